This design comes from an exercise in tuning for small area on the open sky130 flow, not from production work. RTL that was checked went through simulation tests only; none was proved equivalent to the original. Order is by start time. A run may have started before the one above it ended, and the first run may already hold edits. Not every run is shown, and edits may drop behaviour that the tests do not exercise. The RTL of runs 1 and 3 to 5 was laid out without a check of its function.

$ cat design/flow/run.sh
#!/bin/bash
# synth_recipe.tcl (not shown) runs the flow's synth.tcl, then flattens the netlist and writes it again
# the make line also repeats each setting of config.mk as NAME=value (left out here)
make -C /OpenROAD-flow-scripts/flow DESIGN_CONFIG=/design/flow/config.mk WORK_HOME=/design/flow/orfs CLKGATE_MAP_FILE= SYNTH_SCRIPT=/design/flow/synth_recipe.tcl finish
$ cat design/flow/config.mk
export PLATFORM = sky130hd
export DESIGN_NAME = spmv_mem_port
export DESIGN_NICKNAME = spmv_mem_port
export VERILOG_FILES = /design/flow/design.v
export SDC_FILE = /design/flow/constraint.sdc
export NUM_CORES = 4
export LEC_CHECK = 0
export CAP_MARGIN = 20
export CORE_MARGIN = 2
export CORE_UTILIZATION = 40
export SLEW_MARGIN = 20
$ cat design/flow/constraint.sdc
create_clock -name core_clock -period 4.0 [get_ports {clk}]
set_input_delay 0.8000 -clock core_clock [delete_from_list [all_inputs] [get_ports {clk}]]
set_output_delay 0.8000 -clock core_clock [all_outputs]
set_load 0.01 [all_outputs]
$ cat design/flow/design.v
package spmv_mem_pkg;
    localparam int ADDR_W  = 48;
    localparam int DATA_W  = 64;
    localparam int TAG_W   = 3;
    localparam int RDCTL_W = 32;
endpackage
module spmv_sync_fifo #(
    parameter int WIDTH = 8,
    parameter int DEPTH = 8
) (
    input  logic                   clk,
    input  logic                   rst_n,
    input  logic                   push,
    input  logic [WIDTH-1:0]       din,
    input  logic                   pop,
    output logic [WIDTH-1:0]       dout,
    output logic [$clog2(DEPTH):0] count,
    output logic                   full,
    output logic                   empty
);
    localparam int AW = $clog2(DEPTH);
    localparam logic [AW:0] FULL_CNT = (AW+1)'(DEPTH);
    logic [WIDTH-1:0] mem [DEPTH];
    logic [AW-1:0]    wr_ptr;
    logic [AW-1:0]    rd_ptr;
    logic             do_push;
    logic             do_pop;
    assign do_push = push && !full;
    assign do_pop  = pop && !empty;
    assign full    = (count == FULL_CNT);
    assign empty   = (count == '0);
    assign dout    = mem[rd_ptr];
    always_ff @(posedge clk) begin
        if (do_push) mem[wr_ptr] <= din;
    end
    always_ff @(posedge clk or negedge rst_n) begin
        if (!rst_n) begin
            wr_ptr <= '0;
            rd_ptr <= '0;
            count  <= '0;
        end else begin
            if (do_push) wr_ptr <= wr_ptr + 1'b1;
            if (do_pop)  rd_ptr <= rd_ptr + 1'b1;
            case ({do_push, do_pop})
                2'b10:   count <= count + 1'b1;
                2'b01:   count <= count - 1'b1;
                default: ;
            endcase
        end
    end
endmodule
import spmv_mem_pkg::*;
module spmv_mem_port #(
    parameter int REQ_DEPTH    = 8,
    parameter int RSP_DEPTH    = 8,
    parameter int STALL_MARGIN = 2
) (
    input  logic               clk,
    input  logic               rst_n,
    input  logic               req_mem_ld,
    input  logic               req_mem_st,
    input  logic [ADDR_W-1:0]  req_mem_addr,
    input  logic [DATA_W-1:0]  req_mem_d_or_tag,
    output logic               req_mem_stall,
    output logic               rsp_mem_push,
    output logic [TAG_W-1:0]   rsp_mem_tag,
    output logic [DATA_W-1:0]  rsp_mem_q,
    input  logic               rsp_mem_stall,
    output logic               mc_req_ld,
    output logic               mc_req_st,
    output logic [ADDR_W-1:0]  mc_req_vadr,
    output logic [DATA_W-1:0]  mc_req_wrd_rdctl,
    input  logic               mc_rd_rq_stall,
    input  logic               mc_wr_rq_stall,
    input  logic               mc_rsp_push,
    input  logic [RDCTL_W-1:0] mc_rsp_rdctl,
    input  logic [DATA_W-1:0]  mc_rsp_data,
    output logic               mc_rsp_stall,
    output logic               idle,
    output logic               err
);
    typedef struct packed {
        logic              is_st;
        logic [ADDR_W-1:0] addr;
        logic [DATA_W-1:0] data;
    } mem_req_t;
    typedef struct packed {
        logic [TAG_W-1:0]  tag;
        logic [DATA_W-1:0] data;
    } mem_rsp_t;
    function automatic logic [DATA_W-1:0] rdctl_word(input logic [DATA_W-1:0] d);
        rdctl_word = {{(DATA_W-TAG_W){1'b0}}, d[TAG_W-1:0]};
    endfunction
    localparam int RQ_CW = $clog2(REQ_DEPTH) + 1;
    localparam int CR_W  = $clog2(RSP_DEPTH) + 1;
    localparam logic [RQ_CW-1:0] STALL_LVL = RQ_CW'(REQ_DEPTH - STALL_MARGIN);
    localparam logic [CR_W-1:0]  CRED_MAX  = CR_W'(RSP_DEPTH);
    mem_req_t          req_in, req_head;
    mem_rsp_t          rsp_in, rsp_head;
    logic [RQ_CW-1:0]  req_count;
    logic [CR_W-1:0]   rsp_count;
    logic              req_full, req_empty, rsp_full, rsp_empty;
    logic [CR_W-1:0]   credits, credits_nxt;
    logic [CR_W:0]     claimed;
    logic [RQ_CW-1:0]  req_left;
    logic              req_one, req_push, req_bad;
    logic              issue_ld, issue_st, issue;
    logic              rsp_ok, rsp_push, rsp_bad, rsp_pop;
    logic              unused_rdctl;
    assign unused_rdctl = ^mc_rsp_rdctl[RDCTL_W-1:TAG_W];
    assign req_one  = req_mem_ld ^ req_mem_st;
    assign req_push = req_one && !req_full;
    assign req_bad  = (req_mem_ld && req_mem_st) || (req_one && req_full);
    assign req_in   = {req_mem_st, req_mem_addr, req_mem_d_or_tag};
    assign req_mem_stall = (req_count >= STALL_LVL);
    assign mc_rsp_stall  = 1'b0;
    spmv_sync_fifo #(.WIDTH(1 + ADDR_W + DATA_W), .DEPTH(REQ_DEPTH)) u_req_fifo (
        .clk   (clk),
        .rst_n (rst_n),
        .push  (req_push),
        .din   (req_in),
        .pop   (issue),
        .dout  (req_head),
        .count (req_count),
        .full  (req_full),
        .empty (req_empty)
    );
    assign issue_ld = !req_empty && !req_head.is_st && !mc_rd_rq_stall && (credits != '0);
    assign issue_st = !req_empty &&  req_head.is_st && !mc_wr_rq_stall;
    assign issue    = issue_ld || issue_st;
    assign claimed  = {1'b0, credits} + {1'b0, rsp_count};
    assign rsp_ok   = (claimed < {1'b0, CRED_MAX});
    assign rsp_push = mc_rsp_push && rsp_ok;
    assign rsp_bad  = mc_rsp_push && !rsp_ok;
    assign rsp_in   = {mc_rsp_rdctl[TAG_W-1:0], mc_rsp_data};
    assign rsp_pop  = !rsp_empty && !rsp_mem_stall;
    spmv_sync_fifo #(.WIDTH(TAG_W + DATA_W), .DEPTH(RSP_DEPTH)) u_rsp_fifo (
        .clk   (clk),
        .rst_n (rst_n),
        .push  (rsp_push),
        .din   (rsp_in),
        .pop   (rsp_pop),
        .dout  (rsp_head),
        .count (rsp_count),
        .full  (rsp_full),
        .empty (rsp_empty)
    );
    always_comb begin
        credits_nxt = credits;
        case ({issue_ld, rsp_pop})
            2'b10:   credits_nxt = credits - 1'b1;
            2'b01:   credits_nxt = credits + 1'b1;
            default: ;
        endcase
    end
    assign req_left = req_count - RQ_CW'(issue);
    always_ff @(posedge clk or negedge rst_n) begin
        if (!rst_n) begin
            credits <= CRED_MAX;
            err     <= 1'b0;
            idle    <= 1'b1;
        end else begin
            credits <= credits_nxt;
            if (req_bad || rsp_bad) err <= 1'b1;
            idle <= !req_push && (req_left == '0) && (credits_nxt == CRED_MAX);
        end
    end
    always_ff @(posedge clk or negedge rst_n) begin
        if (!rst_n) begin
            mc_req_ld        <= 1'b0;
            mc_req_st        <= 1'b0;
            mc_req_vadr      <= '0;
            mc_req_wrd_rdctl <= '0;
        end else begin
            mc_req_ld <= issue_ld;
            mc_req_st <= issue_st;
            if (issue) begin
                mc_req_vadr      <= req_head.addr;
                mc_req_wrd_rdctl <= req_head.is_st ? req_head.data : rdctl_word(req_head.data);
            end
        end
    end
    always_ff @(posedge clk or negedge rst_n) begin
        if (!rst_n) begin
            rsp_mem_push <= 1'b0;
            rsp_mem_tag  <= '0;
            rsp_mem_q    <= '0;
        end else begin
            rsp_mem_push <= rsp_pop;
            if (rsp_pop) begin
                rsp_mem_tag <= rsp_head.tag;
                rsp_mem_q   <= rsp_head.data;
            end
        end
    end
endmodule
==> impl_metrics.py, run 1 <==
metrics = {
    "run_status": {
        "status": "timing/DRC/antenna clean",
    },
    "cells_and_area": {
        "nets": 3465,
        "syn_to_final_growth_pct": 20.54,
        "mostFrequentLayoutCells": "edfxtp_1, clkdlybuf4s50_1, mux4_2, dfrtp_1, clkbuf_16",
        "final_cells": 5426,
        "drive_gt1_frac": 0.2508,
        "fin_area_um2": 74780,
        "fillers": 12397,
        "final_common_cell": "edfxtp_1",
    },
    "sta": {
        "drv_slew": 0,
        "rsz0062_at_grt": "false",
        "setup_viol": 0,
        "fin_crit_ns": 3.168,
        "clock.fmax_mhz": 315.7,
        "hold_viol": 0,
        "slew_headroom": 0.2842,
        "fin_crit_sh": 0.7920,
        "holdWs_ns": 0.4860,
        "fin_skew_ns": 0.05167,
        "worstMarginPinSlew_ns": 1.074,
    },
    "synthesis": {
        "synth_seq_cells": 1648,
        "synth_ff_type": "edfxtp_1",
        "avgSynthCellArea_um2": 22.79,
        "synth_top_cell_area_share": 0.6971,
        "synthMuxAreaShare": 0.1739,
        "syn-cell-area_um2": 62030,
        "async_flop_share": 0.1262,
        "ys_warn_count": 3,
        "synth.area.top_cells": "edfxtp_1, mux4_2, dfrtp_1",
        "yosysSeqAreaShare": 0.7810,
        "synth_xor_area_frac": 0.002683,
        "synth_edf_count": 1440,
        "synth_compound_area_frac": 0.01654,
        "yosysUniqueCellTypes": 42,
        "synthSimpleGateAreaFrac": 0.008713,
        "synth-adder-area-share": 0.004599,
        "synth_comb_area_leader": "multiplexers",
        "syn_nets": 2959,
        "synthCells": 2722,
        "yosys.area.top_type": "edfxtp_1",
    },
    "drt": {
        "routedWlPerCell_um": 25.01,
        "first_iter_violations": 1925,
        "dr_total_vias": 28475,
        "wirelength_mm": 135.7,
        "antenna_left": 0,
        "drc_errors": 0,
        "viasPerCell": 5.248,
        "dr.pass1.iters": 4,
    },
    "grt": {
        "grt_pass1_vias": 29871,
        "overflow": 0,
        "antenna_found_initial": 31,
        "grt_max_degree": 139,
        "grt_pass1_wl_mm": 200.5,
        "track_usage": 0.1719,
    },
    "critical_path": {
        "cpMaxStageDelayCell": "dfrtp_4",
        "rr_worst_depth": 12,
        "critPathTopFamily": "compound AO/OA/AOI/OAI gates",
        "rr_startpoint": "u_req_fifo.rd_ptr[0]",
        "start_kind": "flop",
        "path_buf_inv": 1,
        "critPathLaunch": "u_req_fifo.rd_ptr[0]",
        "end_kind": "flop",
        "critical_path_class": "reg2reg",
        "slowest_delay_ns": 0.53,
        "worstPathCellList": "mux2i_1, a22oi_1, a211o_1, and2_4, clkinv_8, ha_1, ha_1, a21o_1, a21oi_1, xnor2_1, nor2_1, xor2_1",
        "path_common_cell": "ha_1",
        "reg2reg_to": "u_req_fifo.count[3]",
        "cp.required_ns": 4.64,
        "rrSetupSlack_ns": 0.83,
        "critPathArrivalTime_ns": 3.81,
        "endpoint": "u_req_fifo.count[3]",
        "cp_max_fo": 25,
        "cp.depth": 12,
    },
    "floorplan": {
        "initial_utilization": 0.4027,
        "core-area_um2": 154000,
        "die_area_um2": 158200,
        "fp.dieH_um": 397.8,
        "rows": 144,
        "die_w_um": 397.8,
        "boundaryPins": 402,
    },
    "place": {
        "port_buffers": 371,
        "place_inst": 5098,
        "gp_congestion": 0.7144,
        "dpl_cell_area_um2": 69190,
        "dpl.hpwl_mm": 74.33,
    },
    "clock_network": {
        "cts_root_buf": "clkbuf_16",
        "clk_latency_ns": 0.79,
        "clk_pin_slew_worst_paths_ns": 0.06,
        "cts_buffers": 171,
        "postCtsResizedCells": 0,
        "cts_htree_levels": 4,
        "clock_path_buffers": 3,
        "cts_tree": "built",
        "cts.sinks": 1648,
    },
    "flow_run": {
        "drv_cap": 0,
    },
    "hold_path": {
        "holdCritPathClass": "reg2reg",
        "hold_start": "mc_req_wrd_rdctl[16]",
    },
}
## stage by stage
| stage | worst slack [ns] | TNS (ns) | util |
|---|---|---|---|
| 5_1_grt | 0.6197 | 0 | 0.4854 |
| 4_1_cts | 0.7854 | 0 | 0.4853 |
| 3_3_place_gp | 0.3781 | 0 | 0.4491 |
| 6_report | 0.8319 | 0 | 0.4854 |
| 3_5_place_dp | 0.3781 | 0 | 0.4491 |
| 2_1_floorplan | -1.429 | -400.79 | - |
## layer usage
| metal | share of wire | vias to the layer above | GRT usage |
|---|---|---|---|
| li1 | - | 12344 | - |
| met1 | 0.43 | 15058 | 0.2355 |
| met2 | 0.47 | 792 | 0.2680 |
| met3 | 0.081 | 231 | 0.05494 |
| met4 | 0.019 | 50 | 0.04167 |
| met5 | 0.0025 | - | 0 |
## registers in the layout, indices dropped and copies added (netlist names)
name and cells:
credits 4, err 1, idle 1, mc_req_ld 1, mc_req_st 1, mc_req_vadr 48
mc_req_wrd_rdctl 64, rsp_mem_push 1, rsp_mem_q 64, rsp_mem_tag 3, u_req_fifo.count 4, u_req_fifo.mem 904
u_req_fifo.rd_ptr 3, u_req_fifo.wr_ptr 3, u_rsp_fifo.count 4, u_rsp_fifo.mem 536, u_rsp_fifo.rd_ptr 3, u_rsp_fifo.wr_ptr 3
## synth_stat cells, drive strengths merged, types with 5 or more instances
cell type and count:
mux2i 133, clkbuf 74, buf 64, a21o 5, xor2 7, ha 18
inv 17, dfrtp 206, xnor2 12, edfxtp 1440, mux2 107, nand2b 6
o2bb2ai 61, nor3 9, mux4 358, a21oi 73, o21ai 5, nor2 82
nand2 19
## kinds of logic after synthesis
logic type,count (synthesis)
XOR/XNOR,19
multiplexers,598
other,1
AND/OR/NAND/NOR,128
buffers and inverters,156
flip-flops,1648
AO/OA/AOI/OAI,151
adder cells (fa/ha/maj),21
## worst min path at each step
stage	to	slack, ns	cells after the start
floorplan	u_rsp_fifo.wr_ptr[0]	0.48	2
global placement	err	0.47	2
detailed placement	mc_req_wrd_rdctl[8]	0.47	1
CTS	err	0.49	2
global route	mc_req_wrd_rdctl[6]	0.50	1
finish	mc_req_wrd_rdctl[16]	0.49	1
## repair_timing
item | in CTS | in global routing
endpoints found under the hold margin | 40 | 0
setup buffers | 0 | 0
hold buffers | 1 | 0
## final cells by class
cell class                 count  area, um2  area share
sequential                  1648      48470      0.6482
multi-input combinational    918      13000      0.1738
timing repair buffer         471       5085     0.06800
clock buffer                 258       4908     0.06564
tap                         2044       2557     0.03420
clock inverter                64      659.4    0.008818
inverter                      18      87.58    0.001171
antenna                        5      12.51   0.0001673
Power of run 1 is not shown: the default activity estimate is doubtful for this run.
==> run 2, diff against run 1 <==
==> design/flow/design.v (replaced) <==
package spmv_mem_pkg;
    localparam int ADDR_W  = 48;
    localparam int DATA_W  = 64;
    localparam int TAG_W   = 3;
    localparam int RDCTL_W = 32;
endpackage
module spmv_sync_fifo #(
    parameter int WIDTH   = 8,
    parameter int DEPTH   = 8,
    parameter int MASK_LO = WIDTH
) (
    input  logic                   clk,
    input  logic                   rst_n,
    input  logic                   push,
    input  logic [WIDTH-1:0]       din,
    input  logic                   pop,
    input  logic                   last_hi_en,
    output logic [WIDTH-1:0]       head,
    output logic [WIDTH-1:0]       last,
    output logic [$clog2(DEPTH):0] count
);
    localparam int AW = $clog2(DEPTH);
    logic [WIDTH-1:0] mem [DEPTH];
    logic [AW-1:0]    wr_ptr;
    logic [AW-1:0]    rd_ptr;
    logic [DEPTH-1:0] rd_sel, last_sel, last_sel_hi;
    always_comb begin
        for (int k = 0; k < DEPTH; k++) begin
            rd_sel[k] = (rd_ptr == AW'(k));
        end
        for (int k = 0; k < DEPTH; k++) begin
            last_sel[k]    = rd_sel[(k + 1) % DEPTH];
            last_sel_hi[k] = last_sel[k] && last_hi_en;
        end
    end
    always_comb begin
        head = '0;
        last = '0;
        for (int k = 0; k < DEPTH; k++) begin
            head = head | (mem[k] & {WIDTH{rd_sel[k]}});
            for (int b = 0; b < WIDTH; b++) begin
                if (b < MASK_LO) last[b] = last[b] | (mem[k][b] & last_sel[k]);
                else             last[b] = last[b] | (mem[k][b] & last_sel_hi[k]);
            end
        end
    end
    always_ff @(posedge clk) begin
        for (int k = 0; k < DEPTH; k++) begin
            if (push && wr_ptr == AW'(k)) mem[k] <= din;
        end
    end
    always_ff @(posedge clk or negedge rst_n) begin
        if (!rst_n) begin
            wr_ptr <= '0;
            rd_ptr <= '0;
            count  <= '0;
        end else begin
            if (push) wr_ptr <= wr_ptr + 1'b1;
            if (pop)  rd_ptr <= rd_ptr + 1'b1;
            case ({push, pop})
                2'b10:   count <= count + 1'b1;
                2'b01:   count <= count - 1'b1;
                default: ;
            endcase
        end
    end
endmodule
import spmv_mem_pkg::*;
module spmv_mem_port #(
    parameter int REQ_DEPTH    = 8,
    parameter int RSP_DEPTH    = 8,
    parameter int STALL_MARGIN = 2
) (
    input  logic               clk,
    input  logic               rst_n,
    input  logic               req_mem_ld,
    input  logic               req_mem_st,
    input  logic [ADDR_W-1:0]  req_mem_addr,
    input  logic [DATA_W-1:0]  req_mem_d_or_tag,
    output logic               req_mem_stall,
    output logic               rsp_mem_push,
    output logic [TAG_W-1:0]   rsp_mem_tag,
    output logic [DATA_W-1:0]  rsp_mem_q,
    input  logic               rsp_mem_stall,
    output logic               mc_req_ld,
    output logic               mc_req_st,
    output logic [ADDR_W-1:0]  mc_req_vadr,
    output logic [DATA_W-1:0]  mc_req_wrd_rdctl,
    input  logic               mc_rd_rq_stall,
    input  logic               mc_wr_rq_stall,
    input  logic               mc_rsp_push,
    input  logic [RDCTL_W-1:0] mc_rsp_rdctl,
    input  logic [DATA_W-1:0]  mc_rsp_data,
    output logic               mc_rsp_stall,
    output logic               idle,
    output logic               err
);
    localparam int RQ_W  = DATA_W + ADDR_W + 1;
    localparam int RQ_HI = ADDR_W + 1 + TAG_W;
    localparam int RS_W  = TAG_W + DATA_W;
    localparam int RQ_CW = $clog2(REQ_DEPTH) + 1;
    localparam int CR_W  = $clog2(RSP_DEPTH) + 1;
    localparam logic [RQ_CW-1:0] STALL_LVL = RQ_CW'(REQ_DEPTH - STALL_MARGIN);
    localparam logic [RQ_CW-1:0] REQ_FULL  = RQ_CW'(REQ_DEPTH);
    localparam logic [CR_W-1:0]  CRED_MAX  = CR_W'(RSP_DEPTH);
    logic [RQ_W-1:0]   req_in, req_head, req_last;
    logic [RS_W-1:0]   rsp_in, rsp_head, rsp_last;
    logic [RQ_CW-1:0]  req_count;
    logic [CR_W-1:0]   rsp_count;
    logic              req_full, req_empty, rsp_empty;
    logic              head_is_st;
    logic [CR_W-1:0]   credits, credits_nxt;
    logic [CR_W:0]     claimed;
    logic [RQ_CW-1:0]  req_left;
    logic              req_one, req_push, req_bad;
    logic              issue_ld, issue_st, issue;
    logic              rsp_ok, rsp_push, rsp_bad, rsp_pop;
    logic              unused_rdctl;
    assign unused_rdctl = ^{mc_rsp_rdctl[RDCTL_W-1:TAG_W], req_head, rsp_head};
    assign req_full  = (req_count == REQ_FULL);
    assign req_empty = (req_count == '0);
    assign rsp_empty = (rsp_count == '0);
    assign req_one  = req_mem_ld ^ req_mem_st;
    assign req_push = req_one && !req_full;
    assign req_bad  = (req_mem_ld && req_mem_st) || (req_one && req_full);
    assign req_in   = {req_mem_d_or_tag[DATA_W-1:TAG_W], req_mem_addr, req_mem_st,
                       req_mem_d_or_tag[TAG_W-1:0]};
    assign req_mem_stall = (req_count >= STALL_LVL);
    assign mc_rsp_stall  = 1'b0;
    spmv_sync_fifo #(.WIDTH(RQ_W), .DEPTH(REQ_DEPTH), .MASK_LO(RQ_HI)) u_req_fifo (
        .clk        (clk),
        .rst_n      (rst_n),
        .push       (req_push),
        .din        (req_in),
        .pop        (issue),
        .last_hi_en (mc_req_st),
        .head       (req_head),
        .last       (req_last),
        .count      (req_count)
    );
    assign head_is_st = req_head[TAG_W];
    assign issue_ld = !req_empty && !head_is_st && !mc_rd_rq_stall && (credits != '0);
    assign issue_st = !req_empty &&  head_is_st && !mc_wr_rq_stall;
    assign issue    = issue_ld || issue_st;
    assign mc_req_vadr      = req_last[TAG_W+1 +: ADDR_W];
    assign mc_req_wrd_rdctl = {req_last[RQ_W-1:RQ_HI], req_last[TAG_W-1:0]};
    assign claimed  = {1'b0, credits} + {1'b0, rsp_count};
    assign rsp_ok   = (claimed < {1'b0, CRED_MAX});
    assign rsp_push = mc_rsp_push && rsp_ok;
    assign rsp_bad  = mc_rsp_push && !rsp_ok;
    assign rsp_in   = {mc_rsp_rdctl[TAG_W-1:0], mc_rsp_data};
    assign rsp_pop  = !rsp_empty && !rsp_mem_stall;
    spmv_sync_fifo #(.WIDTH(RS_W), .DEPTH(RSP_DEPTH)) u_rsp_fifo (
        .clk        (clk),
        .rst_n      (rst_n),
        .push       (rsp_push),
        .din        (rsp_in),
        .pop        (rsp_pop),
        .last_hi_en (1'b1),
        .head       (rsp_head),
        .last       (rsp_last),
        .count      (rsp_count)
    );
    assign rsp_mem_tag = rsp_last[RS_W-1 -: TAG_W];
    assign rsp_mem_q   = rsp_last[DATA_W-1:0];
    always_comb begin
        credits_nxt = credits;
        case ({issue_ld, rsp_pop})
            2'b10:   credits_nxt = credits - 1'b1;
            2'b01:   credits_nxt = credits + 1'b1;
            default: ;
        endcase
    end
    assign req_left = req_count - RQ_CW'(issue);
    always_ff @(posedge clk or negedge rst_n) begin
        if (!rst_n) begin
            credits      <= CRED_MAX;
            err          <= 1'b0;
            idle         <= 1'b1;
            mc_req_ld    <= 1'b0;
            mc_req_st    <= 1'b0;
            rsp_mem_push <= 1'b0;
        end else begin
            credits      <= credits_nxt;
            if (req_bad || rsp_bad) err <= 1'b1;
            idle         <= !req_push && (req_left == '0) && (credits_nxt == CRED_MAX);
            mc_req_ld    <= issue_ld;
            mc_req_st    <= issue_st;
            rsp_mem_push <= rsp_pop;
        end
    end
endmodule
==> run 2 against run 1 <==
  * Highest routed layer unchanged
  * Synthesized area decreased by 13%
  * Critical path depth decreased by 7
  * Cell count decreased by 7.2%
==> impl_metrics.py, run 2 <==
metrics = {
    "grt": {
        "track_usage": 0.1955,
        "antenna_found_initial": 30,
        "grt_pass1_vias": 29752,
        "grt_pass1_wl_mm": 197.1,
        "overflow": 0,
        "grt_max_degree": 85,
    },
    "cells_and_area": {
        "top_regs": "u_req_fifo.mem: 904 flops, u_rsp_fifo.mem: 536 flops",
        "mostFrequentLayoutCells": "edfxtp_1, clkdlybuf4s50_1, a222oi_1, mux2_2, clkbuf_16",
        "syn_to_final_growth_pct": 22.00,
        "drive_gt1_frac": 0.1802,
        "largest_reg_flops": 904,
        "final_common_cell": "edfxtp_1",
        "regMostFlops": "u_req_fifo.mem",
        "nets": 3395,
    },
    "drt": {
        "routedWlPerCell_um": 27.18,
        "dr_total_vias": 28924,
        "first_iter_violations": 3593,
        "antenna_left": 0,
        "dr.pass1.iters": 8,
        "viasPerCell": 5.745,
        "wirelength_mm": 136.9,
        "drc_errors": 0,
    },
    "synthesis": {
        "synth_commonest_cells": "edfxtp_1, a222oi_1, mux2_2",
        "synth_seq_cells": 1469,
        "synth_top_cell_area_share": 0.8040,
        "synthCells": 2679,
        "yosys.area.top_type": "edfxtp_1",
        "avgSynthCellArea_um2": 20.08,
        "ys_warn_count": 5,
        "syn-cell-area_um2": 53780,
        "syn_nets": 2936,
        "synth_ff_type": "edfxtp_1",
        "async_flop_share": 0.01974,
        "synth_edf_count": 1440,
        "yosysSeqAreaShare": 0.8175,
        "synth.area.top_cells": "edfxtp_1, a222oi_1, mux2_2",
        "yosysUniqueCellTypes": 42,
        "yosysMostFrequentCell": "edfxtp_1",
    },
    "hold_path": {
        "holdCritPathClass": "in2async",
    },
    "critical_path": {
        "rr_worst_depth": 14,
        "start_kind": "flop",
        "cp.required_ns": 3.20,
        "critPathArrivalTime_ns": 3.10,
        "critical_path_class": "reg2out",
        "reg2reg_to": "idle",
        "rrSetupSlack_ns": 0.24,
        "rr_startpoint": "u_req_fifo.rd_ptr[0]",
        "end_kind": "output port",
        "cp_max_fo": 79,
    },
    "sta": {
        "fin_crit_sh": 0.9745,
        "rsz0062_at_grt": "true",
        "hold_viol": 0,
        "clock.fmax_mhz": 256.6,
        "fin_crit_ns": 3.898,
        "drv_slew": 0,
        "fin_skew_ns": 0.04455,
        "setup_viol": 0,
        "slew_headroom": 0.4768,
        "worstMarginPinSlew_ns": 0.7848,
        "holdWs_ns": 0.1005,
    },
    "place": {
        "dpl.hpwl_mm": 73.28,
        "gp_congestion": 0.7616,
        "port_buffers": 371,
    },
    "clock_network": {
        "clk_pin_slew_worst_paths_ns": 0.06,
        "cts_htree_levels": 4,
        "ctsHoldBuffers": 0,
        "clock_path_buffers": 3,
        "cts_root_buf": "clkbuf_16",
        "cts.sinks": 1469,
        "clk_latency_ns": 0.78,
        "cts_tree": "built",
        "cts_buffers": 151,
    },
    "floorplan": {
        "boundaryPins": 402,
        "fp.dieH_um": 370.7,
        "core-area_um2": 133500,
        "die_w_um": 370.7,
        "initial_utilization": 0.4030,
        "rows": 134,
        "die_area_um2": 137400,
    },
    "flow_run": {
        "drv_cap": 0,
    },
    "run_status": {
        "status": "timing/DRC/antenna clean",
    },
}
==> run 2: layout make-up <==
type                    instances  area (um2)
fillers                     10777       67840
multi-input cells            1017        9220
diodes                         10       25.02
clock inverters                78       827.0
inverters                      23       86.33
clock buffers                 194        3960
well taps                    1768        2212
repair buffers                476        5309
flip-flops and latches       1469       43970
==> run 2: kinds of logic (layout without fill, tap and decap cells) <==
family / after synthesis / in the layout / synth area share
AO/OA/AOI/OAI: 517 / 517 / 0.08570
XOR/XNOR: 17 / 17 / 0.002768
adder cells (fa/ha/maj): 41 / 41 / 0.009957
buffers and inverters: 193 / 771 / 0.01410
flip-flops: 1469 / 1469 / 0.8175
multiplexers: 258 / 258 / 0.05341
other: 1 / 11 / 0.00006972
AND/OR/NAND/NOR: 183 / 183 / 0.01645
==> run 2: worst max-delay path by stage <==
stage | startpoint | to | slack [ns] | cells after the start
after floorplan | u_rsp_fifo.count[1] | u_rsp_fifo.mem[5][0] | 0.29 | 6
after global placement | u_req_fifo.rd_ptr[1] | mc_req_wrd_rdctl[60] | 0.19 | 8
after detailed placement | u_req_fifo.rd_ptr[1] | mc_req_wrd_rdctl[60] | 0.19 | 8
after CTS | u_req_fifo.rd_ptr[1] | mc_req_vadr[1] | -0.005 | 8
after global routing | u_rsp_fifo.rd_ptr[2] | rsp_mem_q[63] | -0.03 | 5
final | u_rsp_fifo.rd_ptr[2] | rsp_mem_q[24] | 0.10 | 5
==> run 2: critical path, stage by stage, from the launching register on <==
cell and delay (ns):
dfrtp_4 0.51, buf_16 0.39, mux2_2 0.40, a222oi_1 0.29, nand2_1 0.16, clkdlybuf4s50_1 0.51
==> run 2: repair_timing <==
item,4_1_cts,5_1_grt
pin swaps,13,15
gates cloned,5,0
setup buffers,3,0
setup endpoints to repair,172,39
gates resized for setup,119,26
==> run 2: routing by layer <==
metal | track usage | part of all wire | up-vias
met5 | 0 | 0.0019 | -
met4 | 0.05676 | 0.020 | 42
met3 | 0.05781 | 0.097 | 252
met2 | 0.3258 | 0.49 | 1259
met1 | 0.2473 | 0.39 | 14955
li1 | - | - | 12416
==> run 2: metrics by stage <==
step	utilization	setup WS, ns	instances	TNS [ns]	area [um2]
finish	0.4916	0.1021	5035	0	65610
global route	0.4915	-0.03323	5027	-0.1978	65590
CTS	0.4913	-0.005422	5025	-0.005422	65560
detailed placement	0.4540	0.1884	4745	0	60590
global placement	0.4540	0.1919	4745	0	60590
floorplan	-	0.2862	2679	0	53790
Power of run 2 is not shown: the default activity estimate is doubtful for this run.
==> run 3, diff against run 2 <==
--- a/design/flow/design.v
+++ b/design/flow/design.v
@@ -22,12 +22,8 @@
     localparam int AW = $clog2(DEPTH);
     logic [WIDTH-1:0] mem [DEPTH];
     logic [AW-1:0]    wr_ptr;
-    logic [AW-1:0]    rd_ptr;
     logic [DEPTH-1:0] rd_sel, last_sel, last_sel_hi;
     always_comb begin
-        for (int k = 0; k < DEPTH; k++) begin
-            rd_sel[k] = (rd_ptr == AW'(k));
-        end
         for (int k = 0; k < DEPTH; k++) begin
             last_sel[k]    = rd_sel[(k + 1) % DEPTH];
             last_sel_hi[k] = last_sel[k] && last_hi_en;
@@ -52,11 +48,11 @@
     always_ff @(posedge clk or negedge rst_n) begin
         if (!rst_n) begin
             wr_ptr <= '0;
-            rd_ptr <= '0;
+            rd_sel <= DEPTH'(1);
             count  <= '0;
         end else begin
             if (push) wr_ptr <= wr_ptr + 1'b1;
-            if (pop)  rd_ptr <= rd_ptr + 1'b1;
+            if (pop)  rd_sel <= {rd_sel[DEPTH-2:0], rd_sel[DEPTH-1]};
             case ({push, pop})
                 2'b10:   count <= count + 1'b1;
                 2'b01:   count <= count - 1'b1;
==> design/flow/flow/run.sh (new file) <==
#!/bin/bash
# Standard layout with three changes: ports are buffered with buf_1, the clock tree
# uses small clock buffers with larger sink clusters, and CTS adds no dummy loads.
set -euo pipefail
bash standard.sh synth > synth_make.log 2>&1
bash standard.sh finish \
  "BUFFER_PORTS_ARGS=-buffer_cell sky130_fd_sc_hd__buf_1" \
  "CTS_ARGS=-sink_clustering_enable -repair_clock_nets -dont_use_dummy_load -buf_list {sky130_fd_sc_hd__clkbuf_4 sky130_fd_sc_hd__clkbuf_8} -sink_clustering_size 20 -sink_clustering_max_diameter 60" \
  > layout_make.log 2>&1
==> design/flow/standard.sh (new file) <==
#!/bin/bash
# synth_recipe.tcl (not shown) runs the flow's synth.tcl, then flattens the netlist and writes it again
# the make line also repeats each setting of config.mk as NAME=value (left out here)
make -C /OpenROAD-flow-scripts/flow DESIGN_CONFIG=/design/flow/config.mk WORK_HOME=/design/flow/orfs CLKGATE_MAP_FILE= SYNTH_SCRIPT=/design/flow/synth_recipe.tcl "${@:-finish}"
removed: design/flow/run.sh
==> run 3 against run 2 <==
  * Worst hold slack improved by 0.053 ns
  * Global-route usage is 0.38 points lower
  * Die area decreased by 1.3%
  * Flip-flop and latch count grew 10
  * Maximum frequency up 2.7%
  * Cell area shrank 10%
  * Still clean
  * Worst setup slack better by 0.10 ns
  * Cell count is 1.9% lower
==> impl_metrics.py, run 3 <==
metrics = {
    "grt": {
        "grt_pass1_vias": 28209,
        "grt_pass1_wl_mm": 193.4,
        "overflow": 0,
        "track_usage": 0.1916,
        "grt_max_degree": 84,
        "antenna_found_initial": 12,
    },
    "floorplan": {
        "initial_utilization": 0.4034,
        "boundaryPins": 402,
        "die_area_um2": 135700,
        "die_w_um": 368.3,
        "core-area_um2": 131600,
        "rows": 133,
        "fp.dieH_um": 368.3,
    },
    "cells_and_area": {
        "mostFrequentLayoutCells": "edfxtp_1, a22oi_1, buf_1, a22o_1, nand4_1",
        "final_common_cell": "edfxtp_1",
        "post-route-util": 0.4468,
        "fin_area_um2": 58820,
        "syn_to_final_growth_pct": 10.77,
        "regMostFlops": "u_req_fifo.mem",
        "largest_reg_flops": 904,
        "top_regs": "u_req_fifo.mem: 904 flops, u_rsp_fifo.mem: 536 flops",
        "nets": 3424,
        "drive_gt1_frac": 0.08467,
    },
    "drt": {
        "dr_total_vias": 28461,
        "viasPerCell": 5.764,
        "antenna_left": 0,
        "first_iter_violations": 2727,
        "dr.pass1.iters": 6,
        "drc_errors": 0,
        "routedWlPerCell_um": 26.94,
        "wirelength_mm": 133.1,
    },
    "synthesis": {
        "synthCells": 2779,
        "yosysSeqAreaShare": 0.8328,
        "synth_top_cell_area_share": 0.8144,
        "syn-cell-area_um2": 53100,
        "avgSynthCellArea_um2": 19.11,
        "synth_edf_count": 1440,
        "synth.area.top_cells": "edfxtp_1, a22oi_1, a22o_1",
        "synth_seq_cells": 1479,
        "synth_commonest_cells": "edfxtp_1, a22oi_1, clkbuf_1",
        "async_flop_share": 0.02637,
        "yosys.area.top_type": "edfxtp_1",
        "yosysUniqueCellTypes": 40,
        "ys_warn_count": 5,
        "yosysMostFrequentCell": "edfxtp_1",
        "synth_ff_type": "edfxtp_1",
        "syn_nets": 3024,
    },
    "sta": {
        "setup_viol": 0,
        "hold_viol": 0,
        "final.setup.tns_ns": 0,
        "rsz0062_at_grt": "false",
        "slew_headroom": 0.3398,
        "fin_crit_ns": 3.796,
        "worstMarginPinSlew_ns": 0.9903,
        "clock.fmax_mhz": 263.4,
        "drv_slew": 0,
        "fin_skew_ns": 0.1057,
        "fin_crit_sh": 0.9490,
    },
    "place": {
        "port_buffers": 371,
        "dpl.hpwl_mm": 74.60,
        "gp_congestion": 0.7549,
        "dpl_cell_area_um2": 57320,
    },
    "clock_network": {
        "cts_buffers": 107,
        "cts_root_buf": "clkbuf_8",
        "clock_path_buffers": 3,
        "cts_htree_levels": 3,
        "cts.sinks": 1479,
        "clk_pin_slew_worst_paths_ns": 0.09,
        "cts_tree": "built",
        "clk_latency_ns": 0.88,
    },
    "run_status": {
        "status": "timing/DRC/antenna clean",
    },
    "critical_path": {
        "cp.required_ns": 3.20,
        "cp_max_fo": 48,
        "worstPathCellList": "buf_4, buf_4, a22oi_1, nand4_1, buf_1",
        "critPathArrivalTime_ns": 3.00,
        "path_buf_inv": 3,
        "end_kind": "output port",
        "critPathTopFamily": "buffers and inverters",
        "slowest_delay_ns": 0.63,
        "path_common_cell": "buf_4",
        "critical_path_class": "reg2out",
        "start_kind": "flop",
        "cpMaxStageDelayCell": "buf_4",
    },
    "hold_path": {
        "holdCritPathClass": "in2async",
    },
    "flow_run": {
        "drv_cap": 0,
    },
}
-- run 3: changes by cell type after synthesis, moves of 30 or more --
cell and change:
a222oi_1 -271, a221o_1 -30, a22o_1 +122, a221oi_1 -44, nand4_1 +118, nand2_1 -66
o21ai_0 +38, mux2_2 -205, a22oi_1 +469
-- run 3: per-layer routing --
layer,vias to the layer above,share of wire,track usage
li1,12328,-,-
met1,15037,0.43,0.2700
met2,943,0.48,0.3107
met3,143,0.065,0.03198
met4,10,0.018,0.04772
met5,-,0.00052,0
-- run 3: metrics by stage --
step	hold slack (ns)	worst slack, ns	std cells
after floorplan	0.4749	0.5224	2779
after global placement	0.4741	0.7520	4825
after detailed placement	0.4757	0.7189	4825
after CTS	0.1132	0.04292	4932
after global routing	0.1528	0.03390	4936
final	0.1533	0.2040	4938
-- run 3: cell type report --
class                      count  area [um2]
antenna                        6       15.01
fill                       11355       72810
multi-input combinational   1103        8184
tap                         1755        2196
inverter                      19       71.32
sequential                  1479       44270
clock buffer                 107        1473
timing repair buffer         469        2613
-- run 3: worst paths after layout --
check	from	slack, ns	to	cells after the start
max	u_req_fifo.rd_sel[4]	0.20	mc_req_vadr[3]	5
min	rst_n	0.15	u_req_fifo.rd_sel[3]	1
max reg2reg	u_req_fifo.rd_sel[6]	0.84	idle	10
min reg2reg	err	0.49	err	2
max in group asynchronous	rst_n	3.12	u_req_fifo.rd_sel[1]	1
min in group core_clock	req_mem_addr[45]	0.26	u_req_fifo.mem[2][49]	1
-- run 3: cell families after synthesis --
group,count (synthesis),synth area share
flops,1479,0.8328
compound gates,802,0.1130
simple gates,238,0.02587
buf+inv,197,0.01435
fa+ha+maj,29,0.007258
mux,22,0.004807
xor+xnor,11,0.001815
other cells,1,0.00007062
-- run 3: timing repair --
item,4_1_cts,5_1_grt
hold buffers,0,0
setup endpoints to repair,29,0
setup buffers,0,0
resized for setup,3,0
Power of run 3 is not shown: the default activity estimate is doubtful for this run.
==> run 4, diff against run 3 <==
--- a/design/flow/design.v
+++ b/design/flow/design.v
@@ -19,14 +19,16 @@
     output logic [WIDTH-1:0]       last,
     output logic [$clog2(DEPTH):0] count
 );
-    localparam int AW = $clog2(DEPTH);
     logic [WIDTH-1:0] mem [DEPTH];
-    logic [AW-1:0]    wr_ptr;
-    logic [DEPTH-1:0] rd_sel, last_sel, last_sel_hi;
+    logic [DEPTH-1:0] wr_sel, wr_sel_n, rd_sel;
+    logic [DEPTH-1:0] last_sel, last_sel_hi;
+    logic [DEPTH-1:0] row_we, row_hold;
     always_comb begin
         for (int k = 0; k < DEPTH; k++) begin
             last_sel[k]    = rd_sel[(k + 1) % DEPTH];
             last_sel_hi[k] = last_sel[k] && last_hi_en;
+            row_we[k]      = push && wr_sel[k];
+            row_hold[k]    = !push || wr_sel_n[k];
         end
     end
     always_comb begin
@@ -40,19 +42,25 @@
             end
         end
     end
-    always_ff @(posedge clk) begin
-        for (int k = 0; k < DEPTH; k++) begin
-            if (push && wr_ptr == AW'(k)) mem[k] <= din;
+    for (genvar k = 0; k < DEPTH; k++) begin : g_row
+        logic [WIDTH-1:0] row;
+        always_ff @(posedge clk) begin
+            row <= (row & {WIDTH{row_hold[k]}}) | (din & {WIDTH{row_we[k]}});
         end
+        assign mem[k] = row;
     end
     always_ff @(posedge clk or negedge rst_n) begin
         if (!rst_n) begin
-            wr_ptr <= '0;
-            rd_sel <= DEPTH'(1);
-            count  <= '0;
+            wr_sel   <= DEPTH'(1);
+            wr_sel_n <= ~DEPTH'(1);
+            rd_sel   <= DEPTH'(1);
+            count    <= '0;
         end else begin
-            if (push) wr_ptr <= wr_ptr + 1'b1;
-            if (pop)  rd_sel <= {rd_sel[DEPTH-2:0], rd_sel[DEPTH-1]};
+            if (push) begin
+                wr_sel   <= {wr_sel[DEPTH-2:0], wr_sel[DEPTH-1]};
+                wr_sel_n <= {wr_sel_n[DEPTH-2:0], wr_sel_n[DEPTH-1]};
+            end
+            if (pop) rd_sel <= {rd_sel[DEPTH-2:0], rd_sel[DEPTH-1]};
             case ({push, pop})
                 2'b10:   count <= count + 1'b1;
                 2'b01:   count <= count - 1'b1;
==> run 4 against run 3 <==
  * Still clean
  * Non-clock buffer count increased by 23
  * Maximum frequency decreased by 2.4%
  * Global-route usage increased by 6.7 points
  * Sequential share of layout area decreased by 23 points
  * Cell area decreased by 0.92%
  * Via count increased by 50%
  * Synthesized cell count increased by 72%
  * Register-to-register slack got worse by 0.28 ns
  * Critical path type unchanged
  * Largest cell class unchanged
==> impl_metrics.py, run 4 <==
metrics = {
    "sta": {
        "fin_crit_sh": 0.9719,
        "clock.fmax_mhz": 257.2,
        "hold_viol": 0,
        "rsz0062_at_grt": "false",
        "final.setup.tns_ns": 0,
        "worstMarginPinSlew_ns": 1.180,
        "slew_headroom": 0.2132,
        "drv_slew": 0,
        "fin_skew_ns": 0.1132,
        "setup_viol": 0,
        "fin_crit_ns": 3.887,
    },
    "cells_and_area": {
        "final_common_cell": "a22o_1",
        "fillers": 12666,
        "drive_gt1_frac": 0.06694,
        "largest_reg_flops": 904,
        "syn_to_final_growth_pct": 7.217,
        "multi_input_area_um2": 21000,
        "top_regs": "u_req_fifo.g_row.row: 904 flops, u_rsp_fifo.g_row.row: 536 flops",
        "mostFrequentLayoutCells": "a22o_1, dfxtp_1, a22oi_1, buf_1, nand4_1",
        "nets": 4926,
        "regMostFlops": "u_req_fifo.g_row.row",
        "final_cells": 6486,
        "regArea_um2": 30530,
    },
    "synthesis": {
        "synth_seq_cells": 1505,
        "synth_xor_area_frac": 0.001450,
        "yosysSeqAreaShare": 0.5605,
        "synthSimpleGateAreaFrac": 0.02668,
        "synth_comb_area_leader": "compound AO/OA/AOI/OAI gates",
        "ys_warn_count": 5,
        "yosysUniqueCellTypes": 42,
        "synth_commonest_cells": "a22o_1, dfxtp_1, a22oi_1",
        "synth.area.top_cells": "dfxtp_1, a22o_1, a22oi_1",
        "syn-cell-area_um2": 54350,
        "synth_ff_type": "dfxtp_1",
        "async_flop_share": 0.04319,
        "synth_top_cell_area_share": 0.5304,
        "yosysMostFrequentCell": "a22o_1",
        "yosys.area.top_type": "dfxtp_1",
        "syn_nets": 5018,
        "avgSynthCellArea_um2": 11.36,
        "synthCells": 4785,
        "synth_compound_area_frac": 0.3459,
        "synthMuxAreaShare": 0.004696,
        "synth_edf_count": 0,
        "synth-adder-area-share": 0.004328,
    },
    "place": {
        "place_inst": 6360,
        "gp_congestion": 0.7767,
        "port_buffers": 371,
        "dpl.hpwl_mm": 97.40,
    },
    "critical_path": {
        "end_kind": "output port",
        "slowest_delay_ns": 0.87,
        "critical_path_class": "reg2out",
        "path_buf_inv": 2,
        "rrSetupSlack_ns": 0.56,
        "cp.required_ns": 3.20,
        "critPathArrivalTime_ns": 3.09,
        "cpMaxStageDelayCell": "buf_4",
        "start_kind": "flop",
        "cp_max_fo": 67,
        "worstPathCellList": "buf_4, a22oi_1, a41oi_1, buf_1",
        "critPathTopFamily": "buffers and inverters",
    },
    "clock_network": {
        "cts_root_buf": "clkbuf_8",
        "clk_latency_ns": 0.89,
        "cts_buffers": 112,
        "cts.sinks": 1505,
        "clock_path_buffers": 3,
        "ctsHoldBuffers": 0,
        "postCtsResizedCells": 3,
        "clk_pin_slew_worst_paths_ns": 0.09,
        "cts_htree_levels": 3,
        "cts_tree": "built",
        "post-cts-setup-buffers": 0,
    },
    "drt": {
        "first_iter_violations": 4652,
        "wirelength_mm": 189.3,
        "dr_total_vias": 42680,
        "drc_errors": 0,
        "dr.pass1.iters": 6,
        "antenna_left": 0,
        "routedWlPerCell_um": 29.18,
        "viasPerCell": 6.580,
    },
    "flow_run": {
        "drv_cap": 0,
    },
    "grt": {
        "overflow": 0,
        "grt_max_degree": 115,
        "track_usage": 0.2588,
        "grt_pass1_vias": 41676,
        "antenna_found_initial": 25,
        "grt_pass1_wl_mm": 279.3,
    },
    "floorplan": {
        "initial_utilization": 0.4022,
        "fp.dieH_um": 372.6,
        "core-area_um2": 135100,
        "rows": 135,
        "die_area_um2": 138800,
        "boundaryPins": 402,
        "die_w_um": 372.6,
    },
    "run_status": {
        "status": "timing/DRC/antenna clean",
    },
    "hold_path": {
        "holdCritPathClass": "in2async",
    },
}
run 4: changes by cell type in the layout (fill, tap and decap cells not counted), moves of 16 or more:
cell      previous run  this run
a21o_1               4        20
dfrtp_1             20        42
a22o_1             122      1532
o21ai_0             70        50
edfxtp_1          1440         0
a22oi_1            597       628
nand2_1             12        31
nand2b_4             0        16
dfxtp_1              0      1440
run 4: final timing paths:
path                                   startpoint                endpoint  cells past startpoint
max                          u_req_fifo.rd_sel[1]     mc_req_wrd_rdctl[9]                      4
min                                         rst_n  u_rsp_fifo.wr_sel_n[3]                      1
max reg2reg                            credits[3]     u_rsp_fifo.count[3]                     10
min reg2reg                u_req_fifo.wr_sel_n[2]  u_req_fifo.wr_sel_n[3]                      2
max in group asynchronous                   rst_n    u_req_fifo.rd_sel[5]                      1
min in group core_clock               mc_rsp_push                     err                      3
run 4: metrics by stage:
step           utilization  hold slack (ns)  instance area (um2)  worst slack, ns
6_report            0.4313          0.07101                58270           0.1125
3_5_place_dp        0.4195           0.4545                56680           0.5804
3_3_place_gp        0.4195           0.4558                56680           0.6049
4_1_cts             0.4309          0.06828                58230          0.01255
5_1_grt             0.4312          0.08192                58260         0.001938
2_1_floorplan            -           0.4412                54350           0.7105
run 4: area by class of cell:
cell class,count,share of cell area
timing repair buffer,492,0.04968
inverter,13,0.0008374
multi-input combinational,2569,0.3604
antenna,14,0.0006012
tap,1781,0.03824
sequential,1505,0.5238
clock buffer,112,0.02645
run 4: kinds of logic (layout without fill, tap and decap cells):
kind of cell | after synthesis | after routing
other cells | 1 | 15
buf+inv | 711 | 617
simple gates | 257 | 257
flops | 1505 | 1505
fa+ha+maj | 17 | 17
compound gates | 2262 | 2262
mux | 23 | 23
xor+xnor | 9 | 9
run 4: per-layer routing:
metal | GRT usage | part of all wire | routed length (um) | vias to the layer above
met5 | 0 | 0.00088 | 167 | -
met4 | 0.08376 | 0.028 | 5240 | 26
met3 | 0.05829 | 0.086 | 16240 | 370
met2 | 0.4138 | 0.46 | 86860 | 2114
met1 | 0.3457 | 0.43 | 80740 | 21803
li1 | - | - | - | 18367
run 4: worst reg2reg max path, stage by stage (launching register included):
cell      delay, ns
dfstp_2        0.57
ha_1           0.24
nor3_1         0.31
o211a_4        0.43
clkinv_1       0.39
ha_1           0.38
ha_1           0.31
a21o_1         0.18
a21oi_1        0.17
mux2i_1        0.23
xnor2_1        0.13
Power of run 4 is not shown: the default activity estimate is doubtful for this run.
==> run 5, diff against run 4 <==
--- a/design/flow/design.v
+++ b/design/flow/design.v
@@ -20,15 +20,17 @@
     output logic [$clog2(DEPTH):0] count
 );
     logic [WIDTH-1:0] mem [DEPTH];
-    logic [DEPTH-1:0] wr_sel, wr_sel_n, rd_sel;
+    localparam int AW = $clog2(DEPTH);
+    logic [AW-1:0]    wr_ptr, wr_ptr_n;
+    logic [DEPTH-1:0] rd_sel;
     logic [DEPTH-1:0] last_sel, last_sel_hi;
     logic [DEPTH-1:0] row_we, row_hold;
     always_comb begin
         for (int k = 0; k < DEPTH; k++) begin
             last_sel[k]    = rd_sel[(k + 1) % DEPTH];
             last_sel_hi[k] = last_sel[k] && last_hi_en;
-            row_we[k]      = push && wr_sel[k];
-            row_hold[k]    = !push || wr_sel_n[k];
+            row_we[k]      = push && (wr_ptr == AW'(k));
+            row_hold[k]    = !push || (wr_ptr_n != ~AW'(k));
         end
     end
     always_comb begin
@@ -51,14 +53,14 @@
     end
     always_ff @(posedge clk or negedge rst_n) begin
         if (!rst_n) begin
-            wr_sel   <= DEPTH'(1);
-            wr_sel_n <= ~DEPTH'(1);
+            wr_ptr   <= '0;
+            wr_ptr_n <= '1;
             rd_sel   <= DEPTH'(1);
             count    <= '0;
         end else begin
             if (push) begin
-                wr_sel   <= {wr_sel[DEPTH-2:0], wr_sel[DEPTH-1]};
-                wr_sel_n <= {wr_sel_n[DEPTH-2:0], wr_sel_n[DEPTH-1]};
+                wr_ptr   <= wr_ptr + 1'b1;
+                wr_ptr_n <= wr_ptr_n - 1'b1;
             end
             if (pop) rd_sel <= {rd_sel[DEPTH-2:0], rd_sel[DEPTH-1]};
             case ({push, pop})
==> design/flow/flow/run.sh (replaced) <==
#!/bin/bash
# Standard layout with these changes:
#  - synthesis maps logic with an area-oriented ABC script (flow/area.abc) in
#    place of ORFS's speed script; everything else in the standard flow's synthesis script
#    is unchanged, so the registers are the standard synthesis's;
#  - ports are buffered with buf_1;
#  - the clock tree uses small clock buffers, larger sink clusters, no dummy loads.
set -euo pipefail
W=$PWD
{
  echo "proc abc {args} {"
  echo "  set i [lsearch -exact \$args -script]"
  echo "  if {\$i >= 0} { lset args [expr {\$i + 1}] $W/flow/area.abc }"
  echo "  yosys abc {*}\$args"
  echo "}"
  cat synth_recipe.tcl
} > own_synth.tcl
bash standard.sh synth "SYNTH_SCRIPT=$W/own_synth.tcl" > synth_make.log 2>&1
bash standard.sh finish "SYNTH_SCRIPT=$W/own_synth.tcl" \
  "BUFFER_PORTS_ARGS=-buffer_cell sky130_fd_sc_hd__buf_1" \
  "CTS_ARGS=-sink_clustering_enable -repair_clock_nets -dont_use_dummy_load -buf_list {sky130_fd_sc_hd__clkbuf_4 sky130_fd_sc_hd__clkbuf_8} -sink_clustering_size 16 -sink_clustering_max_diameter 50" \
  > layout_make.log 2>&1
==> design/flow/flow/area.abc (new file) <==
&get -n
&st
&syn2
&dch -f
&nf -a -R 1000
&put
--- a/design/flow/config.mk
+++ b/design/flow/config.mk
@@ -7,5 +7,5 @@
 export LEC_CHECK = 0
 export CAP_MARGIN = 20
 export CORE_MARGIN = 2
-export CORE_UTILIZATION = 40
+export CORE_UTILIZATION = 60
 export SLEW_MARGIN = 20
==> run 5 against run 4 <==
  * Flip-flop and latch count decreased by 20
  * First-iteration DRC count is 19% higher
  * Critical path type unchanged
  * Largest cell class unchanged
  * Highest routed layer unchanged
  * Clock-buffer cell count grew 22
==> impl_metrics.py, run 5 <==
metrics = {
    "cells_and_area": {
        "drive_gt1_frac": 0.06442,
        "final_cells": 5722,
        "nets": 4883,
        "regMostFlops": "u_req_fifo.g_row.row",
        "syn_to_final_growth_pct": 12.46,
        "top_regs": "u_req_fifo.g_row.row: 904 flops, u_rsp_fifo.g_row.row: 536 flops",
        "largest_reg_flops": 904,
        "post-route-util": 0.6802,
        "mostFrequentLayoutCells": "a22o_1, dfxtp_1, buf_1, a222oi_1, nand2_1",
        "fin_area_um2": 56750,
        "final_common_cell": "a22o_1",
    },
    "grt": {
        "grt_pass1_vias": 40925,
        "track_usage": 0.3693,
        "overflow": 0,
        "grt_pass1_wl_mm": 250.0,
        "grt_max_degree": 115,
        "antenna_found_initial": 28,
    },
    "floorplan": {
        "fp.dieH_um": 294,
        "die_w_um": 294,
        "die_area_um2": 86440,
        "core-area_um2": 83420,
        "rows": 106,
        "initial_utilization": 0.6049,
        "boundaryPins": 402,
    },
    "sta": {
        "hold_viol": 0,
        "clock.fmax_mhz": 257.0,
        "holdWs_ns": 0.2580,
        "worstMarginPinSlew_ns": 1.190,
        "fin_skew_ns": 0.06922,
        "slew_headroom": 0.2063,
        "rsz0062_at_grt": "false",
        "setup_viol": 0,
        "drv_slew": 0,
        "fin_crit_ns": 3.891,
        "fin_crit_sh": 0.9728,
    },
    "clock_network": {
        "cts_htree_levels": 4,
        "cts_tree": "built",
        "cts.sinks": 1485,
        "clk_latency_ns": 0.83,
        "cts_root_buf": "clkbuf_8",
        "clk_pin_slew_worst_paths_ns": 0.06,
        "cts_buffers": 134,
        "clock_path_buffers": 3,
    },
    "drt": {
        "dr.pass1.iters": 9,
        "viasPerCell": 7.358,
        "antenna_left": 0,
        "drc_errors": 0,
        "routedWlPerCell_um": 28.77,
        "wirelength_mm": 164.6,
        "dr_total_vias": 42102,
        "first_iter_violations": 5526,
    },
    "synthesis": {
        "yosys.area.top_type": "dfxtp_1",
        "yosysMostFrequentCell": "a22o_1",
        "synth_edf_count": 0,
        "async_flop_share": 0.03030,
        "synthMuxAreaShare": 0.003794,
        "syn-cell-area_um2": 50460,
        "synth_ff_type": "dfxtp_1",
        "synth-adder-area-share": 0.01012,
        "syn_nets": 4272,
        "ys_warn_count": 5,
        "synthSimpleGateAreaFrac": 0.03714,
        "yosysSeqAreaShare": 0.5939,
        "yosysUniqueCellTypes": 30,
        "synthCells": 4017,
        "synth_seq_cells": 1485,
        "synth_commonest_cells": "a22o_1, dfxtp_1, a222oi_1",
        "synth_compound_area_frac": 0.3498,
        "avgSynthCellArea_um2": 12.56,
        "synth_comb_area_leader": "compound AO/OA/AOI/OAI gates",
        "synth.area.top_cells": "dfxtp_1, a22o_1, a222oi_1",
        "synth_xor_area_frac": 0.003298,
        "synth_top_cell_area_share": 0.5713,
    },
    "place": {
        "dpl_cell_area_um2": 54830,
        "dpl.hpwl_mm": 86.03,
        "place_inst": 5571,
        "port_buffers": 371,
        "gp_congestion": 0.8044,
    },
    "critical_path": {
        "cp_max_fo": 34,
        "start_kind": "flop",
        "end_kind": "output port",
        "critPathArrivalTime_ns": 3.09,
        "critical_path_class": "reg2out",
        "cp.required_ns": 3.20,
    },
    "run_status": {
        "status": "timing/DRC/antenna clean",
    },
    "hold_path": {
        "holdCritPathClass": "in2reg",
    },
    "flow_run": {
        "drv_cap": 0,
    },
}
==> run 5: cell types whose count changed in the layout (fill, tap and decap cells not counted), sizes merged, moves of 18 or more <==
cell	change
a221oi	+39
a222oi	+304
a22o	-53
a22oi	-470
buf	-18
clkbuf	+23
clkinv	+21
dfrtp	-22
ha	+22
nand2	+226
nand3	+63
nand4	-104
o21ai	-43
==> run 5: worst paths after layout <==
path / start / endpoint / slack, ns / depth (start not counted)
max: mc_req_st / mc_req_wrd_rdctl[22] / 0.11 / 5
min: mc_wr_rq_stall / mc_req_st / 0.26 / 2
max reg2reg: u_req_fifo.rd_sel[5] / idle / 0.64 / 10
min reg2reg: u_rsp_fifo.g_row[7].row[15] / u_rsp_fifo.g_row[7].row[15] / 0.47 / 1
max in group asynchronous: rst_n / u_req_fifo.wr_ptr_n[2] / 2.55 / 3
min in group asynchronous: rst_n / u_rsp_fifo.rd_sel[7] / 0.58 / 2
==> run 5: per-layer routing <==
layer	routed length [um]	GRT usage	vias up
met4	5264	0.1496	30
met1	65610	0.4904	20986
li1	-	-	18210
met5	190	0	-
met2	75960	0.5906	2477
met3	17610	0.07477	399
==> run 5: timing repair <==
action / in CTS / in global routing
resized for setup: 2 / 5
endpoints found under the hold margin: 8 / 0
hold buffers: 1 / 0
setup buffers: 0 / 0
endpoints found under the setup margin: 25 / 17
==> run 5: stage by stage <==
step / setup slack, ns / TNS [ns]
after floorplan: -0.5474 / -247.42
after global placement: 0.6832 / 0
after detailed placement: 0.6371 / 0
after CTS: 0.01067 / 0
after global routing: 0.02679 / 0
final: 0.1087 / 0
==> run 5: area by class of cell <==
| type | count | area (um2) |
|---|---|---|
| Sequential cell | 1485 | 30010 |
| Fill cell | 6416 | 26680 |
| Multi-Input combinational cell | 2508 | 20670 |
| Timing Repair Buffer | 476 | 2745 |
| Clock buffer | 134 | 1844 |
| Tap cell | 1080 | 1351 |
| Inverter | 23 | 86.33 |
| Antenna cell | 16 | 40.04 |
==> run 5: cells by family (layout without fill, tap and decap cells) <==
logic type | Yosys count | in the layout
mux | 17 | 17
simple gates | 430 | 430
compound gates | 2002 | 2002
fa+ha+maj | 39 | 39
xor+xnor | 19 | 19
flops | 1485 | 1485
other cells | 1 | 17
buf+inv | 24 | 633
==> run 5: critical path, stage by stage, from the launching register on <==
cell      delay, ns
dfrtp_4        0.82
and2_0         0.62
buf_4          0.36
a222oi_1       0.12
nand2_1        0.21
buf_1          0.18
Power of run 5 is not shown: the default activity estimate is doubtful for this run.
==> run 6, diff against run 5 <==
--- a/design/flow/design.v
+++ b/design/flow/design.v
@@ -21,16 +21,19 @@
 );
     logic [WIDTH-1:0] mem [DEPTH];
     localparam int AW = $clog2(DEPTH);
-    logic [AW-1:0]    wr_ptr, wr_ptr_n;
+    logic [AW-1:0]    wr_ptr, wr_ptr_n, rd_ptr;
     logic [DEPTH-1:0] rd_sel;
     logic [DEPTH-1:0] last_sel, last_sel_hi;
     logic [DEPTH-1:0] row_we, row_hold;
     always_comb begin
         for (int k = 0; k < DEPTH; k++) begin
+            rd_sel[k]      = (rd_ptr == AW'(k));
+        end
+        for (int k = 0; k < DEPTH; k++) begin
             last_sel[k]    = rd_sel[(k + 1) % DEPTH];
             last_sel_hi[k] = last_sel[k] && last_hi_en;
             row_we[k]      = push && (wr_ptr == AW'(k));
-            row_hold[k]    = !push || (wr_ptr_n != ~AW'(k));
+            row_hold[k]    = !push || (wr_ptr_n != AW'(DEPTH - 1 - k));
         end
     end
     always_comb begin
@@ -55,14 +58,14 @@
         if (!rst_n) begin
             wr_ptr   <= '0;
             wr_ptr_n <= '1;
-            rd_sel   <= DEPTH'(1);
+            rd_ptr   <= '0;
             count    <= '0;
         end else begin
             if (push) begin
                 wr_ptr   <= wr_ptr + 1'b1;
                 wr_ptr_n <= wr_ptr_n - 1'b1;
             end
-            if (pop) rd_sel <= {rd_sel[DEPTH-2:0], rd_sel[DEPTH-1]};
+            if (pop) rd_ptr <= rd_ptr + 1'b1;
             case ({push, pop})
                 2'b10:   count <= count + 1'b1;
                 2'b01:   count <= count - 1'b1;
--- a/design/flow/flow/run.sh
+++ b/design/flow/flow/run.sh
@@ -18,5 +18,5 @@
 bash standard.sh synth "SYNTH_SCRIPT=$W/own_synth.tcl" > synth_make.log 2>&1
 bash standard.sh finish "SYNTH_SCRIPT=$W/own_synth.tcl" \
   "BUFFER_PORTS_ARGS=-buffer_cell sky130_fd_sc_hd__buf_1" \
-  "CTS_ARGS=-sink_clustering_enable -repair_clock_nets -dont_use_dummy_load -buf_list {sky130_fd_sc_hd__clkbuf_4 sky130_fd_sc_hd__clkbuf_8} -sink_clustering_size 16 -sink_clustering_max_diameter 50" \
+  "CTS_ARGS=-sink_clustering_enable -repair_clock_nets -dont_use_dummy_load -buf_list {sky130_fd_sc_hd__clkbuf_16} -sink_clustering_size 30 -sink_clustering_max_diameter 60" \
   > layout_make.log 2>&1
--- a/design/flow/config.mk
+++ b/design/flow/config.mk
@@ -7,5 +7,5 @@
 export LEC_CHECK = 0
 export CAP_MARGIN = 20
 export CORE_MARGIN = 2
-export CORE_UTILIZATION = 60
+export CORE_UTILIZATION = 45
 export SLEW_MARGIN = 20
==> run 6 against run 5 <==
  * Cell count grew 4.3%
  * Clock skew up 0.025 ns
  * Die area rose by 31%
  * Critical path depth increased by 1
  * First-iteration DRC count is 20% higher
  * Non-clock buffer count increased by 19
  * Highest routed layer unchanged
==> impl_metrics.py, run 6 <==
metrics = {
    "run_status": {
        "status": "timing/DRC/antenna clean",
    },
    "floorplan": {
        "boundaryPins": 402,
        "core-area_um2": 110200,
        "initial_utilization": 0.4516,
        "fp.dieH_um": 336.6,
        "rows": 122,
        "die_area_um2": 113300,
        "die_w_um": 336.6,
    },
    "cells_and_area": {
        "largest_reg_flops": 904,
        "nets": 4734,
        "drive_gt1_frac": 0.06920,
        "regMostFlops": "u_req_fifo.g_row.row",
        "fillers": 9652,
        "syn_to_final_growth_pct": 16.17,
        "post-route-util": 0.5247,
        "top_regs": "u_req_fifo.g_row.row: 904 flops, u_rsp_fifo.g_row.row: 536 flops",
        "final_cells": 5969,
        "mostFrequentLayoutCells": "a22o_1, dfxtp_1, buf_1, a222oi_1, a22oi_1",
    },
    "critical_path": {
        "rrSetupSlack_ns": 0.34,
        "path_buf_inv": 1,
        "critPathTopFamily": "simple AND/OR/NAND/NOR gates",
        "worstPathCellList": "ha_1, ha_2, and2_2, a222oi_1, nand3_1, buf_1",
        "rr_worst_depth": 15,
        "end_kind": "output port",
        "start_kind": "flop",
        "cp.depth": 6,
        "reg2reg_to": "u_req_fifo.count[3]",
        "rr_startpoint": "u_req_fifo.rd_ptr[0]",
        "cpMaxStageDelayCell": "and2_2",
        "critical_path_class": "reg2out",
        "critPathLaunch": "u_req_fifo.rd_ptr[0]",
        "endpoint": "mc_req_wrd_rdctl[29]",
        "cp.required_ns": 3.20,
        "slowest_delay_ns": 0.83,
        "cp_max_fo": 30,
        "critPathArrivalTime_ns": 3.09,
    },
    "hold_path": {
        "holdCritPathClass": "in2async",
    },
    "synthesis": {
        "async_flop_share": 0.02373,
        "synth_commonest_cells": "a22o_1, dfxtp_1, a222oi_1",
        "avgSynthCellArea_um2": 12.91,
        "synth.area.top_cells": "dfxtp_1, a22o_1, a222oi_1",
        "synth_seq_cells": 1475,
        "yosys.area.top_type": "dfxtp_1",
        "yosysSeqAreaShare": 0.5970,
        "syn_nets": 4123,
        "synthCells": 3856,
        "synth_ff_type": "dfxtp_1",
        "synth_edf_count": 0,
        "yosysUniqueCellTypes": 31,
        "ys_warn_count": 5,
        "synth_top_cell_area_share": 0.5792,
        "syn-cell-area_um2": 49770,
    },
    "sta": {
        "fin_crit_sh": 0.9730,
        "final.setup.tns_ns": 0,
        "drv_slew": 0,
        "worstMarginPinSlew_ns": 1.184,
        "finalWorstSetupSlack_ns": 0.1079,
        "setup_viol": 0,
        "fin_crit_ns": 3.892,
        "fin_skew_ns": 0.09380,
        "clock.fmax_mhz": 256.9,
        "slew_headroom": 0.2108,
        "rsz0062_at_grt": "true",
        "hold_viol": 0,
    },
    "clock_network": {
        "cts_tree": "built",
        "clk_pin_slew_worst_paths_ns": 0.09,
        "cts.sinks": 1475,
        "cts_root_buf": "clkbuf_16",
        "cts_buffers": 112,
        "clock_path_buffers": 3,
        "clk_latency_ns": 0.74,
        "cts_htree_levels": 3,
        "ctsHoldBuffers": 0,
    },
    "place": {
        "dpl.hpwl_mm": 92.53,
        "port_buffers": 371,
        "dpl_worst_slack_ns": 0.2466,
        "gp_congestion": 0.7758,
        "place_inst": 5838,
    },
    "flow_run": {
        "drv_cap": 0,
    },
    "drt": {
        "dr_total_vias": 41397,
        "routedWlPerCell_um": 29.62,
        "antenna_left": 0,
        "dr.pass1.iters": 10,
        "viasPerCell": 6.935,
        "first_iter_violations": 6626,
        "drc_errors": 0,
        "wirelength_mm": 176.8,
    },
    "grt": {
        "overflow": 0,
        "grt_max_degree": 86,
        "grt_pass1_vias": 39450,
        "track_usage": 0.2958,
        "antenna_found_initial": 25,
        "grt_pass1_wl_mm": 258.9,
    },
}
## run 6: cell types whose count changed after synthesis, sizes merged, moves of 5 or more
cell,delta
nor2b,+6
a221oi,-37
and2,+5
a22oi,+22
dfrtp,-8
a22o,-39
ha,+12
nand2,-235
mux2,-16
nand4,-17
a222oi,+54
nand3,+77
## run 6: final cells by class
class	count	area, um2	share of cell area
clock buffer	112	2803	0.04847
antenna	16	40.04	0.0006924
sequential	1475	29710	0.5139
timing repair buffer	495	2964	0.05126
tap	1488	1862	0.03220
inverter	27	101.3	0.001753
multi-input combinational	2356	20340	0.3517
## run 6: worst register-to-register path: stages (launching register included)
cell and delay (ns):
dfrtp_1 0.38, clkinv_1 0.15, ha_1 0.28, a221oi_1 0.30, a21oi_1 0.08, a221o_1 0.29
a221oi_1 0.36, nor3_1 0.11, or2_1 0.35, ha_1 0.28, ha_1 0.28, a21o_1 0.16
a21oi_1 0.18, xnor2_1 0.14, nor2_1 0.06, xor2_1 0.14
## run 6: stage by stage
| stage | hold WS, ns | instance area (um2) |
|---|---|---|
| floorplan | 0.4413 | 49810 |
| global placement | 0.4544 | 54930 |
| detailed placement | 0.4544 | 54930 |
| CTS | 0.2537 | 57740 |
| global route | 0.2923 | 57800 |
| finish | 0.2502 | 57820 |
## run 6: layer usage
metal  vias to the layer above  GRT usage  wire length (um)
li1                      17894          -                 -
met1                     21054     0.4306             77340
met2                      2181     0.4444             77760
met3                       244    0.05682             17520
met4                        24    0.08520              4048
met5                         -          0               155
## run 6: cells by family after synthesis
logic type / after synthesis / synth area share
buffers and inverters: 28 / 0.002187
xor gates and xnor gates: 21 / 0.003695
DFF: 1475 / 0.5970
and+or+nand+nor: 271 / 0.02740
other: 1 / 0.00007534
AOI/OAI and AO/OA: 2008 / 0.3562
muxes: 1 / 0.0002262
adders and majority gates: 51 / 0.01327
## run 6: worst min-delay path by stage
stage / from / to / slack (ns) / cells after the start
after global placement: u_rsp_fifo.g_row[7].row[11] / u_rsp_fifo.g_row[7].row[11] / 0.45 / 1
after CTS: rst_n / rsp_mem_push / 0.25 / 1
final: rst_n / rsp_mem_push / 0.25 / 1
after detailed placement: u_rsp_fifo.g_row[0].row[37] / u_rsp_fifo.g_row[0].row[37] / 0.45 / 1
after global routing: rst_n / rsp_mem_push / 0.29 / 1
after floorplan: u_rsp_fifo.g_row[2].row[11] / u_rsp_fifo.g_row[2].row[11] / 0.44 / 1
## run 6: what timing repair did
action / in CTS / in global routing
setup endpoints to repair: 3 / 31
setup buffers: 0 / 0
gates resized for setup: 2 / 9
cloned: 0 / 3
pin swaps: 1 / 4
Power of run 6 is not shown: the default activity estimate is doubtful for this run.
==> run 7, diff against run 6 <==
--- a/design/flow/flow/run.sh
+++ b/design/flow/flow/run.sh
@@ -18,5 +18,5 @@
 bash standard.sh synth "SYNTH_SCRIPT=$W/own_synth.tcl" > synth_make.log 2>&1
 bash standard.sh finish "SYNTH_SCRIPT=$W/own_synth.tcl" \
   "BUFFER_PORTS_ARGS=-buffer_cell sky130_fd_sc_hd__buf_1" \
-  "CTS_ARGS=-sink_clustering_enable -repair_clock_nets -dont_use_dummy_load -buf_list {sky130_fd_sc_hd__clkbuf_16} -sink_clustering_size 30 -sink_clustering_max_diameter 60" \
+  "CTS_ARGS=-sink_clustering_enable -repair_clock_nets -dont_use_dummy_load -buf_list {sky130_fd_sc_hd__clkbuf_4 sky130_fd_sc_hd__clkbuf_8} -sink_clustering_size 16 -sink_clustering_max_diameter 50" \
   > layout_make.log 2>&1
==> run 7 against run 6 <==
  * Still clean on timing, DRC and antenna
  * Sequential share of layout area grew 0.66 points
  * Synthesized area is the same
  * Clock skew shrank 0.015 ns
  * Maximum frequency shrank 0.36%
  * Global-route usage grew 0.54 points
  * Cell count grew 0.65%
  * Via count grew 0.67%
  * Wire length grew 1.3%
  * Non-clock buffer count grew 4
  * Synthesized cell count is the same
  * Core utilization shrank 0.65 points
  * Die area is the same
  * Critical path type unchanged
  * Highest routed layer unchanged
==> impl_metrics.py, run 7 <==
metrics = {
    "run_status": {
        "status": "timing/DRC/antenna clean",
    },
    "critical_path": {
        "critPathArrivalTime_ns": 3.11,
        "critical_path_class": "reg2out",
        "start_kind": "flop",
        "cp.required_ns": 3.20,
        "cp_max_fo": 13,
        "end_kind": "output port",
    },
    "drt": {
        "antenna_left": 0,
        "wirelength_mm": 179.2,
        "first_iter_violations": 6729,
        "dr.pass1.iters": 8,
        "routedWlPerCell_um": 29.82,
        "viasPerCell": 6.936,
        "drc_errors": 0,
        "dr_total_vias": 41673,
    },
    "floorplan": {
        "boundaryPins": 402,
        "core-area_um2": 110200,
        "die_area_um2": 113300,
        "fp.dieH_um": 336.6,
        "initial_utilization": 0.4516,
        "rows": 122,
        "die_w_um": 336.6,
    },
    "flow_run": {
        "drv_cap": 0,
    },
    "sta": {
        "final.setup.tns_ns": 0,
        "hold_viol": 0,
        "fin_skew_ns": 0.07900,
        "fin_crit_sh": 0.9765,
        "rsz0062_at_grt": "false",
        "clock.fmax_mhz": 256.0,
        "fin_crit_ns": 3.906,
        "finalWorstSetupSlack_ns": 0.09390,
        "slew_headroom": 0.2066,
        "worstMarginPinSlew_ns": 1.190,
        "drv_slew": 0,
        "setup_viol": 0,
    },
    "place": {
        "dpl.hpwl_mm": 92.53,
        "gp_congestion": 0.7758,
        "dpl_worst_slack_ns": 0.2466,
        "port_buffers": 371,
    },
    "hold_path": {
        "holdCritPathClass": "in2async",
    },
    "clock_network": {
        "cts_root_buf": "clkbuf_8",
        "clk_pin_slew_worst_paths_ns": 0.07,
        "cts_htree_levels": 4,
        "clk_latency_ns": 0.88,
        "cts.sinks": 1475,
        "cts_buffers": 141,
        "ctsHoldBuffers": 0,
        "clock_path_buffers": 3,
        "cts_tree": "built",
    },
    "grt": {
        "grt_pass1_vias": 39667,
        "grt_pass1_wl_mm": 261.3,
        "overflow": 0,
        "antenna_found_initial": 30,
        "grt_max_degree": 86,
        "track_usage": 0.3012,
    },
    "synthesis": {
        "synth_edf_count": 0,
        "synth.area.top_cells": "dfxtp_1, a22o_1, a222oi_1",
        "synth_seq_cells": 1475,
        "yosysUniqueCellTypes": 31,
        "synth_ff_type": "dfxtp_1",
        "yosys.area.top_type": "dfxtp_1",
        "yosysSeqAreaShare": 0.5970,
        "ys_warn_count": 5,
        "syn-cell-area_um2": 49770,
        "synth_commonest_cells": "a22o_1, dfxtp_1, a222oi_1",
        "synthCells": 3856,
        "avgSynthCellArea_um2": 12.91,
        "syn_nets": 4123,
        "synth_top_cell_area_share": 0.5792,
        "async_flop_share": 0.02373,
    },
    "cells_and_area": {
        "drive_gt1_frac": 0.07774,
        "syn_to_final_growth_pct": 14.72,
        "mostFrequentLayoutCells": "a22o_1, dfxtp_1, buf_1, a222oi_1, a22oi_1",
        "regMostFlops": "u_req_fifo.g_row.row",
        "top_regs": "u_req_fifo.g_row.row: 904 flops, u_rsp_fifo.g_row.row: 536 flops",
        "largest_reg_flops": 904,
        "nets": 4771,
    },
}
## run 7: cell counts after synthesis
Identical to the previous run, type by type.
## run 7: cell type report
cell class,instances,area [um2]
inverters,27,101.3
diodes,18,45.04
multi-input cells,2360,20380
flip-flops and latches,1475,29720
clock buffers,141,1941
well taps,1488,1862
fillers,9784,53110
repair buffers,499,3057
## run 7: final timing paths
check / from / to / slack (ns) / depth (start not counted)
worst max-delay path: u_req_fifo.rd_ptr[0] / mc_req_wrd_rdctl[62] / 0.09 / 8
max in group asynchronous: rst_n / mc_req_st / 3.18 / 1
min in group core_clock: mc_rsp_push / err / 0.29 / 3
worst max register to register: u_req_fifo.rd_ptr[0] / u_req_fifo.count[3] / 0.42 / 15
worst min-delay path: rst_n / err / 0.11 / 1
worst min register to register: u_rsp_fifo.g_row[3].row[56] / u_rsp_fifo.g_row[3].row[56] / 0.47 / 1
## run 7: metal layers
| layer | routed length (um) | global-route usage | vias to the layer above |
|---|---|---|---|
| met5 | 174 | 0 | - |
| met4 | 5004 | 0.1057 | 28 |
| met3 | 17590 | 0.06281 | 305 |
| met2 | 77580 | 0.4439 | 2275 |
| met1 | 78800 | 0.4350 | 21112 |
| li1 | - | - | 17953 |
## run 7: per-stage QoR
step / util / std cells / cell area [um2] / hold WS (ns)
6_report: 0.5181 / 6008 / 57100 / 0.1059
3_5_place_dp: 0.4984 / 5838 / 54930 / 0.4544
5_1_grt: 0.5180 / 6001 / 57080 / 0.1159
2_1_floorplan: - / 3856 / 49810 / 0.4413
4_1_cts: 0.5168 / 5985 / 56960 / 0.05815
3_3_place_gp: 0.4984 / 5838 / 54930 / 0.4544
## run 7: what timing repair did
action | in CTS | in global routing
pin swaps | 5 | 5
resized for setup | 11 | 19
setup buffers | 2 | 2
setup endpoints to repair | 58 | 81
gates cloned | 4 | 3
## run 7: cells by family after synthesis
logic type	share of synthesized area
multiplexers	0.0002262
other	0.00007534
adder cells (fa/ha/maj)	0.01327
XOR/XNOR	0.003695
AO/OA/AOI/OAI	0.3562
AND/OR/NAND/NOR	0.02740
buffers and inverters	0.002187
flip-flops	0.5970
## run 7: worst max-delay path, stage by stage, from the launching register on
cell and delay, ns:
dfrtp_1 0.41, inv_2 0.12, ha_2 0.35, nor2b_4 0.23, buf_4 0.19, and2_2 0.47
a222oi_1 0.17, nand3_1 0.12, clkbuf_2 0.22
Power of run 7 is not shown: the default activity estimate is doubtful for this run.
==> run 8, diff against run 7 <==
--- a/design/flow/flow/run.sh
+++ b/design/flow/flow/run.sh
@@ -18,5 +18,5 @@
 bash standard.sh synth "SYNTH_SCRIPT=$W/own_synth.tcl" > synth_make.log 2>&1
 bash standard.sh finish "SYNTH_SCRIPT=$W/own_synth.tcl" \
   "BUFFER_PORTS_ARGS=-buffer_cell sky130_fd_sc_hd__buf_1" \
-  "CTS_ARGS=-sink_clustering_enable -repair_clock_nets -dont_use_dummy_load -buf_list {sky130_fd_sc_hd__clkbuf_4 sky130_fd_sc_hd__clkbuf_8} -sink_clustering_size 16 -sink_clustering_max_diameter 50" \
+  "CTS_ARGS=-sink_clustering_enable -repair_clock_nets -dont_use_dummy_load -buf_list {sky130_fd_sc_hd__clkbuf_4 sky130_fd_sc_hd__clkbuf_8} -sink_clustering_size 16 -sink_clustering_max_diameter 100" \
   > layout_make.log 2>&1
==> run 8 against run 7 <==
  * Maximum frequency rose by 0.40%
  * Sequential share of layout area rose by 0.41 points
  * Via count fell by 0.38%
  * Non-clock buffer count rose by 5
  * Clock skew fell by 0.011 ns
  * Flip-flop and latch count did not move
  * Wire length barely moved
  * Core utilization fell by 0.41 points
  * Critical endpoint is now mc_req_wrd_rdctl[38]
  * Highest routed layer unchanged
==> impl_metrics.py, run 8 <==
metrics = {
    "sta": {
        "hold_viol": 0,
        "clock.fmax_mhz": 257.0,
        "drv_slew": 0,
        "worstMarginPinSlew_ns": 1.185,
        "slew_headroom": 0.2098,
        "rsz0062_at_grt": "true",
        "fin_skew_ns": 0.06792,
        "fin_crit_sh": 0.9726,
        "fin_crit_ns": 3.891,
        "finalWorstSetupSlack_ns": 0.1094,
        "holdWs_ns": 0.1188,
        "setup_viol": 0,
    },
    "drt": {
        "wirelength_mm": 179.2,
        "dr.pass1.iters": 10,
        "antenna_left": 0,
        "dr_total_vias": 41515,
        "viasPerCell": 6.947,
        "routedWlPerCell_um": 29.99,
        "drc_errors": 0,
        "first_iter_violations": 6700,
    },
    "synthesis": {
        "synthSimpleGateAreaFrac": 0.02740,
        "yosysSeqAreaShare": 0.5970,
        "syn-cell-area_um2": 49770,
        "synth.area.top_cells": "dfxtp_1, a22o_1, a222oi_1",
        "yosys.area.top_type": "dfxtp_1",
        "yosysUniqueCellTypes": 31,
        "synth-adder-area-share": 0.01327,
        "synth_ff_type": "dfxtp_1",
        "synth_comb_area_leader": "compound AO/OA/AOI/OAI gates",
        "synth_edf_count": 0,
        "avgSynthCellArea_um2": 12.91,
        "synth_seq_cells": 1475,
        "synth_xor_area_frac": 0.003695,
        "syn_nets": 4123,
        "synth_compound_area_frac": 0.3562,
        "synthMuxAreaShare": 0.0002262,
        "synth_top_cell_area_share": 0.5792,
        "ys_warn_count": 5,
        "synth_commonest_cells": "a22o_1, dfxtp_1, a222oi_1",
        "async_flop_share": 0.02373,
        "synthCells": 3856,
    },
    "clock_network": {
        "cts_root_buf": "clkbuf_8",
        "cts_htree_levels": 3,
        "clk_pin_slew_worst_paths_ns": 0.11,
        "cts.sinks": 1475,
        "clock_path_buffers": 3,
        "cts_buffers": 102,
        "cts_tree": "built",
        "clk_latency_ns": 0.82,
    },
    "critical_path": {
        "critPathArrivalTime_ns": 3.09,
        "cp.required_ns": 3.20,
        "rrSetupSlack_ns": 0.39,
        "rr_worst_depth": 15,
        "rr_startpoint": "u_req_fifo.rd_ptr[0]",
        "cp_max_fo": 31,
        "start_kind": "flop",
        "reg2reg_to": "u_req_fifo.count[3]",
        "end_kind": "output port",
        "critPathLaunch": "u_req_fifo.rd_ptr[1]",
        "critical_path_class": "reg2out",
    },
    "cells_and_area": {
        "final_cells": 5976,
        "syn_to_final_growth_pct": 13.83,
        "nets": 4739,
        "mostFrequentLayoutCells": "a22o_1, dfxtp_1, buf_1, a222oi_1, a22oi_1",
        "drive_gt1_frac": 0.07159,
        "top_regs": "u_req_fifo.g_row.row: 904 flops, u_rsp_fifo.g_row.row: 536 flops",
        "largest_reg_flops": 904,
        "regMostFlops": "u_req_fifo.g_row.row",
        "post-route-util": 0.5141,
        "fillers": 9812,
    },
    "hold_path": {
        "holdCritPathClass": "in2async",
    },
    "place": {
        "dpl_worst_slack_ns": 0.2466,
        "port_buffers": 371,
        "gp_congestion": 0.7758,
        "dpl.hpwl_mm": 92.53,
        "place_inst": 5838,
    },
    "floorplan": {
        "boundaryPins": 402,
        "die_w_um": 336.6,
        "initial_utilization": 0.4516,
        "die_area_um2": 113300,
        "fp.dieH_um": 336.6,
        "rows": 122,
        "core-area_um2": 110200,
    },
    "grt": {
        "overflow": 0,
        "antenna_found_initial": 25,
        "grt_pass1_wl_mm": 260.7,
        "grt_pass1_vias": 39338,
        "grt_max_degree": 86,
        "track_usage": 0.2990,
    },
    "flow_run": {
        "drv_cap": 0,
    },
    "run_status": {
        "status": "timing/DRC/antenna clean",
    },
}
## run 8: cell counts after synthesis
No cell type changed its count.
## run 8: cell type report
type / instances / area [um2] / share of cell area
sequential: 1475 / 29720 / 0.5245
multi-input combinational: 2362 / 20400 / 0.3601
timing repair buffer: 504 / 3126 / 0.05517
tap: 1488 / 1862 / 0.03286
clock buffer: 102 / 1404 / 0.02478
inverter: 27 / 101.3 / 0.001789
antenna: 18 / 45.04 / 0.0007950
## run 8: stage by stage
stage	setup TNS, ns	area [um2]
after detailed placement	0	54930
after floorplan	-193.27	49810
after global routing	-0.007558	56630
final	0	56660
after global placement	0	54930
after CTS	-0.03575	56410
## run 8: how the worst max path moves through the flow
stage	end	slack, ns
after floorplan	u_req_fifo.g_row[4].row[0]	-0.40
after global placement	u_req_fifo.count[3]	0.24
after detailed placement	u_req_fifo.count[3]	0.25
after CTS	mc_req_wrd_rdctl[39]	-0.03
after global routing	mc_req_wrd_rdctl[38]	-0.008
final	mc_req_wrd_rdctl[38]	0.11
## run 8: metal layers
layer | routed length (um) | share of wire | GRT usage | vias to the layer above
li1 | - | - | - | 17873
met1 | 78580 | 0.44 | 0.4358 | 21107
met2 | 78860 | 0.44 | 0.4498 | 2257
met3 | 17380 | 0.097 | 0.05625 | 258
met4 | 4291 | 0.024 | 0.08482 | 20
met5 | 132 | 0.00074 | 0 | -
## run 8: repair_timing
action	CTS	global route
hold buffers	0	0
pin swaps	4	9
setup buffers	1	8
gates resized for setup	12	18
setup endpoints to repair	50	73
gates cloned	3	6
## run 8: cells by family (layout without fill, tap and decap cells)
| family | after synthesis | in the layout |
|---|---|---|
| mux | 1 | 1 |
| flops | 1475 | 1475 |
| simple gates | 271 | 280 |
| compound gates | 2008 | 2008 |
| fa+ha+maj | 51 | 51 |
| other cells | 1 | 19 |
| xor+xnor | 21 | 21 |
| buf+inv | 28 | 633 |
## run 8: critical path, stage by stage, from the launching register on
cell and delay (ns):
dfrtp_1 0.41, ha_1 0.20, ha_2 0.36, and2_4 0.59, a222oi_1 0.25, nand3_1 0.13
buf_1 0.31
Power of run 8 is not shown: the default activity estimate is doubtful for this run.
==> run 9, diff against run 8 <==
--- a/design/flow/flow/run.sh
+++ b/design/flow/flow/run.sh
@@ -18,5 +18,5 @@
 bash standard.sh synth "SYNTH_SCRIPT=$W/own_synth.tcl" > synth_make.log 2>&1
 bash standard.sh finish "SYNTH_SCRIPT=$W/own_synth.tcl" \
   "BUFFER_PORTS_ARGS=-buffer_cell sky130_fd_sc_hd__buf_1" \
-  "CTS_ARGS=-sink_clustering_enable -repair_clock_nets -dont_use_dummy_load -buf_list {sky130_fd_sc_hd__clkbuf_4 sky130_fd_sc_hd__clkbuf_8} -sink_clustering_size 16 -sink_clustering_max_diameter 100" \
+  "CTS_ARGS=-sink_clustering_enable -repair_clock_nets -dont_use_dummy_load -buf_list {sky130_fd_sc_hd__clkbuf_4 sky130_fd_sc_hd__clkbuf_8} -sink_clustering_size 16 -sink_clustering_max_diameter 100 -root_buf sky130_fd_sc_hd__clkbuf_16" \
   > layout_make.log 2>&1
==> design/flow/config.mk (replaced) <==
export PLATFORM = sky130hd
export DESIGN_NAME = spmv_mem_port
export DESIGN_NICKNAME = spmv_mem_port
export VERILOG_FILES = /design/flow/design.v
export SDC_FILE = /design/flow/constraint.sdc
export NUM_CORES = 4
export LEC_CHECK = 0
export CAP_MARGIN = 10
export CORE_MARGIN = 2
export CORE_UTILIZATION = 40
export SLEW_MARGIN = 10
==> run 9 against run 8 <==
  * Die area is 12% higher
  * Cell area decreased by 0.16%
  * Global-route usage is 3.4 points lower
  * Critical path depth up 1
  * Synthesized area is the same
  * Flip-flop and latch count is the same
  * Maximum frequency decreased by 1.4%
  * Still clean on timing, DRC and antenna
  * Wire length fell by 1.0%
  * Register-to-register slack improved by 0.07 ns
  * Largest cell class unchanged
  * Cell count is 1.9% higher
  * Clock skew is essentially flat
  * Clock-buffer cell count is the same
==> impl_metrics.py, run 9 <==
metrics = {
    "run_status": {
        "status": "timing/DRC/antenna clean",
    },
    "drt": {
        "first_iter_violations": 5854,
        "wl_met1_mm": 77.85,
        "wirelength_mm": 177.4,
        "routedWlPerCell_um": 29.12,
        "drc_errors": 0,
        "antenna_left": 0,
        "dr_total_vias": 41224,
        "dr.pass1.iters": 9,
        "viasPerCell": 6.767,
        "wl_met2_mm": 78.40,
        "highest-signal-layer": "met5",
        "wl_met3_mm": 16.70,
    },
    "grt": {
        "grt_pass1_vias": 40124,
        "overflow": 0,
        "grt_max_degree": 83,
        "track_usage": 0.2654,
        "grt_pass1_wl_mm": 262.7,
        "antenna_found_initial": 27,
    },
    "critical_path": {
        "critPathArrivalTime_ns": 3.15,
        "end_kind": "output port",
        "cp_max_fo": 61,
        "rr_worst_depth": 16,
        "critical_path_class": "reg2out",
        "cpMaxStageDelayCell": "and2_4",
        "rrSetupSlack_ns": 0.46,
        "rr_startpoint": "u_req_fifo.rd_ptr[0]",
        "critPathLaunch": "u_req_fifo.rd_ptr[0]",
        "slowest_delay_ns": 0.84,
        "start_kind": "flop",
        "cp.required_ns": 3.20,
        "reg2reg_to": "idle",
        "worstPathCellList": "clkinv_1, ha_1, nor2b_4, and2_4, a222oi_1, nand3_1, buf_1",
    },
    "cells_and_area": {
        "largest_reg_flops": 904,
        "regMostFlops": "u_req_fifo.g_row.row",
        "mostFrequentLayoutCells": "a22o_1, dfxtp_1, buf_1, a222oi_1, a22oi_1",
        "final_cells": 6092,
        "drive_gt1_frac": 0.06554,
        "nets": 4709,
        "top_regs": "u_req_fifo.g_row.row: 904 flops, u_rsp_fifo.g_row.row: 536 flops",
        "syn_to_final_growth_pct": 13.64,
    },
    "synthesis": {
        "avgSynthCellArea_um2": 12.91,
        "synth_edf_count": 0,
        "syn_nets": 4123,
        "synthSimpleGateAreaFrac": 0.02740,
        "synth-adder-area-share": 0.01327,
        "synth_ff_type": "dfxtp_1",
        "synth_seq_cells": 1475,
        "synthMuxAreaShare": 0.0002262,
        "yosys.area.top_type": "dfxtp_1",
        "yosysSeqAreaShare": 0.5970,
        "synthCells": 3856,
        "async_flop_share": 0.02373,
        "ys_warn_count": 5,
        "synth.area.top_cells": "dfxtp_1, a22o_1, a222oi_1",
        "yosysUniqueCellTypes": 31,
        "synth_comb_area_leader": "compound AO/OA/AOI/OAI gates",
        "synth_compound_area_frac": 0.3562,
        "synth_commonest_cells": "a22o_1, dfxtp_1, a222oi_1",
        "synth_xor_area_frac": 0.003695,
        "synth_top_cell_area_share": 0.5792,
        "syn-cell-area_um2": 49770,
    },
    "clock_network": {
        "ctsHoldBuffers": 0,
        "cts_htree_levels": 3,
        "clk_pin_slew_worst_paths_ns": 0.11,
        "cts_root_buf": "clkbuf_16",
        "cts.sinks": 1475,
        "cts_buffers": 102,
        "cts_tree": "built",
        "clk_latency_ns": 0.70,
        "clock_path_buffers": 3,
    },
    "sta": {
        "fin_crit_sh": 0.9866,
        "fin_skew_ns": 0.06831,
        "final.setup.tns_ns": 0,
        "fin_crit_ns": 3.946,
        "clock.fmax_mhz": 253.4,
        "hold_viol": 0,
        "rsz0062_at_grt": "true",
        "drv_slew": 0,
        "slew_headroom": 0.2475,
        "setup_viol": 0,
        "worstMarginPinSlew_ns": 1.129,
    },
    "place": {
        "place_inst": 5974,
        "gp_congestion": 0.7804,
        "dpl.hpwl_mm": 94.42,
        "port_buffers": 371,
    },
    "floorplan": {
        "initial_utilization": 0.4026,
        "core-area_um2": 123600,
        "die_w_um": 356.8,
        "boundaryPins": 402,
        "die_area_um2": 127300,
        "fp.dieH_um": 356.8,
        "rows": 129,
    },
    "flow_run": {
        "drv_cap": 0,
    },
    "hold_path": {
        "holdCritPathClass": "in2async",
    },
}
## run 9: changes by cell type in the layout (fill, tap and decap cells not counted), sizes merged
| cell | before | now |
|---|---|---|
| diode | 18 | 15 |
| buf | 502 | 474 |
| clkbuf | 104 | 111 |
| clkinv | 25 | 27 |
| inv | 2 | 0 |
| and2 | 19 | 13 |
| and3 | 23 | 20 |
## run 9: cells by family (layout without fill, tap and decap cells)
group | count (synthesis) | after routing
buf+inv | 28 | 612
xor+xnor | 21 | 21
compound gates | 2008 | 2008
flops | 1475 | 1475
mux | 1 | 1
other cells | 1 | 16
simple gates | 271 | 271
fa+ha+maj | 51 | 51
## run 9: through the flow
step / setup WS, ns / cell area, um2 / hold WS, ns / utilization
final: 0.05368 / 56560 / 0.2303 / 0.4575
after global routing: -0.1243 / 56560 / 0.2978 / 0.4575
after CTS: 0.03036 / 56480 / 0.2343 / 0.4568
after detailed placement: 0.3118 / 54970 / 0.4543 / 0.4446
after global placement: 0.3894 / 54970 / 0.4543 / 0.4446
after floorplan: -0.3998 / 49810 / 0.4413 / -
## run 9: repair_timing
item                       4_1_cts  5_1_grt
pin swaps                        0        2
gates resized for setup          4       11
setup buffers                    0        1
setup endpoints to repair        4       55
## run 9: area by class of cell
type                            instances  area [um2]
Fill cell                           11391       67070
Multi-Input combinational cell       2353       20310
Antenna cell                           15       37.54
Timing Repair Buffer                  483        2843
Clock buffer                          102        1505
Tap cell                             1637        2048
Inverter                               27       101.3
Sequential cell                      1475       29720
## run 9: worst max-delay path by stage
stage                                      end  slack, ns  cells past startpoint
floorplan           u_req_fifo.g_row[4].row[0]      -0.40                      6
global placement                          idle       0.39                     16
detailed placement                        idle       0.31                     16
CTS                       mc_req_wrd_rdctl[42]       0.03                      7
global route              mc_req_wrd_rdctl[41]      -0.12                      7
finish                    mc_req_wrd_rdctl[26]       0.05                      7
## run 9: per-layer routing
| layer | track usage | up-vias |
|---|---|---|
| met2 | 0.4077 | 2151 |
| met1 | 0.3771 | 21002 |
| met5 | 0 | - |
| met4 | 0.08109 | 24 |
| li1 | - | 17801 |
| met3 | 0.04982 | 246 |
## run 9: critical path, delay by kind of cell, from the launching register on
kind	cells	cell delay, ns
buffers and inverters	2	0.29
DFF	1	0.43
AOI/OAI and AO/OA	1	0.22
adders and majority gates	1	0.23
and+or+nand+nor	3	1.26
Power of run 9 is not shown: the default activity estimate is doubtful for this run.
==> run 10, diff against run 9 <==
--- a/design/flow/flow/run.sh
+++ b/design/flow/flow/run.sh
@@ -4,7 +4,8 @@
 #    place of ORFS's speed script; everything else in the standard flow's synthesis script
 #    is unchanged, so the registers are the standard synthesis's;
 #  - ports are buffered with buf_1;
-#  - the clock tree uses small clock buffers, larger sink clusters, no dummy loads.
+#  - the clock tree uses small clock buffers, larger sink clusters, no dummy loads;
+#  - repair does not use buf_8, buf_12 or buf_16.
 set -euo pipefail
 W=$PWD
 {
@@ -16,7 +17,12 @@
   cat synth_recipe.tcl
 } > own_synth.tcl
 bash standard.sh synth "SYNTH_SCRIPT=$W/own_synth.tcl" > synth_make.log 2>&1
+# Layout steps also keep the large buffers (buf_8, buf_12, buf_16) out of repair, on top of
+# the platform's own don't-use list.
+DONT_USE="$(make -s -C "$FLOW_HOME" DESIGN_CONFIG="$W/config.mk" WORK_HOME="$W/orfs" print-DONT_USE_CELLS 2>/dev/null | sed -n 's/^DONT_USE_CELLS: //p')"
+[[ -n "$DONT_USE" ]] || { echo "could not read DONT_USE_CELLS" >&2; exit 1; }
 bash standard.sh finish "SYNTH_SCRIPT=$W/own_synth.tcl" \
+  "DONT_USE_CELLS=$DONT_USE sky130_fd_sc_hd__buf_8 sky130_fd_sc_hd__buf_12 sky130_fd_sc_hd__buf_16" \
   "BUFFER_PORTS_ARGS=-buffer_cell sky130_fd_sc_hd__buf_1" \
   "CTS_ARGS=-sink_clustering_enable -repair_clock_nets -dont_use_dummy_load -buf_list {sky130_fd_sc_hd__clkbuf_4 sky130_fd_sc_hd__clkbuf_8} -sink_clustering_size 16 -sink_clustering_max_diameter 100 -root_buf sky130_fd_sc_hd__clkbuf_16" \
   > layout_make.log 2>&1
==> run 10 against run 9 <==
  * Core utilization increased by 0.065 points
  * Worst setup slack improved by 0.038 ns
  * Sequential share of layout area decreased by 0.068 points
  * Global-route usage decreased by 0.28 points
  * Wire length decreased by 1.5%
  * Worst hold slack improved by 0.0057 ns
  * Critical endpoint is now mc_req_wrd_rdctl[46]
==> impl_metrics.py, run 10 <==
metrics = {
    "run_status": {
        "status": "timing/DRC/antenna clean",
    },
    "drt": {
        "dr.pass1.iters": 10,
        "dr_total_vias": 41549,
        "routedWlPerCell_um": 27.87,
        "wirelength_mm": 174.8,
        "drc_errors": 0,
        "viasPerCell": 6.625,
        "first_iter_violations": 6226,
        "antenna_left": 0,
    },
    "sta": {
        "final.setup.tns_ns": 0,
        "fin_crit_ns": 3.908,
        "slew_headroom": 0.2838,
        "setup_viol": 0,
        "clock.fmax_mhz": 255.9,
        "hold_viol": 0,
        "finalWorstSetupSlack_ns": 0.09163,
        "worstMarginPinSlew_ns": 1.074,
        "rsz0062_at_grt": "true",
        "holdWs_ns": 0.2360,
        "drv_slew": 0,
        "fin_crit_sh": 0.9771,
        "fin_skew_ns": 0.06775,
    },
    "cells_and_area": {
        "nets": 4890,
        "top_regs": "u_req_fifo.g_row.row: 904 flops, u_rsp_fifo.g_row.row: 536 flops",
        "post-route-util": 0.4581,
        "fillers": 11574,
        "regMostFlops": "u_req_fifo.g_row.row",
        "drive_gt1_frac": 0.1008,
        "largest_reg_flops": 904,
        "syn_to_final_growth_pct": 13.80,
        "multi_input_area_um2": 20360,
        "mostFrequentLayoutCells": "a22o_1, dfxtp_1, buf_1, a222oi_1, buf_2",
        "regArea_um2": 29720,
    },
    "critical_path": {
        "critical_path_class": "reg2out",
        "critPathArrivalTime_ns": 3.11,
        "rr_worst_depth": 10,
        "reg2reg_to": "u_rsp_fifo.g_row[5].row[33]",
        "cp.required_ns": 3.20,
        "end_kind": "output port",
        "rr_startpoint": "credits[1]",
        "start_kind": "flop",
        "cp_max_fo": 40,
        "rrSetupSlack_ns": 0.35,
    },
    "floorplan": {
        "die_area_um2": 127300,
        "fp.dieH_um": 356.8,
        "boundaryPins": 402,
        "initial_utilization": 0.4026,
        "die_w_um": 356.8,
        "core-area_um2": 123600,
        "rows": 129,
    },
    "synthesis": {
        "synthCells": 3856,
        "synth_seq_cells": 1475,
        "synth_comb_area_leader": "compound AO/OA/AOI/OAI gates",
        "yosysUniqueCellTypes": 31,
        "syn_nets": 4123,
        "synth_ff_type": "dfxtp_1",
        "yosys.area.top_type": "dfxtp_1",
        "synth_edf_count": 0,
        "synth_top_cell_area_share": 0.5792,
        "synth_xor_area_frac": 0.003695,
        "ys_warn_count": 5,
        "synthSimpleGateAreaFrac": 0.02740,
        "async_flop_share": 0.02373,
        "avgSynthCellArea_um2": 12.91,
        "synth-adder-area-share": 0.01327,
        "syn-cell-area_um2": 49770,
        "yosysSeqAreaShare": 0.5970,
        "synth_commonest_cells": "a22o_1, dfxtp_1, a222oi_1",
        "synthMuxAreaShare": 0.0002262,
        "synth_compound_area_frac": 0.3562,
        "synth.area.top_cells": "dfxtp_1, a22o_1, a222oi_1",
    },
    "grt": {
        "track_usage": 0.2626,
        "antenna_found_initial": 30,
        "grt_pass1_vias": 40078,
        "grt_pass1_wl_mm": 261.0,
        "grt_max_degree": 53,
        "overflow": 0,
    },
    "clock_network": {
        "cts_buffers": 103,
        "cts_root_buf": "clkbuf_16",
        "clk_latency_ns": 0.69,
        "cts.sinks": 1475,
        "clock_path_buffers": 3,
        "clk_pin_slew_worst_paths_ns": 0.10,
        "cts_htree_levels": 3,
        "cts_tree": "built",
        "ctsHoldBuffers": 0,
    },
    "place": {
        "dpl.hpwl_mm": 107.1,
        "dpl_worst_slack_ns": 0.4244,
        "port_buffers": 371,
        "gp_congestion": 0.8105,
    },
    "flow_run": {
        "drv_cap": 0,
    },
    "hold_path": {
        "holdCritPathClass": "in2async",
    },
}
[run 10: cell counts after synthesis]
No cell type changed its count.
[run 10: final cells by class]
class | count | area share
antenna | 14 | 0.0006185
sequential | 1475 | 0.5247
tap | 1637 | 0.03616
clock buffer | 103 | 0.02682
inverter | 27 | 0.001789
multi-input combinational | 2358 | 0.3595
timing repair buffer | 658 | 0.05045
[run 10: kinds of logic (layout without fill, tap and decap cells)]
group                    after synthesis  count (layout)
AND/OR/NAND/NOR                      271             276
XOR/XNOR                              21              21
other                                  1              15
buffers and inverters                 28             788
multiplexers                           1               1
AO/OA/AOI/OAI                       2008            2008
flip-flops                          1475            1475
adder cells (fa/ha/maj)               51              51
[run 10: timing repair]
| action | CTS | global route |
|---|---|---|
| endpoints found under the setup margin | 53 | 47 |
| hold endpoints to repair | 0 | 0 |
| resized for setup | 10 | 10 |
| setup buffers | 4 | 10 |
| pin swaps | 1 | 6 |
| gates cloned | 5 | 0 |
[run 10: stage by stage]
| step | instances | area (um2) |
|---|---|---|
| final | 6272 | 56640 |
| after detailed placement | 6136 | 54930 |
| after global placement | 6136 | 54930 |
| after floorplan | 3856 | 49810 |
| after global routing | 6267 | 56630 |
| after CTS | 6248 | 56530 |
[run 10: routing by layer]
layer	wire length, um	up-vias	part of all wire	global-route usage
li1	-	18199	-	-
met1	76910	21121	0.44	0.3752
met2	78590	1941	0.45	0.4047
met3	14840	262	0.085	0.04619
met4	4325	26	0.025	0.07765
met5	160	-	0.00092	0
[run 10: worst max-delay path by stage]
stage                                       end  cells past startpoint  slack (ns)                  from
detailed placement  u_rsp_fifo.g_row[5].row[19]                     10        0.42            credits[1]
finish                     mc_req_wrd_rdctl[46]                      6        0.09  u_req_fifo.rd_ptr[2]
CTS                        mc_req_wrd_rdctl[29]                      8       0.006  u_req_fifo.rd_ptr[0]
floorplan            u_req_fifo.g_row[4].row[0]                      6       -0.40            req_mem_ld
global route               mc_req_wrd_rdctl[46]                      7       -0.02  u_req_fifo.rd_ptr[0]
global placement    u_rsp_fifo.g_row[5].row[17]                     10        0.38   u_rsp_fifo.count[1]
[run 10: critical path, stage by stage, from the launching register on]
cell and delay (ns):
dfrtp_4 0.60, ha_2 0.26, and2_4 0.62, clkbuf_4 0.40, a222oi_1 0.11, nand3_1 0.23
buf_1 0.18
Power of run 10 is not shown: the default activity estimate is doubtful for this run.
==> run 11, diff against run 10 <==
--- a/design/flow/design.v
+++ b/design/flow/design.v
@@ -12,6 +12,7 @@
     input  logic                   clk,
     input  logic                   rst_n,
     input  logic                   push,
+    input  logic                   hold,
     input  logic [WIDTH-1:0]       din,
     input  logic                   pop,
     input  logic                   last_hi_en,
@@ -19,28 +20,21 @@
     output logic [WIDTH-1:0]       last,
     output logic [$clog2(DEPTH):0] count
 );
+    localparam int CW = $clog2(DEPTH) + 1;
     logic [WIDTH-1:0] mem [DEPTH];
-    localparam int AW = $clog2(DEPTH);
-    logic [AW-1:0]    wr_ptr, wr_ptr_n, rd_ptr;
-    logic [DEPTH-1:0] rd_sel;
-    logic [DEPTH-1:0] last_sel, last_sel_hi;
-    logic [DEPTH-1:0] row_we, row_hold;
+    logic [DEPTH-1:0] head_sel, last_sel, last_sel_hi;
     always_comb begin
         for (int k = 0; k < DEPTH; k++) begin
-            rd_sel[k]      = (rd_ptr == AW'(k));
-        end
-        for (int k = 0; k < DEPTH; k++) begin
-            last_sel[k]    = rd_sel[(k + 1) % DEPTH];
+            head_sel[k]    = (count == CW'(k + 1));
+            last_sel[k]    = (count == CW'(k));
             last_sel_hi[k] = last_sel[k] && last_hi_en;
-            row_we[k]      = push && (wr_ptr == AW'(k));
-            row_hold[k]    = !push || (wr_ptr_n != AW'(DEPTH - 1 - k));
         end
     end
     always_comb begin
         head = '0;
         last = '0;
         for (int k = 0; k < DEPTH; k++) begin
-            head = head | (mem[k] & {WIDTH{rd_sel[k]}});
+            head = head | (mem[k] & {WIDTH{head_sel[k]}});
             for (int b = 0; b < WIDTH; b++) begin
                 if (b < MASK_LO) last[b] = last[b] | (mem[k][b] & last_sel[k]);
                 else             last[b] = last[b] | (mem[k][b] & last_sel_hi[k]);
@@ -48,24 +42,21 @@
         end
     end
     for (genvar k = 0; k < DEPTH; k++) begin : g_row
-        logic [WIDTH-1:0] row;
+        logic [WIDTH-1:0] row, below;
+        if (k == 0) begin : g_in
+            assign below = din;
+        end else begin : g_up
+            assign below = mem[k-1];
+        end
         always_ff @(posedge clk) begin
-            row <= (row & {WIDTH{row_hold[k]}}) | (din & {WIDTH{row_we[k]}});
+            row <= (row & {WIDTH{hold}}) | (below & {WIDTH{push}});
         end
         assign mem[k] = row;
     end
     always_ff @(posedge clk or negedge rst_n) begin
         if (!rst_n) begin
-            wr_ptr   <= '0;
-            wr_ptr_n <= '1;
-            rd_ptr   <= '0;
-            count    <= '0;
+            count <= '0;
         end else begin
-            if (push) begin
-                wr_ptr   <= wr_ptr + 1'b1;
-                wr_ptr_n <= wr_ptr_n - 1'b1;
-            end
-            if (pop) rd_ptr <= rd_ptr + 1'b1;
             case ({push, pop})
                 2'b10:   count <= count + 1'b1;
                 2'b01:   count <= count - 1'b1;
@@ -124,6 +115,10 @@
     logic              req_one, req_push, req_bad;
     logic              issue_ld, issue_st, issue;
     logic              rsp_ok, rsp_push, rsp_bad, rsp_pop;
+    logic              req_hold, rsp_hold;
+    logic              req_room_q, rsp_ok_q;
+    logic [RQ_CW-1:0]  req_count_nxt;
+    logic [CR_W-1:0]   rsp_count_nxt;
     logic              unused_rdctl;
     assign unused_rdctl = ^{mc_rsp_rdctl[RDCTL_W-1:TAG_W], req_head, rsp_head};
     assign req_full  = (req_count == REQ_FULL);
@@ -140,6 +135,7 @@
         .clk        (clk),
         .rst_n      (rst_n),
         .push       (req_push),
+        .hold       (req_hold),
         .din        (req_in),
         .pop        (issue),
         .last_hi_en (mc_req_st),
@@ -163,6 +159,7 @@
         .clk        (clk),
         .rst_n      (rst_n),
         .push       (rsp_push),
+        .hold       (rsp_hold),
         .din        (rsp_in),
         .pop        (rsp_pop),
         .last_hi_en (1'b1),
@@ -181,9 +178,15 @@
         endcase
     end
     assign req_left = req_count - RQ_CW'(issue);
+    assign req_count_nxt = req_left + RQ_CW'(req_push);
+    assign rsp_count_nxt = rsp_count + CR_W'(rsp_push) - CR_W'(rsp_pop);
+    assign req_hold      = !req_one || !req_room_q;
+    assign rsp_hold      = !mc_rsp_push || !rsp_ok_q;
     always_ff @(posedge clk or negedge rst_n) begin
         if (!rst_n) begin
             credits      <= CRED_MAX;
+            req_room_q   <= 1'b1;
+            rsp_ok_q     <= 1'b0;
             err          <= 1'b0;
             idle         <= 1'b1;
             mc_req_ld    <= 1'b0;
@@ -191,6 +194,8 @@
             rsp_mem_push <= 1'b0;
         end else begin
             credits      <= credits_nxt;
+            req_room_q   <= (req_count_nxt != REQ_FULL);
+            rsp_ok_q     <= ({1'b0, credits_nxt} + {1'b0, rsp_count_nxt} < {1'b0, CRED_MAX});
             if (req_bad || rsp_bad) err <= 1'b1;
             idle         <= !req_push && (req_left == '0) && (credits_nxt == CRED_MAX);
             mc_req_ld    <= issue_ld;
==> design/flow/flow/run.sh (replaced) <==
#!/bin/bash
# Standard layout with these changes:
#  - synthesis maps logic with an area-oriented ABC script (flow/area.abc) in
#    place of ORFS's speed script; everything else in the standard flow's synthesis script
#    is unchanged, so the registers are the standard synthesis's;
#  - ports are buffered with buf_1;
#  - the clock tree uses small clock buffers, larger sink clusters, no dummy loads.
set -euo pipefail
W=$PWD
{
  echo "proc abc {args} {"
  echo "  set i [lsearch -exact \$args -script]"
  echo "  if {\$i >= 0} { lset args [expr {\$i + 1}] $W/flow/area.abc }"
  echo "  yosys abc {*}\$args"
  echo "}"
  cat synth_recipe.tcl
} > own_synth.tcl
bash standard.sh synth "SYNTH_SCRIPT=$W/own_synth.tcl" > synth_make.log 2>&1
bash standard.sh finish "SYNTH_SCRIPT=$W/own_synth.tcl" \
  "BUFFER_PORTS_ARGS=-buffer_cell sky130_fd_sc_hd__buf_1" \
  "CTS_ARGS=-sink_clustering_enable -repair_clock_nets -dont_use_dummy_load -buf_list {sky130_fd_sc_hd__clkbuf_4 sky130_fd_sc_hd__clkbuf_8} -sink_clustering_size 16 -sink_clustering_max_diameter 100 -root_buf sky130_fd_sc_hd__clkbuf_16" \
  > layout_make.log 2>&1
==> design/flow/flow/area.abc (replaced) <==
&get -n
&st
&dch -f
&nf -a -R 1000
&put
==> run 11 against run 10 <==
  * Critical path type unchanged
  * Highest routed layer unchanged
  * Worst setup slack better by 0.11 ns
  * Largest cell class unchanged
  * Core utilization is 0.53 points lower
  * Sequential share of layout area is 0.091 points higher
  * Synthesized area down 0.60%
  * Cell area fell by 1.5%
==> impl_metrics.py, run 11 <==
metrics = {
    "clock_network": {
        "clk_latency_ns": 0.69,
        "clock_path_buffers": 3,
        "cts_tree": "built",
        "ctsHoldBuffers": 0,
        "clk_pin_slew_worst_paths_ns": 0.10,
        "cts_htree_levels": 3,
        "cts.sinks": 1459,
        "cts_root_buf": "clkbuf_16",
        "cts_buffers": 101,
    },
    "cells_and_area": {
        "largest_reg_flops": 904,
        "mostFrequentLayoutCells": "a22o_1, dfxtp_1, buf_1, a222oi_1, nand2_1",
        "top_regs": "u_req_fifo.g_row.row: 904 flops, u_rsp_fifo.g_row.row: 536 flops",
        "nets": 4732,
        "final_cells": 6122,
        "regMostFlops": "u_req_fifo.g_row.row",
        "syn_to_final_growth_pct": 12.73,
        "drive_gt1_frac": 0.05361,
    },
    "drt": {
        "antenna_left": 0,
        "first_iter_violations": 5360,
        "dr.pass1.iters": 7,
        "drc_errors": 0,
        "routedWlPerCell_um": 22.05,
        "wirelength_mm": 135.0,
        "viasPerCell": 6.243,
        "dr_total_vias": 38221,
    },
    "sta": {
        "drv_slew": 0,
        "slew_headroom": 0.2196,
        "rsz0062_at_grt": "false",
        "fin_skew_ns": 0.04390,
        "clock.fmax_mhz": 263.1,
        "setup_viol": 0,
        "worstMarginPinSlew_ns": 1.171,
        "fin_crit_sh": 0.9503,
        "hold_viol": 0,
        "fin_crit_ns": 3.801,
        "holdWs_ns": 0.09664,
    },
    "synthesis": {
        "ys_warn_count": 5,
        "synthCells": 3918,
        "synth_edf_count": 0,
        "yosysUniqueCellTypes": 33,
        "synth_top_cell_area_share": 0.5827,
        "avgSynthCellArea_um2": 12.63,
        "synth.area.top_cells": "dfxtp_1, a22o_1, a222oi_1",
        "syn-cell-area_um2": 49470,
        "syn_nets": 4171,
        "synth_commonest_cells": "a22o_1, dfxtp_1, a222oi_1",
        "synth_ff_type": "dfxtp_1",
        "yosysSeqAreaShare": 0.5924,
        "async_flop_share": 0.01302,
        "synth_seq_cells": 1459,
        "yosys.area.top_type": "dfxtp_1",
    },
    "critical_path": {
        "critical_path_class": "reg2out",
        "path_buf_inv": 3,
        "critPathTopFamily": "buffers and inverters",
        "critPathArrivalTime_ns": 3.00,
        "cp.required_ns": 3.20,
        "end_kind": "output port",
        "start_kind": "flop",
        "cpMaxStageDelayCell": "dfrtp_2",
        "cp_max_fo": 37,
        "worstPathCellList": "nor2_2, and2_2, buf_8, buf_6, a222oi_1, a21boi_0, nand3_1, buf_1",
        "slowest_delay_ns": 0.50,
    },
    "place": {
        "dpl.hpwl_mm": 74.45,
        "gp_congestion": 0.7834,
        "port_buffers": 371,
        "place_inst": 6009,
    },
    "floorplan": {
        "die_w_um": 355.7,
        "initial_utilization": 0.4017,
        "fp.dieH_um": 355.7,
        "core-area_um2": 123200,
        "boundaryPins": 402,
        "rows": 129,
        "die_area_um2": 126500,
    },
    "run_status": {
        "status": "timing/DRC/antenna clean",
    },
    "hold_path": {
        "holdCritPathClass": "in2async",
    },
    "grt": {
        "grt_pass1_vias": 35818,
        "grt_pass1_wl_mm": 209.2,
        "overflow": 0,
        "antenna_found_initial": 24,
        "grt_max_degree": 192,
        "track_usage": 0.2023,
    },
    "flow_run": {
        "drv_cap": 0,
    },
}
run 11: area by class of cell:
cell class,count,area [um2]
Fill cell,11443,67380
Sequential cell,1459,29310
Multi-Input combinational cell,2412,20180
Timing Repair Buffer,456,2510
Tap cell,1637,2048
Clock buffer,101,1491
Inverter,49,211.5
Antenna cell,8,20.02
run 11: repair_timing:
action,4_1_cts,5_1_grt
cloned,2,1
endpoints found under the setup margin,133,89
setup buffers,0,1
endpoints found under the hold margin,0,0
gates resized for setup,23,21
pin swaps,0,6
run 11: worst paths after layout:
path / from / cells after the start / to / slack (ns)
max: u_req_fifo.count[3] / 8 / mc_req_vadr[39] / 0.20
min: rst_n / 2 / credits[1] / 0.1
max reg2reg: u_req_fifo.count[0] / 15 / rsp_ok_q / 0.26
min reg2reg: u_req_fifo.g_row[7].row[38] / 1 / u_req_fifo.g_row[7].row[38] / 0.48
max in group asynchronous: rst_n / 2 / req_room_q / 3.62
min in group core_clock: mc_rsp_data[42] / 2 / u_rsp_fifo.g_row[0].row[42] / 0.31
run 11: cell families (layout without fill, tap and decap cells):
kind of cell / Yosys count / after routing / synth area share
AOI/OAI and AO/OA: 2003 / 2003 / 0.3588
xor gates and xnor gates: 17 / 17 / 0.003009
adders and majority gates: 37 / 37 / 0.009661
buffers and inverters: 50 / 606 / 0.003870
DFF: 1459 / 1459 / 0.5924
other: 1 / 9 / 0.00007580
and+or+nand+nor: 351 / 354 / 0.03225
run 11: per-stage QoR:
| stage | utilization | worst slack, ns | cell area (um2) | TNS [ns] |
|---|---|---|---|---|
| floorplan | - | -8.833 | 49560 | -6736.47 |
| global placement | 0.4393 | 0.1144 | 54100 | 0 |
| detailed placement | 0.4393 | 0.1434 | 54100 | 0 |
| CTS | 0.4521 | 0.002194 | 55680 | 0 |
| global route | 0.4528 | 0.004778 | 55760 | 0 |
| finish | 0.4529 | 0.1986 | 55770 | 0 |
run 11: per-layer routing:
layer / wire [um] / GRT usage / vias to the layer above
met4: 2834 / 0.05449 / 30
li1: - / - / 17784
met3: 9543 / 0.04958 / 193
met1: 62240 / 0.2844 / 19161
met2: 60180 / 0.3088 / 1053
met5: 205 / 0 / -
Power of run 11 is not shown: the default activity estimate is doubtful for this run.
==> run 12, diff against run 11 <==
--- a/design/flow/config.mk
+++ b/design/flow/config.mk
@@ -7,5 +7,5 @@
 export LEC_CHECK = 0
 export CAP_MARGIN = 10
 export CORE_MARGIN = 2
-export CORE_UTILIZATION = 40
+export CORE_UTILIZATION = 45
 export SLEW_MARGIN = 10
==> run 12 against run 11 <==
  * Worst setup slack better by 0.012 ns
  * Non-clock buffer count rose by 12
  * Global-route usage increased by 1.8 points
  * Critical endpoint is now mc_req_wrd_rdctl[11]
==> impl_metrics.py, run 12 <==
metrics = {
    "run_status": {
        "status": "timing/DRC/antenna clean",
    },
    "floorplan": {
        "boundaryPins": 402,
        "die_w_um": 335.6,
        "core-area_um2": 109000,
        "die_area_um2": 112600,
        "initial_utilization": 0.4539,
        "fp.dieH_um": 335.6,
        "rows": 121,
    },
    "drt": {
        "wl_met2_mm": 58.59,
        "routedWlPerCell_um": 22.21,
        "dr_total_vias": 38208,
        "wirelength_mm": 131.2,
        "highest-signal-layer": "met5",
        "dr.pass1.iters": 8,
        "antenna_left": 0,
        "first_iter_violations": 4827,
        "viasPerCell": 6.469,
        "drc_errors": 0,
        "wl_met1_mm": 60.95,
        "wl_met3_mm": 8.552,
    },
    "critical_path": {
        "end_kind": "output port",
        "rr_worst_depth": 16,
        "slowest_delay_ns": 0.46,
        "cp.required_ns": 3.20,
        "worstPathCellList": "buf_4, nor2_2, and3_4, buf_4, a222oi_1, a21boi_0, nand3_1, buf_1",
        "critical_path_class": "reg2out",
        "critPathArrivalTime_ns": 2.99,
        "start_kind": "flop",
        "cpMaxStageDelayCell": "and3_4",
        "path_common_cell": "buf_4",
        "cp_max_fo": 21,
    },
    "synthesis": {
        "syn_nets": 4171,
        "synth_comb_area_leader": "compound AO/OA/AOI/OAI gates",
        "avgSynthCellArea_um2": 12.63,
        "yosysUniqueCellTypes": 33,
        "synth_compound_area_frac": 0.3588,
        "synthMuxAreaShare": 0,
        "synth_top_cell_area_share": 0.5827,
        "yosysSeqAreaShare": 0.5924,
        "syn-cell-area_um2": 49470,
        "synth_xor_area_frac": 0.003010,
        "synth.area.top_cells": "dfxtp_1, a22o_1, a222oi_1",
        "synthCells": 3918,
        "synth_ff_type": "dfxtp_1",
        "synth-adder-area-share": 0.009661,
        "synth_commonest_cells": "a22o_1, dfxtp_1, a222oi_1",
        "async_flop_share": 0.01302,
        "ys_warn_count": 5,
        "synth_edf_count": 0,
        "yosys.area.top_type": "dfxtp_1",
        "synth_seq_cells": 1459,
        "synthSimpleGateAreaFrac": 0.03225,
    },
    "place": {
        "dpl.hpwl_mm": 73.02,
        "gp_congestion": 0.7699,
        "port_buffers": 371,
    },
    "sta": {
        "fin_crit_ns": 3.790,
        "setup_viol": 0,
        "holdWs_ns": 0.09527,
        "slew_headroom": 0.2794,
        "rsz0062_at_grt": "false",
        "clock.fmax_mhz": 263.9,
        "final.setup.tns_ns": 0,
        "fin_skew_ns": 0.03865,
        "hold_viol": 0,
        "worstMarginPinSlew_ns": 1.081,
        "fin_crit_sh": 0.9474,
        "drv_slew": 0,
    },
    "clock_network": {
        "clock_path_buffers": 3,
        "clk_pin_slew_worst_paths_ns": 0.10,
        "cts_root_buf": "clkbuf_16",
        "cts_htree_levels": 3,
        "post-cts-setup-buffers": 0,
        "cts_tree": "built",
        "ctsHoldBuffers": 0,
        "cts.sinks": 1459,
        "clk_latency_ns": 0.67,
        "cts_buffers": 101,
    },
    "grt": {
        "grt_max_degree": 194,
        "track_usage": 0.2208,
        "overflow": 0,
        "grt_pass1_wl_mm": 204.7,
        "grt_pass1_vias": 35437,
        "antenna_found_initial": 15,
    },
    "cells_and_area": {
        "regMostFlops": "u_req_fifo.g_row.row",
        "mostFrequentLayoutCells": "a22o_1, dfxtp_1, buf_1, a222oi_1, nand2_1",
        "drive_gt1_frac": 0.05371,
        "syn_to_final_growth_pct": 12.25,
        "top_regs": "u_req_fifo.g_row.row: 904 flops, u_rsp_fifo.g_row.row: 536 flops",
        "nets": 4742,
        "largest_reg_flops": 904,
    },
    "flow_run": {
        "drv_cap": 0,
    },
    "hold_path": {
        "holdCritPathClass": "in2async",
    },
}
## run 12: cell type report
class                      count  area (um2)
sequential                  1459       29310
timing repair buffer         468        2605
fill                        9762       53470
multi-input combinational   2410       20140
inverter                      49       210.2
clock buffer                 101        1491
tap                         1414        1769
antenna                        5       12.51
## run 12: critical path: cells and delay by family, from the launching register on
kind	cells	cell delay (ns)
and+or+nand+nor	3	0.89
buffers and inverters	3	0.75
AOI/OAI and AO/OA	2	0.29
DFF	1	0.39
## run 12: per-layer routing
metal,up-vias,global-route usage
met5,-,0
met4,20,0.06097
met3,184,0.04216
met2,1011,0.3382
met1,19175,0.3168
li1,17818,-
## run 12: repair_timing
item,4_1_cts,5_1_grt
setup endpoints to repair,129,129
endpoints found under the hold margin,0,0
gates cloned,0,1
pin swaps,0,5
gates resized for setup,12,23
## run 12: path summary, 6_finish.rpt
path                                             startpoint                           to  slack (ns)
worst max register to register          u_req_fifo.count[0]                     rsp_ok_q        0.36
worst min register to register  u_rsp_fifo.g_row[7].row[26]  u_rsp_fifo.g_row[7].row[26]        0.48
worst min-delay path                                  rst_n                 rsp_mem_push         0.1
worst max-delay path                    u_req_fifo.count[2]         mc_req_wrd_rdctl[11]        0.21
max in group asynchronous                             rst_n                   credits[3]        3.62
min in group core_clock                      mc_wr_rq_stall                    mc_req_st        0.33
## run 12: logic make-up (layout without fill, tap and decap cells)
logic type | Yosys count | count (layout)
AO/OA/AOI/OAI | 2003 | 2003
XOR/XNOR | 17 | 17
adder cells (fa/ha/maj) | 37 | 37
buffers and inverters | 50 | 618
flip-flops | 1459 | 1459
other | 1 | 6
AND/OR/NAND/NOR | 351 | 352
## run 12: per-stage QoR
stage	instances	area [um2]	utilization	worst slack [ns]
2_1_floorplan	3918	49560	-	-8.833
3_3_place_gp	5799	53920	0.4947	0.1216
3_5_place_dp	5799	53920	0.4947	0.2059
4_1_cts	5900	55450	0.5087	0.009205
5_1_grt	5905	55530	0.5095	0.007732
6_report	5906	55540	0.5095	0.2103
Power of run 12 is not shown: the default activity estimate is doubtful for this run.
==> run 13, diff against run 12 <==
--- a/design/flow/flow/run.sh
+++ b/design/flow/flow/run.sh
@@ -18,5 +18,5 @@
 bash standard.sh synth "SYNTH_SCRIPT=$W/own_synth.tcl" > synth_make.log 2>&1
 bash standard.sh finish "SYNTH_SCRIPT=$W/own_synth.tcl" \
   "BUFFER_PORTS_ARGS=-buffer_cell sky130_fd_sc_hd__buf_1" \
-  "CTS_ARGS=-sink_clustering_enable -repair_clock_nets -dont_use_dummy_load -buf_list {sky130_fd_sc_hd__clkbuf_4 sky130_fd_sc_hd__clkbuf_8} -sink_clustering_size 16 -sink_clustering_max_diameter 100 -root_buf sky130_fd_sc_hd__clkbuf_16" \
+  "CTS_ARGS=-sink_clustering_enable -repair_clock_nets -dont_use_dummy_load -buf_list {sky130_fd_sc_hd__clkbuf_4 sky130_fd_sc_hd__clkbuf_8} -sink_clustering_size 18 -sink_clustering_max_diameter 100 -root_buf sky130_fd_sc_hd__clkbuf_16" \
   > layout_make.log 2>&1
--- a/design/flow/config.mk
+++ b/design/flow/config.mk
@@ -7,5 +7,5 @@
 export LEC_CHECK = 0
 export CAP_MARGIN = 10
 export CORE_MARGIN = 2
-export CORE_UTILIZATION = 45
+export CORE_UTILIZATION = 40
 export SLEW_MARGIN = 10
==> run 13 against run 12 <==
  * Worst setup slack lost 0.059 ns
  * Worst hold slack improved by 0.030 ns
  * Clock skew rose by 0.027 ns
  * Wire length up 0.88%
  * Cell area is 0.11% higher
  * Die area grew 12%
  * Sequential share of layout area is 0.061 points lower
  * Register-to-register slack got worse by 0.12 ns
  * Non-clock buffer count decreased by 11
  * First-iteration DRC count rose by 9.2%
==> impl_metrics.py, run 13 <==
metrics = {
    "run_status": {
        "status": "timing/DRC/antenna clean",
    },
    "synthesis": {
        "synth_top_cell_area_share": 0.5827,
        "synthCells": 3918,
        "yosys.area.top_type": "dfxtp_1",
        "synth.area.top_cells": "dfxtp_1, a22o_1, a222oi_1",
        "synth_ff_type": "dfxtp_1",
        "synth_edf_count": 0,
        "yosysSeqAreaShare": 0.5924,
        "async_flop_share": 0.01302,
        "synth_commonest_cells": "a22o_1, dfxtp_1, a222oi_1",
        "synth_seq_cells": 1459,
        "syn-cell-area_um2": 49470,
        "yosysUniqueCellTypes": 33,
        "ys_warn_count": 5,
        "syn_nets": 4171,
        "avgSynthCellArea_um2": 12.63,
    },
    "place": {
        "port_buffers": 371,
        "dpl.hpwl_mm": 74.45,
        "gp_congestion": 0.7834,
        "dpl_cell_area_um2": 54100,
        "place_inst": 6009,
    },
    "clock_network": {
        "clk_pin_slew_worst_paths_ns": 0.11,
        "cts_htree_levels": 3,
        "cts.sinks": 1459,
        "cts_tree": "built",
        "cts_buffers": 92,
        "cts_root_buf": "clkbuf_16",
        "clock_path_buffers": 3,
        "clk_latency_ns": 0.67,
    },
    "critical_path": {
        "critPathLaunch": "u_req_fifo.count[2]",
        "rr_worst_depth": 15,
        "rr_startpoint": "u_req_fifo.count[1]",
        "critical_path_class": "reg2out",
        "critPathArrivalTime_ns": 3.05,
        "start_kind": "flop",
        "reg2reg_to": "rsp_ok_q",
        "endpoint": "mc_req_wrd_rdctl[54]",
        "rrSetupSlack_ns": 0.24,
        "cp.required_ns": 3.20,
        "end_kind": "output port",
        "cp_max_fo": 32,
    },
    "grt": {
        "grt_pass1_vias": 35530,
        "track_usage": 0.1988,
        "overflow": 0,
        "antenna_found_initial": 25,
        "grt_max_degree": 192,
        "grt_pass1_wl_mm": 207.0,
    },
    "cells_and_area": {
        "regMostFlops": "u_req_fifo.g_row.row",
        "post-route-util": 0.4515,
        "top_regs": "u_req_fifo.g_row.row: 904 flops, u_rsp_fifo.g_row.row: 536 flops",
        "fin_area_um2": 55600,
        "final_cells": 6112,
        "mostFrequentLayoutCells": "a22o_1, dfxtp_1, buf_1, a222oi_1, nand2_1",
        "nets": 4721,
        "syn_to_final_growth_pct": 12.38,
        "largest_reg_flops": 904,
        "fillers": 11453,
        "drive_gt1_frac": 0.04971,
    },
    "floorplan": {
        "core-area_um2": 123200,
        "die_w_um": 355.7,
        "rows": 129,
        "initial_utilization": 0.4017,
        "die_area_um2": 126500,
        "boundaryPins": 402,
        "fp.dieH_um": 355.7,
    },
    "drt": {
        "viasPerCell": 6.228,
        "routedWlPerCell_um": 21.65,
        "drc_errors": 0,
        "antenna_left": 0,
        "first_iter_violations": 5271,
        "dr_total_vias": 38065,
        "wirelength_mm": 132.3,
        "dr.pass1.iters": 7,
    },
    "sta": {
        "worstMarginPinSlew_ns": 1.174,
        "setup_viol": 0,
        "slew_headroom": 0.2176,
        "fin_crit_ns": 3.849,
        "rsz0062_at_grt": "false",
        "final.setup.tns_ns": 0,
        "clock.fmax_mhz": 259.8,
        "fin_crit_sh": 0.9622,
        "drv_slew": 0,
        "fin_skew_ns": 0.06575,
        "hold_viol": 0,
    },
    "flow_run": {
        "drv_cap": 0,
    },
    "hold_path": {
        "holdCritPathClass": "in2async",
    },
}
-- run 13: cell counts after synthesis --
No cell type changed its count.
-- run 13: layout make-up --
type | count | area [um2] | share of cell area
Timing Repair Buffer | 457 | 2522 | 0.04537
Inverter | 49 | 211.5 | 0.003803
Clock buffer | 92 | 1368 | 0.02460
Sequential cell | 1459 | 29310 | 0.5271
Multi-Input combinational cell | 2409 | 20120 | 0.3619
Tap cell | 1637 | 2048 | 0.03684
Antenna cell | 9 | 22.52 | 0.0004051
-- run 13: worst max-delay path, cell delays in order, from the launching register on --
cell and delay, ns:
dfrtp_1 0.49, nor2b_2 0.35, and3_2 0.61, buf_12 0.30, buf_12 0.18, a222oi_1 0.08
nand3_1 0.11, buf_1 0.21
-- run 13: how the worst min path moves through the flow --
stage / start / to / slack [ns]
global placement: u_req_fifo.g_row[7].row[106] / u_req_fifo.g_row[7].row[106] / 0.45
detailed placement: u_req_fifo.g_row[7].row[73] / u_req_fifo.g_row[7].row[73] / 0.45
finish: rst_n / mc_req_ld / 0.13
floorplan: u_req_fifo.g_row[7].row[100] / u_req_fifo.g_row[7].row[100] / 0.44
global route: rst_n / u_req_fifo.count[3] / 0.13
CTS: rst_n / mc_req_ld / 0.07
-- run 13: logic make-up after synthesis --
group,count (synthesis),share of synthesized area
AOI/OAI and AO/OA,2003,0.3588
and+or+nand+nor,351,0.03225
adders and majority gates,37,0.009661
buffers and inverters,50,0.003870
DFF,1459,0.5924
other,1,0.00007580
xor gates and xnor gates,17,0.003009
-- run 13: repair_timing --
action                                  4_1_cts  5_1_grt
endpoints found under the setup margin      100       73
resized for setup                            14       22
pin swaps                                     0        5
hold buffers                                  0        0
setup buffers                                 0        2
-- run 13: layer usage --
metal,track usage,wire (um),up-vias
li1,-,-,17758
met4,0.05305,2658,28
met3,0.04256,9208,165
met2,0.3040,59430,1072
met1,0.2830,60840,19042
met5,0,204,-
-- run 13: through the flow --
step / hold slack [ns] / worst slack, ns
floorplan: 0.4411 / -8.833
global placement: 0.4541 / 0.1144
detailed placement: 0.4529 / 0.1434
CTS: 0.06894 / 0.007977
global route: 0.1258 / 0.002939
finish: 0.1257 / 0.1513
Power of run 13 is not shown: the default activity estimate is doubtful for this run.

## static timing again, ports no longer ideal
The flow's constraints put no driver on any port. The routed layouts listed below were extracted and timed again, unchanged, in two steps. Step 1 sets driving cells, clkbuf_16 on the clock port and buf_2 on the other inputs (assumed; they add their load-dependent delay and slew). Step 2 times the ports against the registers' clock, not the clock port: input delays grow and output delays shrink by t, the midpoint of the rising clock arrivals with the driver on. a / b / c = ideal ports / drivers / drivers and shift; a / b = the first two.
run	t, ns	slack for setup (ns)	hold slack, ns	worst setup path at the end	worst data-port slew with drivers (ns)
run 1	0.834	0.832 / 0.832 / 0.349	0.486 / 0.486 / 0.486	input to register	0.19
run 2	0.842	0.102 / 0.030 / 0.162	0.100 / 0.167 / 0.514	input to register	0.21
run 3	0.875	0.204 / 0.134 / 0.625	0.153 / 0.220 / 0.488	input to register	0.13
run 4	0.917	0.113 / 0.044 / 0.530	0.071 / 0.096 / 0.461	input to register	0.16
run 5	0.868	0.109 / 0.032 / 0.596	0.258 / 0.256 / 0.473	input to register	0.15
run 6	0.764	0.108 / 0.034 / 0.340	0.250 / 0.220 / 0.473	register to register	0.16
run 7	0.905	0.094 / 0.023 / 0.422	0.106 / 0.084 / 0.471	register to register	0.13
run 8	0.860	0.109 / 0.038 / 0.394	0.119 / 0.090 / 0.480	register to register	0.15
run 9	0.742	0.054 / -0.020 / 0.462	0.230 / 0.224 / 0.483	register to register	0.14
run 10	0.731	0.092 / 0.020 / 0.346	0.236 / 0.261 / 0.479	register to register	0.14
run 11	0.744	0.199 / 0.127 / 0.265	0.097 / 0.097 / 0.482	register to register	0.18
run 12	0.720	0.210 / 0.137 / 0.358	0.095 / 0.079 / 0.483	register to register	0.14
run 13	0.709	0.151 / 0.080 / 0.241	0.126 / 0.123 / 0.479	register to register	0.18
After both steps setup and hold are still met in every run listed. For run 1, which loses most, drivers alone change the setup slack by 0.000 ns; drivers and shift together by -0.483 ns.
